From an optimization exercise on the open Yosys and OpenROAD flow, aimed at small area, a short achievable clock period and few clock cycles; shortcuts taken in it are not production practice.
Only simulation tests tie the RTL to the original design; equivalence was not proved.
Runs are listed by start time; runs that overlapped did not see each other's results, and the first one shown may already differ from the original design.
The series may have gaps, and a smaller design here may also do less where the tests do not look.
No activity file was given, so power comes from the tool's default toggle rates.

### flow/design.v
package r4k_pkg;
  localparam int MAX_XLEN = 128;
  typedef enum logic [2:0] {
    OP_MULT  = 3'd0,
    OP_MULTU = 3'd1,
    OP_DIV   = 3'd2,
    OP_DIVU  = 3'd3,
    OP_MTHI  = 3'd4,
    OP_MTLO  = 3'd5
  } muldiv_op_e;
  typedef enum logic [1:0] {
    IDLE = 2'd0,
    MUL  = 2'd1,
    DIV  = 2'd2,
    FIX  = 2'd3
  } muldiv_state_e;
  function automatic logic [MAX_XLEN-1:0] sext32(input logic [31:0] v);
    sext32 = {{(MAX_XLEN-32){v[31]}}, v};
  endfunction
endpackage
module r4k_div_iter #(
  parameter int XLEN = 64
) (
  input  logic            clk,
  input  logic            reset,
  input  logic            start,
  input  logic            step,
  input  logic [XLEN-1:0] dividend,
  input  logic [XLEN-1:0] divisor,
  output logic [XLEN-1:0] quotient,
  output logic [XLEN-1:0] remainder,
  output logic            busy
);
  localparam int CW = $clog2(XLEN) + 1;
  logic [XLEN-1:0] dvsr;
  logic [CW-1:0]   left;
  logic [XLEN:0]   trial;
  always_comb begin
    trial = {remainder, quotient[XLEN-1]} - {1'b0, dvsr};
  end
  assign busy = (left != '0);
  always_ff @(posedge clk or posedge reset) begin
    if (reset) begin
      quotient  <= '0;
      remainder <= '0;
      dvsr      <= '0;
      left      <= '0;
    end else if (start) begin
      quotient  <= dividend;
      remainder <= '0;
      dvsr      <= divisor;
      left      <= CW'(XLEN);
    end else if (step && busy) begin
      if (!trial[XLEN]) begin
        remainder <= trial[XLEN-1:0];
        quotient  <= {quotient[XLEN-2:0], 1'b1};
      end else begin
        remainder <= {remainder[XLEN-2:0], quotient[XLEN-1]};
        quotient  <= {quotient[XLEN-2:0], 1'b0};
      end
      left <= left - CW'(1);
    end
  end
endmodule
module r4k_muldiv_unit #(
  parameter int              XLEN     = 64,
  parameter int              MUL_BITS = 4,
  parameter logic [XLEN-1:0] START_HI = '0,
  parameter logic [XLEN-1:0] START_LO = '0
) (
  input  logic            clk,
  input  logic            reset,
  input  logic            start_valid,
  output logic            start_ready,
  input  logic [2:0]      op,
  input  logic            op_word,
  input  logic            kill,
  input  logic [XLEN-1:0] rs_value,
  input  logic [XLEN-1:0] rt_value,
  output logic [XLEN-1:0] hi_out,
  output logic [XLEN-1:0] lo_out,
  output logic            busy,
  output logic            done
);
  localparam int CW = $clog2(XLEN) + 1;
  r4k_pkg::muldiv_state_e state, state_next;
  logic [CW-1:0]          cnt;
  logic [XLEN-1:0]        opa;
  logic [2*XLEN-1:0]      acc;
  logic                   sa, sb, word_r, div_r, bzero_r, mt_done;
  logic                   accept, is_signed, is_mul_op, is_div_op, is_mt_op;
  logic [XLEN-1:0]        a_ext, b_ext, a_abs, b_abs;
  logic                   a_neg, b_neg;
  logic [XLEN+MUL_BITS-1:0] partial, upper;
  logic [2*XLEN-1:0]      mul_next, prod;
  logic [XLEN-1:0]        div_quo, div_rem, quo_s, rem_s, a_val;
  logic                   div_busy, div_step;
  logic [XLEN-1:0]        fix_hi, fix_lo;
  function automatic logic [XLEN-1:0] sx(input logic [31:0] v);
    sx = XLEN'(r4k_pkg::sext32(v));
  endfunction
  function automatic logic [XLEN-1:0] zx(input logic [31:0] v);
    zx = XLEN'(v);
  endfunction
  always_comb begin
    is_mul_op = (op == r4k_pkg::OP_MULT) || (op == r4k_pkg::OP_MULTU);
    is_div_op = (op == r4k_pkg::OP_DIV)  || (op == r4k_pkg::OP_DIVU);
    is_mt_op  = (op == r4k_pkg::OP_MTHI) || (op == r4k_pkg::OP_MTLO);
    is_signed = (op == r4k_pkg::OP_MULT) || (op == r4k_pkg::OP_DIV);
    accept    = start_valid && start_ready && !kill && (op <= 3'd5);
    a_ext     = rs_value;
    b_ext     = rt_value;
    if (op_word) begin
      a_ext = is_signed ? sx(rs_value[31:0]) : zx(rs_value[31:0]);
      b_ext = is_signed ? sx(rt_value[31:0]) : zx(rt_value[31:0]);
    end
    a_neg = is_signed && a_ext[XLEN-1];
    b_neg = is_signed && b_ext[XLEN-1];
    a_abs = a_neg ? -a_ext : a_ext;
    b_abs = b_neg ? -b_ext : b_ext;
  end
  always_comb begin
    partial = '0;
    for (int i = 0; i < MUL_BITS; i++) begin
      if (acc[i]) begin
        partial = partial + ({{MUL_BITS{1'b0}}, opa} << i);
      end
    end
    upper    = {{MUL_BITS{1'b0}}, acc[2*XLEN-1:XLEN]} + partial;
    mul_next = {upper, acc[XLEN-1:MUL_BITS]};
  end
  assign div_step = (state == r4k_pkg::DIV) && !kill && !bzero_r && div_busy;
  r4k_div_iter #(
    .XLEN (XLEN)
  ) u_div (
    .clk       (clk),
    .reset     (reset),
    .start     (accept && is_div_op),
    .step      (div_step),
    .dividend  (a_abs),
    .divisor   (b_abs),
    .quotient  (div_quo),
    .remainder (div_rem),
    .busy      (div_busy)
  );
  always_comb begin
    prod  = (sa ^ sb) ? -acc : acc;
    quo_s = (sa ^ sb) ? -div_quo : div_quo;
    rem_s = sa ? -div_rem : div_rem;
    a_val = sa ? -opa : opa;
    if (!div_r) begin
      fix_hi = word_r ? sx(prod[63:32]) : prod[2*XLEN-1:XLEN];
      fix_lo = word_r ? sx(prod[31:0])  : prod[XLEN-1:0];
    end else if (bzero_r) begin
      fix_hi = word_r ? sx(a_val[31:0]) : a_val;
      fix_lo = '1;
    end else begin
      fix_hi = word_r ? sx(rem_s[31:0]) : rem_s;
      fix_lo = word_r ? sx(quo_s[31:0]) : quo_s;
    end
  end
  always_ff @(posedge clk or posedge reset) begin
    if (reset) begin
      state <= r4k_pkg::IDLE;
    end else begin
      state <= state_next;
    end
  end
  always_comb begin
    state_next  = state;
    start_ready = (state == r4k_pkg::IDLE);
    busy        = (state != r4k_pkg::IDLE);
    done        = mt_done || ((state == r4k_pkg::FIX) && !kill);
    case (state)
      r4k_pkg::IDLE: begin
        if (accept && is_mul_op) begin
          state_next = r4k_pkg::MUL;
        end else if (accept && is_div_op) begin
          state_next = r4k_pkg::DIV;
        end
      end
      r4k_pkg::MUL: begin
        if (kill) begin
          state_next = r4k_pkg::IDLE;
        end else if (cnt == CW'(1)) begin
          state_next = r4k_pkg::FIX;
        end
      end
      r4k_pkg::DIV: begin
        if (kill) begin
          state_next = r4k_pkg::IDLE;
        end else if (bzero_r || (cnt == CW'(1))) begin
          state_next = r4k_pkg::FIX;
        end
      end
      r4k_pkg::FIX: begin
        state_next = r4k_pkg::IDLE;
      end
      default: begin
        state_next = r4k_pkg::IDLE;
      end
    endcase
  end
  always_ff @(posedge clk or posedge reset) begin
    if (reset) begin
      hi_out  <= START_HI;
      lo_out  <= START_LO;
      mt_done <= 1'b0;
      cnt     <= '0;
      opa     <= '0;
      acc     <= '0;
      sa      <= 1'b0;
      sb      <= 1'b0;
      word_r  <= 1'b0;
      div_r   <= 1'b0;
      bzero_r <= 1'b0;
    end else begin
      mt_done <= accept && is_mt_op;
      if (accept) begin
        if (op == r4k_pkg::OP_MTHI) begin
          hi_out <= rs_value;
        end
        if (op == r4k_pkg::OP_MTLO) begin
          lo_out <= rs_value;
        end
        sa      <= a_neg;
        sb      <= b_neg;
        word_r  <= op_word;
        div_r   <= is_div_op;
        bzero_r <= (b_abs == '0);
        opa     <= a_abs;
        acc     <= {{XLEN{1'b0}}, b_abs};
        cnt     <= is_div_op ? CW'(XLEN) : CW'(XLEN / MUL_BITS);
      end
      if ((state == r4k_pkg::MUL) && !kill) begin
        acc <= mul_next;
        cnt <= cnt - CW'(1);
      end
      if ((state == r4k_pkg::DIV) && !kill) begin
        cnt <= cnt - CW'(1);
      end
      if ((state == r4k_pkg::FIX) && !kill) begin
        hi_out <= fix_hi;
        lo_out <= fix_lo;
      end
    end
  end
endmodule
### flow/run.sh
#!/bin/bash
# synth_recipe.tcl (not shown) runs the flow's synth.tcl, then flattens the netlist and writes it again
# the make line also repeats each setting of config.mk as NAME=value (left out here)
make -C /OpenROAD-flow-scripts/flow DESIGN_CONFIG=/design/flow/config.mk WORK_HOME=/design/flow/orfs CLKGATE_MAP_FILE= SYNTH_SCRIPT=/design/flow/synth_recipe.tcl finish
### flow/config.mk
export PLATFORM = sky130hd
export DESIGN_NAME = r4k_muldiv_unit
export DESIGN_NICKNAME = r4k_muldiv_unit
export VERILOG_FILES = /design/flow/design.v
export SDC_FILE = /design/flow/constraint.sdc
export NUM_CORES = 4
export LEC_CHECK = 0
export CAP_MARGIN = 20
export CORE_MARGIN = 2
export CORE_UTILIZATION = 40
export SLEW_MARGIN = 20
### flow/constraint.sdc
create_clock -name core_clock -period 11.0 [get_ports {clk}]
set_input_delay 2.2000 -clock core_clock [delete_from_list [all_inputs] [get_ports {clk}]]
set_output_delay 2.2000 -clock core_clock [all_outputs]
set_load 0.01 [all_outputs]
==> metrics.cfg, run 1 <==
[run_status]
outcome = timing/DRC/antenna clean

[placed_design]
post_dp_cell_area_um2 = 60330
place.gp.congestion = 0.9994
dp_hpwl_um = 180100
port_buffers = 266

[setup_path]
r2r_end = acc[127]$_DFFE_PP0P_
r2r-start = acc[0]$_DFFE_PP0P_
reg2regPathDepth = 53
cp_max_fo = 5
cp-start-kind = flip-flop
r2r_setup_slack_ps = 570
critical_path_required_ps = 11580
cp.arrival_ps = 11020
worstSetupPathType = flip-flop to flip-flop
cp_slowest_cell = dfrtp_2
slowest_delay_ps = 460
end_kind = flip-flop

[yosys]
syn_inst = 7471
synth_edf_count = 0
ys_async_sr_fraction_pct = 100.0
postSynthNetCount = 7940
yosysWarningCount = 2
syn_area_per_cell_um2 = 7.449
syn-cell-area_um2 = 55650
synth-seq-cells = 534
yosysSeqAreaShare_pct = 24.01
synthFlopType = dfrtp_1
yosysUniqueCellTypes = 89

[detailed_routing]
drt_first_iter_violations = 6425
route.detailed.drc = 0
num_vias = 58100
ant_nets = 0
vias_per_cell = 6.204
firstDrtPassIters = 9
drt_wl_total_um = 232300
wl_per_cell_um = 24.80

[cells_and_area]
nNetsFinal = 7990
drive_above_1_share_pct = 6.924
n_fill_cell = 14030
mostFrequentLayoutCells = 944 x nand2_1, 791 x o21ai_0, 669 x a21oi_1, 635 x nor2_1, 526 x dfrtp_1
syn2layout_area_growth_pct = 12.73
seqCellArea_um2 = 13380
multi_input_area_um2 = 40160
final_common_cell = nand2_1
finalInstanceArea_um2 = 62740
final_util_pct = 45.52

[floorplanning]
die_y_um = 377.0
core_um2 = 137800
ios = 267
die-area_um2 = 142100
initial_core_util_pct = 40.38
num_rows = 136
dieWidth_um = 377.0

[sta]
slew_violations = 0
max_freq_ghz = 0.09584
rsz0062_at_grt = yes
relSlewSlack_pct = 21.91
hold_viol = 0
fin_crit_ps = 10430
worst_pin_slew_ps = 1162
setup_viol = 0
fin_skew_ps = 25.32
fin_crit_sh_pct = 94.86

[clock_network]
cts_num_sinks = 534
clkSlewWorstSetupHoldPaths_ps = 70
ctsRootBufferMaster = clkbuf_16
cts_buffer_depth = 3
htreeDepth = 2
hold_buffers = 0
clkLatencyLatePin_ps = 670
tritoncts = done
numCtsBuffers = 60

[worst_hold_path]
hp-class = flip-flop to flip-flop
holdPathEnd = u_div.dvsr[26]$_DFFE_PP0P_
min_path_cells = 2
hp-start = u_div.dvsr[26]$_DFFE_PP0P_

[power_and_ir_drop]
worst_ir_drop_vdd_v = 0.0001827
p_leak_uw = 0.02732
power.density_nw_per_um2 = 402.6

[global_route]
grt_pass1_wl_um = 343100
antenna_found_initial = 12
grt_pass1_vias = 53640
grt_max_degree = 191
overflow = 0
track_usage_pct = 31.37

[job]
maxCapViolCount = 0

where the power goes:
part	internal (uW)	switching, uW
logic	7230	11400
registers	2830	1610
clock network	1250	908
total	11300	13900
through the flow:
step | setup slack (ps) | power, uW | setup TNS (ps) | hold slack [ps] | instances
floorplan | 382.6 | 16580 | 0 | 449.8 | 7471
global placement | 101.5 | 22240 | 0 | 463.6 | 9242
detailed placement | 128.4 | 22330 | 0 | 472.3 | 9242
CTS | 65.45 | 24610 | 0 | 485.5 | 9351
global route | -63.26 | 27080 | -73.67 | 503.8 | 9362
finish | 565.8 | 25260 | 0 | 480.1 | 9365
how the worst max path moves through the flow:
stage,start,end,slack (ps),cells past startpoint
after floorplan,acc[0]$_DFFE_PP0P_,acc[127]$_DFFE_PP0P_,380,55
after CTS,opa[1]$_DFFE_PP0P_,acc[127]$_DFFE_PP0P_,70,50
after global placement,opa[1]$_DFFE_PP0P_,acc[127]$_DFFE_PP0P_,100,51
final,acc[0]$_DFFE_PP0P_,acc[127]$_DFFE_PP0P_,570,53
after global routing,acc[0]$_DFFE_PP0P_,acc[127]$_DFFE_PP0P_,-60,54
after detailed placement,opa[1]$_DFFE_PP0P_,acc[127]$_DFFE_PP0P_,130,54
cell usage after synthesis, types with 73 or more instances:
cell | count | share of area [%]
mux2_2 | 111 | 2.2
nand2_1 | 947 | 6.4
nand3_1 | 126 | 1.1
ha_1 | 328 | 7.4
nor3_1 | 164 | 1.5
dfrtp_1 | 534 | 24
inv_1 | 226 | 1.5
o21ai_0 | 801 | 7.2
xnor2_1 | 394 | 6.2
a21o_1 | 208 | 2.8
nor2_1 | 640 | 4.3
a211oi_1 | 114 | 1.5
o211ai_1 | 79 | 1.1
xor2_1 | 321 | 5.1
clkbuf_1 | 380 | 2.6
or3_1 | 75 | 0.84
mux2i_1 | 153 | 2.8
nand2b_1 | 82 | 0.92
a31oi_1 | 102 | 1.1
o31ai_1 | 116 | 1.6
a21oi_1 | 686 | 6.2
nand4_1 | 73 | 0.82
worst max-delay path: cells and delay by family, from the launching register on:
family | cells | cell delay [ps]
AND/OR/NAND/NOR | 9 | 1300
XOR/XNOR | 2 | 140
AO/OA/AOI/OAI | 32 | 5900
multiplexers | 2 | 550
buffers and inverters | 3 | 410
adder cells (fa/ha/maj) | 5 | 1560
flip-flops | 1 | 460
cell families (layout without fill, tap and decap cells):
logic type	count (synthesis)	in the layout	synth area share [%]
DFF	534	534	24.01
and+or+nand+nor	2414	2414	19.74
buffers and inverters	680	777	4.600
AOI/OAI and AO/OA	2527	2527	27.75
xor gates and xnor gates	715	715	11.25
muxes	265	265	5.038
adders and majority gates	336	336	7.608
other	0	3	0
routing by layer:
metal,share of wire (%),track usage (%),wire length (um)
met1,43,44.05,100700
met5,0.019,0,44
met4,4.8,13.37,11060
met3,8.9,4.950,20670
met2,43,47.47,99740
registers in the layout, indices dropped and copies added (netlist names):
| name | cells |
|---|---|
| mt_done | 1 |
| sa | 1 |
| u_div.left | 7 |
| opa | 64 |
| cnt | 7 |
| word_r | 1 |
| div_r | 1 |
| acc | 128 |
| u_div.quotient | 64 |
| sb | 1 |
| state | 2 |
| lo_out | 64 |
| u_div.dvsr | 64 |
| bzero_r | 1 |
| u_div.remainder | 64 |
| hi_out | 64 |
area by class of cell:
class	count	share of cell area (%)
clock inverter	24	0.4926
sequential	534	21.33
inverter	229	1.376
tap	1794	3.578
multi-input combinational	6257	64.02
antenna	3	0.01197
clock buffer	85	2.768
timing repair buffer	439	6.426
repair_timing:
action                     4_1_cts  5_1_grt
gates resized for setup          0       68
setup endpoints to repair        0       16
setup buffers                    0       10
Testbench counts, summed over its fixed seeds: cycles 92,680.
==> run 2, diff against run 1 <==
==> flow/design.v (replaced) <==
package r4k_pkg;
  typedef enum logic [2:0] {
    OP_MULT  = 3'd0,
    OP_MULTU = 3'd1,
    OP_DIV   = 3'd2,
    OP_DIVU  = 3'd3,
    OP_MTHI  = 3'd4,
    OP_MTLO  = 3'd5
  } muldiv_op_e;
endpackage
module r4k_muldiv_unit #(
  parameter int              XLEN     = 64,
  parameter int              MUL_BITS = 4,
  parameter logic [XLEN-1:0] START_HI = '0,
  parameter logic [XLEN-1:0] START_LO = '0
) (
  input  logic            clk,
  input  logic            reset,
  input  logic            start_valid,
  output logic            start_ready,
  input  logic [2:0]      op,
  input  logic            op_word,
  input  logic            kill,
  input  logic [XLEN-1:0] rs_value,
  input  logic [XLEN-1:0] rt_value,
  output logic [XLEN-1:0] hi_out,
  output logic [XLEN-1:0] lo_out,
  output logic            busy,
  output logic            done
);
  localparam int TW = 74;    
  logic m_mul, m_corr, m_nega, m_div, m_negr, m_negq, m_norm;
  logic [63:0] hi_r, lo_r;   
  logic        pend;         
  logic        mt_done;
  logic [65:0] h;           
  logic [63:0] l;           
  logic [63:0] x;           
  logic [6:0]  cnt;
  logic        sg;          
  logic        wd;          
  logic        dv;          
  logic        sh;          
  logic        corr;        
  logic        aneg;        
  logic        qneg;        
  function automatic logic [6:0] lzc64(input logic [63:0] v);
    logic [63:0] zf;
    logic [6:0]  c [64];
    for (int i = 0; i < 64; i++) begin
      zf[i] = !v[i];
      c[i]  = 7'd0;
    end
    for (int k = 1; k <= 6; k++) begin
      for (int j = 0; j < (64 >> k); j++) begin
        c[j]  = zf[2*j+1] ? (7'(1 << (k-1)) + c[2*j]) : c[2*j+1];
        zf[j] = zf[2*j+1] && zf[2*j];
      end
    end
    lzc64 = zf[0] ? 7'd64 : c[0];
  endfunction
  logic        accept, is_mul, is_div, is_mt, is_sg;
  logic [63:0] a_ext, b_ext;
  logic        a_neg, b_neg, a_short, b_short, use_b, m_short;
  logic [1:0]  a_cost, b_cost;
  logic [63:0] lval;
  logic [6:0]  lza_in, lzd_in;
  logic [63:0] mcand, mplier;
  always_comb begin
    is_mul = (op == 3'd0) || (op == 3'd1);
    is_div = (op == 3'd2) || (op == 3'd3);
    is_mt  = (op == 3'd4) || (op == 3'd5);
    is_sg  = (op == 3'd0) || (op == 3'd2);
    accept = start_valid && start_ready && !kill && (op <= 3'd5);
    if (op_word) begin
      a_ext = is_sg ? {{32{rs_value[31]}}, rs_value[31:0]} : {32'b0, rs_value[31:0]};
      b_ext = is_sg ? {{32{rt_value[31]}}, rt_value[31:0]} : {32'b0, rt_value[31:0]};
    end else begin
      a_ext = rs_value;
      b_ext = rt_value;
    end
    a_neg   = is_sg && a_ext[63];
    b_neg   = is_sg && b_ext[63];
    a_short = is_sg ? ((a_ext[63:31] == '0) || (a_ext[63:31] == '1)) : (a_ext[63:32] == '0);
    b_short = is_sg ? ((b_ext[63:31] == '0) || (b_ext[63:31] == '1)) : (b_ext[63:32] == '0);
    a_cost  = {!a_short, !is_sg && (a_short ? a_ext[31] : a_ext[63])};
    b_cost  = {!b_short, !is_sg && (b_short ? b_ext[31] : b_ext[63])};
    use_b   = (b_cost <= a_cost);
    m_short = op_word || b_short || a_short;
    lval    = op_word ? {a_ext[31:0], 32'b0} : a_ext;
    lza_in  = lzc64(a_neg ? ~lval : lval);
    lzd_in  = lzc64(b_neg ? ~b_ext : b_ext);
    mcand   = use_b ? a_ext : b_ext;
    mplier  = use_b ? b_ext : a_ext;
  end
  localparam logic [TW-1:0] KC = TW'(0) - (TW'(1) << 65) - (TW'(1) << 65) - (TW'(1) << 67)
                                 - (TW'(1) << 69) - (TW'(1) << 71);
  logic [65:0]   ra, x66;
  logic [TW-1:0] row_a, pp0, pp1, pp2, pp3, negs, tsum;
  logic [3:0]    dneg, dpos1, dtwo;
  logic          cin;
  logic [3:0]    dp_r, dt_r, dn_r;    
  logic          cin_r;
  logic [TW-1:0] s1, c1, s2, c2, s3, c3, s4, c4;
  function automatic logic [65:0] ppsel(input logic [65:0] xv, input logic one, input logic two,
                                        input logic neg);
    logic [65:0] m;
    m = (one ? xv : 66'b0) | (two ? {xv[64:0], 1'b0} : 66'b0);
    ppsel = neg ? ~m : m;
  endfunction
  function automatic logic [TW-1:0] urow(input logic [65:0] v);
    urow = TW'({~v[65], v[64:0]});
  endfunction
  always_comb begin
    x66 = {{2{sg && x[63]}}, x};
    dpos1 = dp_r;
    dtwo  = dt_r;
    dneg  = dn_r;
    cin   = cin_r;
    ra = ({66{m_mul || m_corr}} & h)
       | ({66{m_div}} & {1'b0, h[63:0], l[63]})
       | ({66{m_negr}} & ~{2'b0, h[63:0]})
       | ({66{m_negq || m_nega}} & ~{2'b0, l});
    row_a = urow(ra);
    pp0  = urow(ppsel(x66, dpos1[0], dtwo[0], dneg[0]));
    pp1  = urow(ppsel(x66, dpos1[1], dtwo[1], dneg[1])) << 2;
    pp2  = urow(ppsel(x66, dpos1[2], dtwo[2], dneg[2])) << 4;
    pp3  = urow(ppsel(x66, dpos1[3], dtwo[3], dneg[3])) << 6;
    negs = KC;
    negs[0] = dneg[0] | cin;
    negs[2] = dneg[1];
    negs[4] = dneg[2];
    negs[6] = dneg[3];
    s1 = row_a ^ pp0 ^ pp1;
    c1 = ((row_a & pp0) | (row_a & pp1) | (pp0 & pp1)) << 1;
    s2 = pp2 ^ pp3 ^ negs;
    c2 = ((pp2 & pp3) | (pp2 & negs) | (pp3 & negs)) << 1;
    s3 = s1 ^ c1 ^ s2;
    c3 = ((s1 & c1) | (s1 & s2) | (c1 & s2)) << 1;
    s4 = s3 ^ c3 ^ c2;
    c4 = ((s3 & c3) | (s3 & c2) | (c3 & c2)) << 1;
    tsum = s4 + c4;
  end
  function automatic logic [63:0] rotl64(input logic [63:0] v, input logic [5:0] s);
    logic [63:0] r;
    r = v;
    for (int k = 0; k < 6; k++) begin
      if (s[k]) r = (r << (1 << k)) | (r >> (64 - (1 << k)));
    end
    rotl64 = r;
  endfunction
  logic [63:0] rot, lowm;
  logic [6:0]  lza_r, lzd_r;    
  logic        bz_r;            
  logic [7:0]  zsum;
  logic [5:0]  zsh;
  logic        xzero, tge;
  always_comb begin
    xzero = bz_r;
    zsum = {1'b0, lza_r} + 8'd63 - {1'b0, lzd_r} - {7'b0, aneg};
    if (xzero || (!zsum[7] && zsum[6:0] >= cnt)) zsh = 6'(cnt - 7'd1);
    else if (zsum[7]) zsh = 6'd0;
    else zsh = zsum[5:0];
    rot = rotl64(l, zsh);
    for (int i = 0; i < 64; i++) lowm[i] = (6'(i) < zsh);
    tge = !tsum[TW-1];
  end
  logic [65:0] h_nx;
  logic [63:0] l_nx;
  logic [6:0]  cnt_nx;
  logic        last;       
  logic        nx_mul, nx_corr, nx_nega, nx_norm, nx_div, nx_negr, nx_negq;
  logic [7:0]  nbyte;
  logic [2:0]  nbsel [4];
  logic [3:0]  ndp, ndt, ndn;
  logic        ncin;
  always_comb begin
    h_nx   = h;
    l_nx   = l;
    cnt_nx = cnt;
    if (m_mul) begin
      h_nx   = tsum[73:8];
      l_nx   = {tsum[7:0], l[63:8]};
      cnt_nx = cnt - 7'd1;
    end
    if (m_corr || m_negr) h_nx = tsum[65:0];
    if (m_nega || m_negq) l_nx = tsum[63:0];
    if (m_norm) begin
      h_nx   = {2'b0, rot & lowm};
      l_nx   = rot & ~lowm;
      cnt_nx = cnt - {1'b0, zsh};
    end
    if (m_div) begin
      h_nx   = tge ? {2'b0, tsum[63:0]} : {2'b0, h[62:0], l[63]};
      l_nx   = {l[62:0], tge};
      cnt_nx = cnt - 7'd1;
    end
    last = (m_mul && cnt == 7'd1 && !corr) || m_corr
        || (m_div && cnt == 7'd1 && !aneg && !qneg)
        || (m_negr && !qneg) || m_negq;
    nx_mul  = m_mul && cnt != 7'd1;
    nx_corr = m_mul && cnt == 7'd1 && corr;
    nx_nega = 1'b0;
    nx_norm = m_nega;
    nx_div  = m_norm || (m_div && cnt != 7'd1);
    nx_negr = m_div && cnt == 7'd1 && aneg;
    nx_negq = (m_div && cnt == 7'd1 && !aneg && qneg) || (m_negr && qneg);
    if (accept) begin
      nx_mul  = is_mul;
      nx_nega = is_div && a_neg;
      nx_norm = is_div && !a_neg;
    end
    if (kill) begin
      {nx_mul, nx_corr, nx_nega, nx_div, nx_negr, nx_negq, nx_norm} = '0;
    end
    nbyte = accept ? mplier[7:0] : l[15:8];
    nbsel[0] = {nbyte[1:0], accept ? 1'b0 : l[7]};
    nbsel[1] = nbyte[3:1];
    nbsel[2] = nbyte[5:3];
    nbsel[3] = nbyte[7:5];
    for (int i = 0; i < 4; i++) begin
      ndp[i] = (nbsel[i][1] ^ nbsel[i][0]) && nx_mul;
      ndt[i] = ((nbsel[i][2] & ~nbsel[i][1] & ~nbsel[i][0]) | (~nbsel[i][2] & nbsel[i][1] & nbsel[i][0])) && nx_mul;
      ndn[i] = (nbsel[i][2] & ~(nbsel[i][1] & nbsel[i][0])) && nx_mul;
    end
    ndp[0] = ndp[0] || nx_corr || nx_div;
    ndn[0] = ndn[0] || (nx_div && !(sg && x[63]));
    ncin   = nx_nega || nx_negr || nx_negq;
  end
  logic [63:0] res_hi, res_lo;
  always_comb begin
    if (dv) begin
      res_hi = wd ? {{32{h[31]}}, h[31:0]} : h[63:0];
      res_lo = xzero ? '1 : (wd ? {{32{l[31]}}, l[31:0]} : l);
    end else if (wd) begin
      res_hi = {{32{h[31]}}, h[31:0]};
      res_lo = {{32{l[63]}}, l[63:32]};
    end else if (sh) begin
      res_hi = {{30{h[65]}}, h[65:32]};
      res_lo = {h[31:0], l[63:32]};
    end else begin
      res_hi = h[63:0];
      res_lo = l;
    end
  end
  assign hi_out      = pend ? res_hi : hi_r;
  assign lo_out      = pend ? res_lo : lo_r;
  assign busy        = m_mul || m_corr || m_nega || m_div || m_negr || m_negq || m_norm;
  assign start_ready = !busy;
  assign done        = mt_done || (last && !kill);
  always_ff @(posedge clk or posedge reset) begin
    if (reset) begin
      {m_mul, m_corr, m_nega, m_div, m_negr, m_negq, m_norm} <= '0;
      {dp_r, dt_r, dn_r, cin_r} <= '0;
      mt_done <= 1'b0;
      pend    <= 1'b0;
      hi_r    <= START_HI;
      lo_r    <= START_LO;
    end else begin
      {m_mul, m_corr, m_nega, m_div, m_negr, m_negq, m_norm} <=
        {nx_mul, nx_corr, nx_nega, nx_div, nx_negr, nx_negq, nx_norm};
      {dp_r, dt_r, dn_r, cin_r} <= {ndp, ndt, ndn, ncin};
      mt_done <= accept && is_mt;
      if (accept) begin
        pend <= 1'b0;
        if (pend) begin
          hi_r <= res_hi;
          lo_r <= res_lo;
        end
        if (op == 3'd4) hi_r <= rs_value;
        if (op == 3'd5) lo_r <= rs_value;
      end else if (last && !kill) begin
        pend <= 1'b1;
      end
    end
  end
  always_ff @(posedge clk) begin
    if (accept && !is_mt) begin
      sg   <= is_sg;
      wd   <= op_word;
      dv   <= is_div;
      aneg <= a_neg;
      qneg <= (a_neg ^ b_neg) && (b_ext != '0);
      h    <= '0;
      if (is_div) begin
        x    <= b_ext;
        l    <= lval;
        lza_r <= lza_in;
        lzd_r <= lzd_in;
        bz_r  <= (b_ext == '0);
        cnt  <= op_word ? 7'd32 : 7'd64;
        sh   <= 1'b0;
        corr <= 1'b0;
      end else begin
        x    <= mcand;
        l    <= mplier;
        sh   <= m_short;
        cnt  <= m_short ? 7'd4 : 7'd8;
        corr <= !is_sg && (m_short ? mplier[31] : mplier[63]);
      end
    end else begin
      h   <= h_nx;
      l   <= l_nx;
      cnt <= cnt_nx;
    end
  end
endmodule
--- a/flow/config.mk
+++ b/flow/config.mk
@@ -8,4 +8,5 @@
 export CAP_MARGIN = 20
 export CORE_MARGIN = 2
 export CORE_UTILIZATION = 40
+export SETUP_SLACK_MARGIN = 5
 export SLEW_MARGIN = 20
==> run 2 against run 1 <==
  * Routed wire length up 61%
  * Clock-buffer cell count down 12
  * Critical path type unchanged
  * Global-route usage is 23 points higher
  * Largest power group unchanged
  * Die area shrank 8.9%
  * Critical path depth down 33
  * Highest routed layer unchanged
  * Non-clock buffer count grew 461
  * Sequential power down 42%
==> metrics.cfg, run 2 <==
[placed_design]
port_buffers = 266  ; unchanged
place.gp.congestion = 1.158  ; +16%
dp_hpwl_um = 263400  ; +46%
post_dp_cell_area_um2 = 55200  ; -8.5%
dp.cells = 8184  ; -11%

[detailed_routing]
met3_length_um = 60770  ; +190%
vias_per_cell = 7.263  ; +17%
wl_met1_um = 130200  ; +29%
firstDrtPassIters = 15  ; +6
num_vias = 63190  ; +8.7%
ant_nets = 0  ; unchanged
drt_wl_total_um = 373100  ; +61%
highest-signal-layer = met5
wl_per_cell_um = 42.89  ; +73%
route.met2.wl_um = 139600  ; +40%
route.detailed.drc = 0  ; unchanged
drt_first_iter_violations = 11770  ; +83%

[sta]
relSlewSlack_pct = 12.64  ; -9.3 points
rsz0062_at_grt = yes
worst_pin_slew_ps = 1306  ; +143.1 ps
finalSetupTns_ps = 0  ; unchanged
fin_crit_sh_pct = 59.14  ; -36 points
setup_viol = 0  ; unchanged
fin_skew_ps = 47.63  ; +22.31 ps
fin_crit_ps = 6505  ; -3929 ps
max_freq_ghz = 0.1537  ; +60%
slew_violations = 0  ; unchanged
hold_viol = 0  ; unchanged

[clock_network]
cts_buffer_depth = 3  ; unchanged
tritoncts = done
numCtsBuffers = 51  ; -15%
clkLatencyLatePin_ps = 700  ; +30 ps
clkSlewWorstSetupHoldPaths_ps = 70  ; about the same
htreeDepth = 2  ; unchanged
hold_buffers = 0  ; unchanged
ctsRootBufferMaster = clkbuf_16
cts_num_sinks = 373  ; -30%

[power_and_ir_drop]
p_leak_uw = 0.02589  ; -5.2%
power_uw = 15690  ; -38%
p_clk_share_pct = 11.8  ; +3.2 points
p_int_uw = 6953  ; -39%
power.switching_uw = 8736  ; -37%
power.density_nw_per_um2 = 236.7  ; -41%
p_seq_share_pct = 16.5  ; -1.1 points
power.share.switching_pct = 55.68  ; +0.50 points
combPwrFrac_pct = 71.7  ; -2.2 points
worst_ir_drop_vdd_v = 0.0001481  ; -19%

[setup_path]
r2r_end = l[59]$_DFFE_PP_
r2r_setup_slack_ps = 4490  ; +3930 ps
critical_path_required_ps = 11380  ; -200 ps
reg2regPathDepth = 20  ; -62%
r2r-start = l[5]$_DFFE_PP_
cp_max_fo = 6  ; +1
cp.arrival_ps = 6880  ; -4140 ps
worstSetupPathType = flip-flop to flip-flop
end_kind = flip-flop
cp-start-kind = flip-flop

[global_route]
grt_pass1_wl_um = 489000  ; +43%
overflow = 0  ; unchanged
track_usage_pct = 54.67  ; +23 points
grt_pass1_vias = 55390  ; +3.3%
antenna_found_initial = 45  ; +33
grt_max_degree = 125  ; -35%

[yosys]
postSynthNetCount = 7129  ; -10%
yosysWarningCount = 4  ; +2
synth_top_area_cell = mux2i_1
syn-cell-area_um2 = 50650  ; -9.0%
synth.top_cell.area_share_pct = 9.487  ; -15 points
synth-seq-cells = 373  ; -30%
synth_commonest_cells = 710 x nand2_1, 532 x o21ai_0, 521 x inv_1
yosysMostFrequentCell = nand2_1
synth_edf_count = 157  ; +157
syn_area_per_cell_um2 = 7.662  ; +2.9%
ys_async_sr_fraction_pct = 40.21  ; -60 points
syn_inst = 6610  ; -12%
yosysSeqAreaShare_pct = 19.33  ; -4.7 points
yosysUniqueCellTypes = 102  ; +15%
synth.top_cells.by_area = mux2i_1 9.5%, edfxtp_1 9.3%, fa_1 7.7%
synthFlopType = edfxtp_1

[worst_hold_path]
hp-class = flip-flop to flip-flop
min_path_cells = 2  ; unchanged
holdPathEnd = hi_r[46]$_DFFE_PP0P_
hp-start = hi_r[46]$_DFFE_PP0P_

[cells_and_area]
mostFrequentLayoutCells = 683 x nand2_1, 508 x inv_1, 459 x buf_4, 431 x o21ai_0, 416 x a21oi_1
largest-register = h
syn2layout_area_growth_pct = 30.89
final_util_pct = 52.79  ; +7.3 points
nNetsFinal = 7478  ; -6.4%
largest_register_ffs = 66  ; -48%
drive_above_1_share_pct = 21.71  ; +15 points
final_cells = 8700  ; -7.1%
finalInstanceArea_um2 = 66290  ; +5.7%
final_common_cell = nand2_1
n_fill_cell = 11890  ; -15%

[floorplanning]
num_rows = 130  ; -4.4%
core_um2 = 125600  ; -8.9%
die_y_um = 359.8  ; -4.6%
ios = 267  ; unchanged
dieWidth_um = 359.8  ; -4.6%
die-area_um2 = 129500  ; -8.9%
initial_core_util_pct = 40.33  ; -0.043 points

[job]
maxCapViolCount = 0  ; unchanged

[run_status]
outcome = timing/DRC/antenna clean

[run 2: layout make-up]
cell class,instances,area (um^2),area share (%)
repair buffers,900,9154,13.81
flip-flops and latches,373,9869,14.89
well taps,1650,2064,3.114
clock buffers,73,1483,2.237
clock inverters,21,270.3,0.4077
diodes,50,125.1,0.1887
repair inverters,6,55.05,0.08305
inverters,528,2086,3.146
multi-input cells,5099,41190,62.13
[run 2: power groups by stage]
stage	registers (uW)	logic, uW	clock network (uW)
after floorplan	2040	4340	0
after global placement	2510	7980	0
after detailed placement	2500	7970	0
after CTS	2450	9150	1830
after global routing	2530	11300	1870
final	2580	11300	1850
[run 2: cell families (layout without fill, tap and decap cells)]
| kind of cell | Yosys count | count (layout) | share of synthesized area (%) |
|---|---|---|---|
| AO/OA/AOI/OAI | 2201 | 2202 | 28.31 |
| AND/OR/NAND/NOR | 1626 | 1628 | 14.24 |
| buffers and inverters | 1141 | 1528 | 8.834 |
| multiplexers | 547 | 547 | 11.05 |
| adder cells (fa/ha/maj) | 383 | 383 | 12.37 |
| flip-flops | 373 | 373 | 19.33 |
| XOR/XNOR | 339 | 339 | 5.862 |
| other | 0 | 50 | 0 |
[run 2: timing repair]
action,in CTS,in global routing
setup buffers,175,166
setup endpoints to repair,251,161
pin swaps,106,249
cloned,21,10
gates resized for setup,635,579
[run 2: worst max-delay path: stages (launching register included)]
cell      delay, ps
edfxtp_1       1120
o211ai_1        290
fa_1            560
fa_1            490
inv_1            50
fa_1            470
inv_1            40
ha_1            320
o21ai_1         100
o21ai_1         210
and3_4          240
o211ai_1         90
buf_4           180
a31oi_4         370
o21ai_4         160
o31ai_4         300
xor2_2          320
a21oi_2         100
o221ai_2        200
o21ai_4         170
o211ai_1        380
[run 2: how the worst max path moves through the flow]
stage	from	endpoint	slack, ps	cells past startpoint
after floorplan	lzd_r[1]$_SDFFCE_PP0P_	cnt[6]$_DFFE_PP_	5020	28
after global placement	m_mul$_DFF_PP0_	l[49]$_DFFE_PP_	2990	22
after detailed placement	m_mul$_DFF_PP0_	h[29]$_SDFFE_PP0P_	2880	23
after CTS	m_nega$_DFF_PP0_	l[37]$_DFFE_PP_	4820	21
after global routing	m_mul$_DFF_PP0_	l[59]$_DFFE_PP_	4630	25
final	l[5]$_DFFE_PP_	l[59]$_DFFE_PP_	4490	20
[run 2: per-layer routing]
metal / up-vias / GRT usage (%)
met3: 1825 / 28.77
met2: 6169 / 72.22
met5: - / 3.959
met1: 30510 / 64.27
li1: 24640 / -
met4: 41 / 45.39
[run 2: per-stage QoR]
stage                     worst slack, ps  hold WS, ps
after floorplan                      5016        446.0
after global placement               2993        458.0
after detailed placement             2877        470.1
after CTS                            4825        482.7
after global routing                 4630        495.3
final                                4495        478.7
Testbench counts for the RTL of run 2, summed over its fixed seeds: cycles 19,904.
==> run 3, diff against run 2 <==
--- a/flow/config.mk
+++ b/flow/config.mk
@@ -7,6 +7,6 @@
 export LEC_CHECK = 0
 export CAP_MARGIN = 20
 export CORE_MARGIN = 2
-export CORE_UTILIZATION = 40
+export CORE_UTILIZATION = 55
 export SETUP_SLACK_MARGIN = 5
 export SLEW_MARGIN = 20
==> run 3 against run 2 <==
  * The flow now stops in 5_1_grt
  * Synthesized cell count unchanged
  * Area after synthesis unchanged
==> metrics.cfg, run 3 <==
[run_status]
outcome = stopped before the end
stop_stage = 5_1_grt
error = [ERROR GRT-0232] Routing congestion too high. Check the congestion heatmap in the GUI.

[clock_network]
htreeDepth = 2  ; unchanged
numCtsBuffers = 48  ; -5.9%
cts_num_sinks = 373  ; unchanged
cts_buffer_depth = 3  ; unchanged
ctsRootBufferMaster = clkbuf_16

[yosys]
synth_comb_area_leader = compound AO/OA/AOI/OAI gates
syn-cell-area_um2 = 50650  ; unchanged
synth-seq-cells = 373  ; unchanged
yosysMostFrequentCell = nand2_1
synth_mux_area_share_pct = 11.05  ; unchanged
synth_edf_count = 157  ; unchanged
synth_commonest_cells = 710 x nand2_1, 532 x o21ai_0, 521 x inv_1
synth.top_cell.area_share_pct = 9.487  ; unchanged
syn_inst = 6610  ; unchanged
syn_area_per_cell_um2 = 7.662  ; unchanged
postSynthNetCount = 7129  ; unchanged
ys_async_sr_fraction_pct = 40.21  ; unchanged
synth.top_cells.by_area = mux2i_1 9.5%, edfxtp_1 9.3%, fa_1 7.7%
synthXorXnorAreaFrac_pct = 5.862  ; unchanged
synthFlopType = edfxtp_1
yosysWarningCount = 4  ; unchanged
synth-compound-area-share_pct = 28.31  ; unchanged
yosysSeqAreaShare_pct = 19.33  ; unchanged
synthAdderAreaFrac_pct = 12.37  ; unchanged
synth-simple-area-share_pct = 14.24  ; unchanged
yosysUniqueCellTypes = 102  ; unchanged
synth_top_area_cell = mux2i_1

[floorplanning]
initial_core_util_pct = 55.34  ; +15 points
num_rows = 111  ; -15%
dieWidth_um = 307.5  ; -15%
die_y_um = 307.5  ; -15%
ios = 267  ; unchanged

[global_route]
track_usage_pct = 72.67
grt_max_degree = 151
overflow = 1

[placed_design]
dp_hpwl_um = 238100  ; -9.6%
place.gp.congestion = 1.272  ; +9.9%
port_buffers = 266  ; unchanged

run 3: repair_timing:
item,CTS
pin swaps,80
hold buffers,0
endpoints found under the setup margin,159
setup buffers,136
cloned,21
gates resized for setup,513
run 3: how the worst min path moves through the flow:
stage / endpoint / slack (ps) / cells past startpoint
floorplan: lo_r[63]$_DFFE_PP0P_ / 450 / 2
global placement: lo_r[63]$_DFFE_PP0P_ / 460 / 2
detailed placement: hi_r[33]$_DFFE_PP0P_ / 470 / 2
CTS: lo_r[57]$_DFFE_PP0P_ / 480 / 2
run 3: through the flow:
step / total power (uW) / instance area, um^2 / worst slack (ps) / std cells / util (%)
floorplan: 6374 / 50670 / 5016 / 6610 / -
CTS: 12680 / 59970 / 4862 / 7936 / 65.52
global placement: 9969 / 54350 / 2805 / 7690 / 59.38
detailed placement: 10070 / 54360 / 2783 / 7690 / 59.40
run 3: kinds of logic after synthesis:
family / after synthesis
simple gates: 1626
buf+inv: 1141
mux: 547
compound gates: 2201
fa+ha+maj: 383
xor+xnor: 339
flops: 373
run 3: power by group through the flow:
stage          sequential [uW]  clock [uW]  combinational, uW
2_1_floorplan             2040           0               4340
3_3_place_gp              2550           0               7420
3_5_place_dp              2560           0               7510
4_1_cts                   2520        1660               8500
run 3: metal layers:
| metal | track usage, % | GRT overflow |
|---|---|---|
| met4 | 66.87 | 1 |
| met2 | 88.10 | 0 |
| met3 | 57.06 | 0 |
| met5 | 30.34 | 0 |
| met1 | 75.55 | 0 |
==> run 4, diff against run 3 <==
--- a/flow/config.mk
+++ b/flow/config.mk
@@ -7,6 +7,6 @@
 export LEC_CHECK = 0
 export CAP_MARGIN = 20
 export CORE_MARGIN = 2
-export CORE_UTILIZATION = 55
+export CORE_UTILIZATION = 70
 export SETUP_SLACK_MARGIN = 5
 export SLEW_MARGIN = 20
==> run 4 against run 3 <==
  * The flow again stops in 5_1_grt
  * Area after synthesis unchanged
  * Synthesized cell count unchanged
==> metrics.cfg, run 4 <==
[placed_design]
post_dp_cell_area_um2 = 53760  ; -1.1%
dp_hpwl_um = 208700  ; -12%
dp.cells = 7416  ; -3.6%
port_buffers = 266  ; unchanged
place.gp.congestion = 1.497  ; +18%

[clock_network]
cts_buffer_depth = 3  ; unchanged
numCtsBuffers = 44  ; -8.3%
htreeDepth = 2  ; unchanged
hold_buffers = 0  ; unchanged
cts_num_sinks = 373  ; unchanged
ctsRootBufferMaster = clkbuf_16

[yosys]
synthXorXnorAreaFrac_pct = 5.862  ; unchanged
yosysMostFrequentCell = nand2_1
postSynthNetCount = 7129  ; unchanged
syn-cell-area_um2 = 50650  ; unchanged
synthAdderAreaFrac_pct = 12.37  ; unchanged
synth_top_area_cell = mux2i_1
synth_comb_area_leader = compound AO/OA/AOI/OAI gates
synth_edf_count = 157  ; unchanged
yosysSeqAreaShare_pct = 19.33  ; unchanged
synth-simple-area-share_pct = 14.24  ; unchanged
syn_inst = 6610  ; unchanged
synthFlopType = edfxtp_1
ys_async_sr_fraction_pct = 40.21  ; unchanged
yosysUniqueCellTypes = 102  ; unchanged
syn_area_per_cell_um2 = 7.662  ; unchanged
synth-seq-cells = 373  ; unchanged
synth.top_cell.area_share_pct = 9.487  ; unchanged
synth.top_cells.by_area = mux2i_1 9.5%, edfxtp_1 9.3%, fa_1 7.7%
yosysWarningCount = 4  ; unchanged
synth-compound-area-share_pct = 28.31  ; unchanged
synth_commonest_cells = 710 x nand2_1, 532 x o21ai_0, 521 x inv_1
synth_mux_area_share_pct = 11.05  ; unchanged

[global_route]
overflow = 1116
grt_pass1_wl_um = 500800
track_usage_pct = 90.02
grt_pass1_vias = 68160
grt_max_degree = 151

[floorplanning]
initial_core_util_pct = 70.73  ; +15 points
dieWidth_um = 273.0  ; -11%
ios = 267  ; unchanged
die_y_um = 273.0  ; -11%
num_rows = 98  ; -12%

[run_status]
error = [ERROR GRT-0116] Global routing finished with congestion. Check the congestion regions in the DRC Viewer.
outcome = stopped before the end
stop_stage = 5_1_grt

## run 4: per-stage QoR
step | power (uW) | worst slack [ps]
2_1_floorplan | 6374 | 5016
3_3_place_gp | 9351 | 3289
3_5_place_dp | 9566 | 3133
4_1_cts | 11770 | 4936
## run 4: power by group through the flow
stage / sequential, uW / clock [uW] / combinational [uW]
after floorplan: 2040 / 0 / 4340
after global placement: 2510 / 0 / 6840
after detailed placement: 2530 / 0 / 7030
after CTS: 2500 / 1420 / 7850
## run 4: kinds of logic after synthesis
kind of cell               Yosys count
AOI/OAI and AO/OA                 2201
xor gates and xnor gates           339
adders and majority gates          383
buffers and inverters             1141
DFF                                373
muxes                              547
and+or+nand+nor                   1626
## run 4: worst min path at each step
stage | cells after the start | start | end
after floorplan | 2 | lo_r[63]$_DFFE_PP0P_ | lo_r[63]$_DFFE_PP0P_
after global placement | 2 | lo_r[63]$_DFFE_PP0P_ | lo_r[63]$_DFFE_PP0P_
after detailed placement | 2 | lo_r[52]$_DFFE_PP0P_ | lo_r[52]$_DFFE_PP0P_
after CTS | 2 | lo_r[52]$_DFFE_PP0P_ | lo_r[52]$_DFFE_PP0P_
## run 4: repair_timing
item | 4_1_cts
cloned | 21
pin swaps | 74
endpoints found under the setup margin | 175
setup buffers | 112
gates resized for setup | 462
## run 4: per-layer routing
layer / overflow / global-route usage [%]
met5: 10 / 61.42
met2: 521 / 99.61
met3: 104 / 83.44
met4: 364 / 89.27
met1: 117 / 88.95
==> run 5, diff against run 4 <==
--- a/flow/config.mk
+++ b/flow/config.mk
@@ -7,6 +7,7 @@
 export LEC_CHECK = 0
 export CAP_MARGIN = 20
 export CORE_MARGIN = 2
-export CORE_UTILIZATION = 70
+export CORE_UTILIZATION = 40
 export SETUP_SLACK_MARGIN = 5
 export SLEW_MARGIN = 20
+export TNS_END_PERCENT = 10
==> run 5 against run 4 <==
  * The run now finishes clean
  * Area after synthesis stayed put
  * Synthesized cell count stayed put
==> metrics.cfg, run 5 <==
[power_and_ir_drop]
power.density_nw_per_um2 = 228.7
p_leak_uw = 0.02442
worst_ir_drop_vdd_v = 0.0001318

[yosys]
syn-cell-area_um2 = 50650  ; unchanged
synth_comb_area_leader = compound AO/OA/AOI/OAI gates
synth_edf_count = 157  ; unchanged
syn_area_per_cell_um2 = 7.662  ; unchanged
synth-simple-area-share_pct = 14.24  ; unchanged
synthXorXnorAreaFrac_pct = 5.862  ; unchanged
synth.top_cell.area_share_pct = 9.487  ; unchanged
synth.top_cells.by_area = mux2i_1 9.5%, edfxtp_1 9.3%, fa_1 7.7%
syn_inst = 6610  ; unchanged
synth-compound-area-share_pct = 28.31  ; unchanged
yosysWarningCount = 4  ; unchanged
ys_async_sr_fraction_pct = 40.21  ; unchanged
synthFlopType = edfxtp_1
synth_top_area_cell = mux2i_1
yosysUniqueCellTypes = 102  ; unchanged
yosysSeqAreaShare_pct = 19.33  ; unchanged
synth_mux_area_share_pct = 11.05  ; unchanged
synthAdderAreaFrac_pct = 12.37  ; unchanged
postSynthNetCount = 7129  ; unchanged
synth_commonest_cells = 710 x nand2_1, 532 x o21ai_0, 521 x inv_1
yosysMostFrequentCell = nand2_1
synth-seq-cells = 373  ; unchanged

[setup_path]
path_cells = buf_12, buf_4, inv_2, nand2_2, nor3_2, nand2_1, or3_1, buf_4, inv_4, or3_1, or2_2, buf_4
critical_path_required_ps = 11290
worstSetupPathType = flip-flop to flip-flop
cp_slowest_cell = or2_2
slowest_delay_ps = 810
cp_max_fo = 39
path_common_cell = buf_4
end_kind = flip-flop
cp-start-kind = flip-flop
cp.arrival_ps = 6840

[floorplanning]
core_um2 = 125600
num_rows = 130  ; +33%
initial_core_util_pct = 40.33  ; -30 points
dieWidth_um = 359.8  ; +32%
ios = 267  ; unchanged
die-area_um2 = 129500
die_y_um = 359.8  ; +32%

[global_route]
grt_pass1_vias = 55430
grt_max_degree = 138
antenna_found_initial = 54
track_usage_pct = 54.78
grt_pass1_wl_um = 488600
overflow = 0

[cells_and_area]
largest-register = h
final_cells = 8518
final_common_cell = nand2_1
nNetsFinal = 7292
syn2layout_area_growth_pct = 22.99
drive_above_1_share_pct = 15.98
finalInstanceArea_um2 = 62290
n_fill_cell = 12330
mostFrequentLayoutCells = 690 x nand2_1, 515 x inv_1, 481 x o21ai_0, 457 x a21oi_1, 423 x mux2i_1
largest_register_ffs = 66
final_util_pct = 49.60

[sta]
worst_pin_slew_ps = 1332
relSlewSlack_pct = 10.93
hold_viol = 0
finalSetupTns_ps = 0
fin_crit_sh_pct = 59.60
setup_viol = 0
max_freq_ghz = 0.1525
rsz0062_at_grt = yes
fin_crit_ps = 6556
fin_skew_ps = 66.85
whs_ps = 479.8
slew_violations = 0

[placed_design]
dp_hpwl_um = 262200  ; +26%
post_dp_cell_area_um2 = 55220  ; +2.7%
place.gp.congestion = 1.172  ; -22%
port_buffers = 266  ; unchanged
dp.cells = 8184  ; +10%

[clock_network]
htreeDepth = 2  ; unchanged
clkLatencyLatePin_ps = 720
tritoncts = done
cts_buffer_depth = 3  ; unchanged
ctsRootBufferMaster = clkbuf_16
clkSlewWorstSetupHoldPaths_ps = 60
cts_num_sinks = 373  ; unchanged
hold_buffers = 0  ; unchanged
numCtsBuffers = 50  ; +14%

[detailed_routing]
firstDrtPassIters = 13
drt_wl_total_um = 372300
wl_per_cell_um = 43.71
route.detailed.drc = 0
ant_nets = 0
vias_per_cell = 7.340
drt_first_iter_violations = 11580
num_vias = 62520

[job]
maxCapViolCount = 0

[run_status]
outcome = timing/DRC/antenna clean

[worst_hold_path]
hp-class = flip-flop to flip-flop

[run 5: cell counts after synthesis]
No cell type changed its count.
[run 5: critical path, delay by kind of cell (launching register included)]
kind | cells | cell delay [ps]
buf+inv | 6 | 2090
simple gates | 6 | 3360
flops | 1 | 570
[run 5: cell type report]
| type | count | area [um^2] | share of cell area (%) |
|---|---|---|---|
| Antenna cell | 54 | 135.1 | 0.2169 |
| Clock buffer | 64 | 1386 | 2.226 |
| Clock inverter | 29 | 356.6 | 0.5725 |
| Inverter | 528 | 2037 | 3.270 |
| Multi-Input combinational cell | 5101 | 39080 | 62.73 |
| Sequential cell | 373 | 9867 | 15.84 |
| Tap cell | 1650 | 2064 | 3.314 |
| Timing Repair Buffer | 718 | 7357 | 11.81 |
| Timing Repair inverter | 1 | 8.758 | 0.01406 |
[run 5: path summary, 6_finish.rpt]
path | slack [ps] | to | cells after the start | start
worst max-delay path | 4440 | l[60]$_DFFE_PP_ | 12 | m_div$_DFF_PP0_
worst min-delay path | 480 | lo_r[44]$_DFFE_PP0P_ | 2 | lo_r[44]$_DFFE_PP0P_
worst max register to register | 4440 | l[60]$_DFFE_PP_ | 12 | m_div$_DFF_PP0_
worst min register to register | 480 | lo_r[44]$_DFFE_PP0P_ | 2 | lo_r[44]$_DFFE_PP0P_
max in group asynchronous | 7820 | pend$_DFFE_PP0P_ | 3 | reset
min in group asynchronous | 1860 | hi_r[32]$_DFFE_PP0P_ | 2 | reset
[run 5: kinds of logic after synthesis]
kind of cell,after synthesis
mux,547
fa+ha+maj,383
flops,373
buf+inv,1141
compound gates,2201
simple gates,1626
xor+xnor,339
[run 5: timing repair]
| action | 4_1_cts | 5_1_grt |
|---|---|---|
| setup buffers | 114 | 50 |
| cloned | 16 | 6 |
| gates resized for setup | 401 | 266 |
| pin swaps | 70 | 69 |
| endpoints found under the setup margin | 269 | 220 |
[run 5: power by group]
| part | switching, uW | leakage, uW | internal, uW |
|---|---|---|---|
| sequential | 803 | 0.00398 | 1800 |
| clock | 817 | 0.000854 | 1040 |
| combinational | 6440 | 0.0196 | 3340 |
[run 5: layer usage]
layer | up-vias | GRT usage (%) | share of wire [%]
met4 | 36 | 44.90 | 11
met5 | - | 2.183 | 0.25
met1 | 30220 | 64.41 | 35
li1 | 24250 | - | -
met3 | 1876 | 28.58 | 16
met2 | 6141 | 72.97 | 38
[run 5: stage by stage]
stage	total power, uW	setup slack [ps]
after floorplan	6372	4822
after global placement	10340	2497
after detailed placement	10350	2507
after CTS	13020	4784
after global routing	14280	4564
final	14240	4444
==> run 6, diff against run 5 <==
--- a/flow/config.mk
+++ b/flow/config.mk
@@ -10,4 +10,4 @@
 export CORE_UTILIZATION = 40
 export SETUP_SLACK_MARGIN = 5
 export SLEW_MARGIN = 20
-export TNS_END_PERCENT = 10
+export TNS_END_PERCENT = 3
==> run 6 against run 5 <==
  * Still clean on timing, DRC and antenna
  * Critical path type is now primary input to flip-flop
  * Via count is 0.93% lower
  * Register-to-register slack better by 130 ps
  * Largest power group unchanged
  * Final cell count about the same
  * Clock power down 4%
==> metrics.cfg, run 6 <==
[setup_path]
cp_num_cells = 14  ; +2
worstSetupPathType = primary input to flip-flop
cp.arrival_ps = 6860  ; +20 ps
critical_path_required_ps = 11370  ; +80 ps
path_common_cell = nand4_1
slowest_delay_ps = 1140  ; +330 ps
cp_max_fo = 35  ; -10%
path_delay_family = compound AO/OA/AOI/OAI gates
cp_slowest_cell = a2111oi_4
end_kind = flip-flop
cp-start-kind = primary input
reg2regPathDepth = 20  ; +8
path_buf_inv = 2  ; -4
path_cells = clkdlybuf4s50_1, nand4_1, nor4_1, nand4_1, nand3_1, ha_1, nor2b_1, o21ai_2, buf_12, nand2_8, nand2_1, a21oi_1, a2111oi_4, o21ai_1

[yosys]
yosysWarningCount = 4  ; unchanged
yosysMostFrequentCell = nand2_1
synth_top_area_cell = mux2i_1
synth.top_cells.by_area = mux2i_1 9.5%, edfxtp_1 9.3%, fa_1 7.7%
synthFlopType = edfxtp_1
yosysSeqAreaShare_pct = 19.33  ; unchanged
syn_area_per_cell_um2 = 7.662  ; unchanged
syn_inst = 6610  ; unchanged
synth.top_cell.area_share_pct = 9.487  ; unchanged
ys_async_sr_fraction_pct = 40.21  ; unchanged
synth-seq-cells = 373  ; unchanged
syn-cell-area_um2 = 50650  ; unchanged
postSynthNetCount = 7129  ; unchanged
synth_commonest_cells = 710 x nand2_1, 532 x o21ai_0, 521 x inv_1
yosysUniqueCellTypes = 102  ; unchanged
synth_edf_count = 157  ; unchanged

[floorplanning]
initial_core_util_pct = 40.33  ; unchanged
core_um2 = 125600  ; unchanged
dieWidth_um = 359.8  ; unchanged
num_rows = 130  ; unchanged
die_y_um = 359.8  ; unchanged
ios = 267  ; unchanged
die-area_um2 = 129500  ; unchanged

[detailed_routing]
firstDrtPassIters = 22  ; +9
drt_wl_total_um = 370500  ; -0.48%
num_vias = 61940  ; -0.93%
ant_nets = 0  ; unchanged
vias_per_cell = 7.279  ; -0.83%
wl_per_cell_um = 43.53  ; -0.39%
route.detailed.drc = 0  ; unchanged
drt_first_iter_violations = 10740  ; -7.3%

[sta]
whs_ps = 478.9  ; -0.9190 ps
hold_viol = 0  ; unchanged
slew_violations = 0  ; unchanged
fin_crit_ps = 6491  ; -65.17 ps
finalSetupTns_ps = 0  ; unchanged
setup_viol = 0  ; unchanged
fin_crit_sh_pct = 59.01  ; -0.59 points
relSlewSlack_pct = 13.03  ; +2.1 points
rsz0062_at_grt = yes
worst_pin_slew_ps = 1295  ; -36.67 ps
fin_skew_ps = 87.55  ; +20.70 ps
max_freq_ghz = 0.1541  ; +1.0%

[run_status]
outcome = timing/DRC/antenna clean

[clock_network]
tritoncts = done
clkLatencyLatePin_ps = 740  ; +20 ps
hold_buffers = 0  ; unchanged
cts_num_sinks = 373  ; unchanged
clkSlewWorstSetupHoldPaths_ps = 60  ; about the same
cts_buffer_depth = 3  ; unchanged
htreeDepth = 2  ; unchanged
numCtsBuffers = 50  ; unchanged
ctsRootBufferMaster = clkbuf_16

[placed_design]
place.gp.congestion = 1.166  ; -0.52%
post_dp_cell_area_um2 = 55230  ; about the same
dp_hpwl_um = 264300  ; +0.80%
port_buffers = 266  ; unchanged

[cells_and_area]
finalInstanceArea_um2 = 61860  ; -0.68%
drive_above_1_share_pct = 15.72  ; -0.26 points
n_fill_cell = 12280  ; -0.37%
largest-register = h
nNetsFinal = 7283  ; -0.12%
final_common_cell = nand2_1
final_util_pct = 49.26  ; -0.34 points
mostFrequentLayoutCells = 693 x nand2_1, 514 x inv_1, 479 x o21ai_0, 452 x a21oi_1, 438 x mux2i_1
syn2layout_area_growth_pct = 22.14
largest_register_ffs = 66  ; unchanged

[power_and_ir_drop]
p_leak_uw = 0.02412  ; -1.2%
power.density_nw_per_um2 = 228.9  ; about the same
worst_ir_drop_vdd_v = 0.0001525  ; +16%

[global_route]
grt_max_degree = 102  ; -26%
grt_pass1_vias = 56690  ; +2.3%
overflow = 0  ; unchanged
antenna_found_initial = 62  ; +15%
grt_pass1_wl_um = 493900  ; +1.1%
track_usage_pct = 55.26  ; +0.48 points

[job]
maxCapViolCount = 0  ; unchanged

[worst_hold_path]
min_path_cells = 2  ; unchanged
hp-class = flip-flop to flip-flop

-- run 6: cell counts after synthesis --
No cell type changed its count.
-- run 6: logic make-up (layout without fill, tap and decap cells) --
family                     count (synthesis)  in the layout  share of synthesized area [%]
AOI/OAI and AO/OA                       2201           2201                          28.31
and+or+nand+nor                         1626           1629                          14.24
buffers and inverters                   1141           1334                          8.834
muxes                                    547            547                          11.05
adders and majority gates                383            383                          12.37
DFF                                      373            373                          19.33
xor gates and xnor gates                 339            339                          5.862
other                                      0             54                              0
-- run 6: area by class of cell --
class | instances | area (um^2) | share of cell area, %
diodes | 54 | 135.1 | 0.2184
well taps | 1650 | 2064 | 3.337
clock inverters | 22 | 212.7 | 0.3438
inverters | 528 | 2039 | 3.297
repair inverters | 2 | 11.26 | 0.01820
repair buffers | 710 | 7089 | 11.46
flip-flops and latches | 373 | 9863 | 15.94
clock buffers | 72 | 1466 | 2.371
multi-input cells | 5099 | 38980 | 63.01
-- run 6: worst paths after layout --
path                                 startpoint                   end  slack [ps]
min in group asynchronous                 reset  lo_r[60]$_DFFE_PP0P_        1890
min reg2reg                hi_r[56]$_DFFE_PP0P_  hi_r[56]$_DFFE_PP0P_         480
max reg2reg                     l[18]$_DFFE_PP_       l[37]$_DFFE_PP_        4570
max in group asynchronous                 reset     dp_r[1]$_DFF_PP0_        7620
min                        hi_r[56]$_DFFE_PP0P_  hi_r[56]$_DFFE_PP0P_         480
max                                rs_value[63]       l[47]$_DFFE_PP_        4510
-- run 6: what timing repair did --
action | in CTS | in global routing
gates cloned | 19 | 3
gates resized for setup | 468 | 212
pin swaps | 64 | 70
endpoints found under the setup margin | 217 | 209
setup buffers | 119 | 30
-- run 6: report_power, final --
group	switching [uW]	internal, uW	total, uW
registers	758	1800	2550
logic	6470	3360	9830
clock network	814	962	1780
total	8040	6120	14200
-- run 6: metal layers --
layer	wire, um	track usage [%]	part of all wire, %	up-vias
met1	128100	64.03	35	29880
li1	-	-	-	24240
met3	58220	28.32	16	1851
met5	1081	4.033	0.29	-
met4	41220	47.31	11	54
met2	141900	74.04	38	5920
-- run 6: per-stage QoR --
| stage | setup WS (ps) | instances | power, uW |
|---|---|---|---|
| finish | 4509 | 8510 | 14160 |
| global route | 4539 | 8466 | 14230 |
| CTS | 4810 | 8422 | 12910 |
| detailed placement | 2973 | 8190 | 10330 |
| global placement | 2989 | 8189 | 10330 |
| floorplan | 4822 | 6610 | 6371 |
-- run 6: worst reg2reg max path, cell delays in order, from the launching register on --
cell and delay [ps]:
edfxtp_1 530, inv_1 400, a221o_1 490, fa_1 510
inv_1 60, fa_1 450, fa_1 490, inv_1 60
ha_4 270, a21o_1 190, a21o_1 180, a21o_1 180
nor4b_1 140, a211o_1 380, nor2_4 250, nor2_1 110
nor2_2 180, xnor2_2 230, o211ai_1 570, o221ai_2 260
a221oi_2 260
==> run 7, diff against run 6 <==
--- a/flow/design.v
+++ b/flow/design.v
@@ -101,6 +101,7 @@
   logic          cin;
   logic [3:0]    dp_r, dt_r, dn_r;    
   logic          cin_r;
+  logic          ra_h, ra_nl;          
   logic [TW-1:0] s1, c1, s2, c2, s3, c3, s4, c4;
   function automatic logic [65:0] ppsel(input logic [65:0] xv, input logic one, input logic two,
                                         input logic neg);
@@ -117,10 +118,10 @@
     dtwo  = dt_r;
     dneg  = dn_r;
     cin   = cin_r;
-    ra = ({66{m_mul || m_corr}} & h)
+    ra = ({66{ra_h}} & h)
        | ({66{m_div}} & {1'b0, h[63:0], l[63]})
        | ({66{m_negr}} & ~{2'b0, h[63:0]})
-       | ({66{m_negq || m_nega}} & ~{2'b0, l});
+       | ({66{ra_nl}} & ~{2'b0, l});
     row_a = urow(ra);
     pp0  = urow(ppsel(x66, dpos1[0], dtwo[0], dneg[0]));
     pp1  = urow(ppsel(x66, dpos1[1], dtwo[1], dneg[1])) << 2;
@@ -252,6 +253,7 @@
     if (reset) begin
       {m_mul, m_corr, m_nega, m_div, m_negr, m_negq, m_norm} <= '0;
       {dp_r, dt_r, dn_r, cin_r} <= '0;
+      {ra_h, ra_nl} <= '0;
       mt_done <= 1'b0;
       pend    <= 1'b0;
       hi_r    <= START_HI;
@@ -260,6 +262,7 @@
       {m_mul, m_corr, m_nega, m_div, m_negr, m_negq, m_norm} <=
         {nx_mul, nx_corr, nx_nega, nx_div, nx_negr, nx_negq, nx_norm};
       {dp_r, dt_r, dn_r, cin_r} <= {ndp, ndt, ndn, ncin};
+      {ra_h, ra_nl} <= {nx_mul || nx_corr, nx_nega || nx_negq};
       mt_done <= accept && is_mt;
       if (accept) begin
         pend <= 1'b0;
--- a/flow/config.mk
+++ b/flow/config.mk
@@ -10,4 +10,4 @@
 export CORE_UTILIZATION = 40
 export SETUP_SLACK_MARGIN = 5
 export SLEW_MARGIN = 20
-export TNS_END_PERCENT = 3
+export TNS_END_PERCENT = 10
==> run 7 against run 6 <==
  * Sequential power hardly changed
  * Register-to-register slack got worse by 110 ps
  * Critical path type is now flip-flop to flip-flop
  * Global-route usage fell by 1.3 points
  * Hold slack got worse by 0.97 ps
  * First-iteration DRC count shrank 5.7%
  * Clock-buffer cell count is 7 lower
  * Clock skew fell by 46 ps
  * Combinational power down 9.3%
==> metrics.cfg, run 7 <==
[global_route]
grt_max_degree = 111  ; +8.8%
track_usage_pct = 53.94  ; -1.3 points
overflow = 0  ; unchanged
grt_pass1_wl_um = 485200  ; -1.8%
antenna_found_initial = 46  ; -26%
grt_pass1_vias = 55150  ; -2.7%

[yosys]
postSynthNetCount = 7087  ; -0.59%
synth_top_area_cell = mux2i_1
synth_edf_count = 157  ; unchanged
synth.top_cells.by_area = mux2i_1 12%, edfxtp_1 9.2%, fa_1 7.7%
yosysWarningCount = 4  ; unchanged
ys_async_sr_fraction_pct = 40.53  ; +0.32 points
synth.top_cell.area_share_pct = 12.35  ; +2.9 points
yosysUniqueCellTypes = 98  ; -3.9%
synth-seq-cells = 375  ; +0.54%
yosysMostFrequentCell = nand2_1
synth_commonest_cells = 657 x nand2_1, 631 x mux2i_1, 562 x inv_1
synthFlopType = edfxtp_1
syn-cell-area_um2 = 51150  ; +1.0%
syn_area_per_cell_um2 = 7.788  ; +1.6%
yosysSeqAreaShare_pct = 19.24  ; -0.093 points
syn_inst = 6568  ; -0.64%

[cells_and_area]
final_cells = 8460  ; -0.59%
nNetsFinal = 7227  ; -0.77%
drive_above_1_share_pct = 16.87  ; +1.2 points
mostFrequentLayoutCells = 631 x nand2_1, 553 x inv_1, 552 x mux2i_1, 473 x o21ai_0, 386 x a21oi_1
largest_register_ffs = 66  ; unchanged
final_common_cell = nand2_1
syn2layout_area_growth_pct = 23.11
largest-register = h

[floorplanning]
num_rows = 131  ; +0.77%
die_y_um = 361.6  ; +0.49%
initial_core_util_pct = 40.22  ; -0.12 points
core_um2 = 127200  ; +1.3%
die-area_um2 = 130800  ; +0.99%
dieWidth_um = 361.6  ; +0.49%
ios = 267  ; unchanged

[clock_network]
numCtsBuffers = 51  ; +2.0%
clkSlewWorstSetupHoldPaths_ps = 60  ; about the same
hold_buffers = 0  ; unchanged
cts_buffer_depth = 3  ; unchanged
clkLatencyLatePin_ps = 720  ; -20 ps
htreeDepth = 2  ; unchanged
cts_num_sinks = 375  ; +0.54%
ctsRootBufferMaster = clkbuf_16
tritoncts = done

[worst_hold_path]
hp-class = flip-flop to flip-flop

[sta]
relSlewSlack_pct = 14.74  ; +1.7 points
fin_skew_ps = 41.09  ; -46.47 ps
finalSetupTns_ps = 0  ; unchanged
worst_pin_slew_ps = 1277  ; -18.01 ps
setup_viol = 0  ; unchanged
slew_violations = 0  ; unchanged
fin_crit_ps = 6538  ; +47.20 ps
rsz0062_at_grt = yes
hold_viol = 0  ; unchanged
max_freq_ghz = 0.1530  ; -0.72%
fin_crit_sh_pct = 59.43  ; +0.43 points

[placed_design]
place.gp.congestion = 1.145  ; -1.8%
dp_hpwl_um = 262700  ; -0.61%
port_buffers = 266  ; unchanged
dp.cells = 8112  ; -0.95%

[setup_path]
cp-start-kind = flip-flop
cp_max_fo = 41  ; +17%
end_kind = flip-flop
critical_path_required_ps = 11390  ; +20 ps
worstSetupPathType = flip-flop to flip-flop
cp.arrival_ps = 6930  ; +70 ps

[detailed_routing]
drt_first_iter_violations = 10130  ; -5.7%
vias_per_cell = 7.190  ; -1.2%
ant_nets = 0  ; unchanged
num_vias = 60830  ; -1.8%
firstDrtPassIters = 9  ; -59%
drt_wl_total_um = 366900  ; -0.97%
wl_per_cell_um = 43.37  ; -0.39%
route.detailed.drc = 0  ; unchanged

[job]
maxCapViolCount = 0  ; unchanged

[power_and_ir_drop]
p_leak_uw = 0.02501  ; +3.7%
power.density_nw_per_um2 = 211.3  ; -7.7%
worst_ir_drop_vdd_v = 0.0001340  ; -12%

[run_status]
outcome = timing/DRC/antenna clean

==> run 7: area by class of cell <==
cell class                 count  area [um^2]
antenna                       48        120.1
clock buffer                  65         1434
clock inverter                30        294.0
sequential                   375         9906
inverter                     571         2225
fill                       12330        64220
timing repair inverter         2        17.52
multi-input combinational   4988        39420
timing repair buffer         719         7480
tap                         1662         2079
==> run 7: cell families (layout without fill, tap and decap cells) <==
logic type / Yosys count / after routing / synth area share, %
DFF: 375 / 375 / 19.24
other: 0 / 48 / 0
buffers and inverters: 1208 / 1387 / 9.381
adders and majority gates: 383 / 383 / 12.24
AOI/OAI and AO/OA: 2055 / 2055 / 25.90
xor gates and xnor gates: 347 / 347 / 5.942
and+or+nand+nor: 1472 / 1475 / 12.76
muxes: 728 / 728 / 14.53
==> run 7: layer usage <==
layer,vias up,GRT usage (%),wire length (um)
met5,-,4.033,1137
met4,41,44.09,38460
met3,1660,26.97,57340
met2,5548,71.97,139500
met1,29670,63.94,130500
li1,23910,-,-
==> run 7: critical path, stage by stage, from the launching register on <==
cell	delay [ps]
dfrtp_4	510
buf_12	170
buf_6	240
or2_2	570
nor3_1	600
buf_4	270
nand2_1	190
inv_2	190
and3_1	270
nand2_1	90
buf_4	270
inv_4	500
buf_4	640
buf_4	680
nor2_1	160
a221oi_2	540
o21ai_0	200
==> run 7: stage by stage <==
stage / hold WS (ps) / power, uW / setup slack (ps) / utilization, % / area (um^2)
2_1_floorplan: 446.0 / 5834 / 4935 / - / 51220
3_3_place_gp: 458.9 / 9472 / 2969 / 43.59 / 55450
3_5_place_dp: 466.6 / 9453 / 2886 / 43.61 / 55470
4_1_cts: 479.8 / 12220 / 4720 / 48.05 / 61110
5_1_grt: 499.1 / 13270 / 4488 / 49.45 / 62900
6_report: 477.9 / 13310 / 4462 / 49.51 / 62970
==> run 7: power breakdown <==
part           leakage, uW  internal [uW]  switching (uW)
registers          0.00398           1820             732
logic               0.0202           3060            5860
clock network     0.000842           1000             832
total               0.0250           5890            7420
==> run 7: final timing paths <==
| path | endpoint | slack [ps] | depth (start not counted) | start |
|---|---|---|---|---|
| max in group asynchronous | dn_r[1]$_DFF_PP0_ | 6790 | 4 | reset |
| min in group asynchronous | hi_r[36]$_DFFE_PP0P_ | 1990 | 2 | reset |
| max reg2reg | l[18]$_DFFE_PP_ | 4460 | 16 | m_div$_DFF_PP0_ |
| max | l[18]$_DFFE_PP_ | 4460 | 16 | m_div$_DFF_PP0_ |
| min reg2reg | lo_r[58]$_DFFE_PP0P_ | 480 | 2 | lo_r[58]$_DFFE_PP0P_ |
| min | lo_r[58]$_DFFE_PP0P_ | 480 | 2 | lo_r[58]$_DFFE_PP0P_ |
==> run 7: repair_timing <==
item / in CTS / in global routing
setup buffers: 105 / 75
endpoints found under the setup margin: 306 / 255
gates resized for setup: 515 / 276
pin swaps: 115 / 77
gates cloned: 20 / 5
Testbench counts for the RTL of run 7, summed over its fixed seeds: cycles 19,904.

## static timing again, ports no longer ideal
No port has a modelled driver above. Below, the same layouts with a new extraction and two added sets of constraints.
Step 1: set_driving_cell puts a clkbuf_16 on clk and a buf_2 on each other input, an assumption about the parent block.
Step 2, shift: input delay + t, output delay - t, t = (earliest + latest rising clock arrival at the registers) / 2. This alone moves slack from input paths to output paths.
Three values: ideal ports, drivers, drivers and shift; two values: the first two.
| run | t (ns) | setup WS [ns] | worst slew at a driven data input, ns |
|---|---|---|---|
| run 1 | 0.732 | 0.566 / 0.566 / 0.566 | 0.07 |
| run 2 | 0.744 | 4.495 / 4.495 / 4.193 | 0.08 |
| run 5 | 0.760 | 4.444 / 4.444 / 3.965 | 0.08 |
| run 6 | 0.766 | 4.509 / 4.553 / 3.788 | 0.09 |
| run 7 | 0.780 | 4.462 / 4.462 / 3.877 | 0.32 |
After both steps setup and hold are still met in every run listed. The setup slack of run 6, which loses most, moves by +0.044 ns with the drivers and by -0.721 ns with both steps.
